This design comes from an exercise in tuning for small area and a short achievable clock period on the open sky130 flow, not from production work. RTL that was checked went through simulation tests only; none was proved equivalent to the original. Order is by start time. A run may have started before the one above it ended, and the first run may already hold edits. Some runs may be left out. An edit can pass the tests and still lose a function that they never use. Function not checked in run 2: the RTL went through the layout flow alone. No activity file was given, so power comes from the tool's default toggle rates.

==> design/flow/design.v <==
`timescale 1ns/1ps
module controlUnit (
    input  logic [8:0]  i_instr,
    output logic            o_regWe,
    output logic [2:0] o_regDst,
    output logic [2:0]  o_wbSel,
    output logic [2:0] o_imm,
    output logic [3:0]   o_cond,
    output logic [3:0]  o_aluOp,
    output logic [1:0] o_memCtl,
    output logic [2:0] o_regX,
    output logic [2:0] o_regY
);
    logic [2:0] opcode;
    logic [2:0]    fieldHi;     
    logic [2:0]    fieldLo;     
    assign opcode  = i_instr[8:6];
    assign fieldHi = i_instr[5:3];
    assign fieldLo = i_instr[2:0];
    always_comb begin
        o_regWe  = 1'b0;
        o_regDst = '0;
        o_wbSel  = 3'b111;
        o_imm    = '0;
        o_cond   = '0;
        o_aluOp  = '0;
        o_memCtl = 2'b00;
        o_regX   = '0;
        o_regY   = '0;
        case (opcode)
            3'b001: begin
                o_regWe  = 1'b1;
                o_regDst = fieldHi;
                o_wbSel  = 3'b010;
                o_imm    = fieldLo;
            end
            3'b010: begin
                o_regWe  = 1'b1;
                o_regDst = fieldHi;
                o_wbSel  = 3'b001;
                o_memCtl = 2'b01;
                o_regY   = fieldLo;        
            end
            3'b011: begin
                o_memCtl = 2'b10;
                o_imm    = fieldLo;
                o_regX   = fieldHi;
            end
            3'b100: begin
                o_memCtl = 2'b11;
                o_regX   = fieldHi;
                o_regY   = fieldLo;
            end
            3'b101: begin
                o_regWe  = 1'b1;
                o_regDst = fieldHi;
                o_wbSel  = 3'b100;
                o_regY   = fieldLo;
            end
            3'b110: begin
                o_regWe  = 1'b1;           
                o_wbSel  = 3'b011;
                o_aluOp  = {1'b1, fieldLo};
                o_regX   = fieldHi;
            end
            3'b111: begin
                o_regDst = 3'(8 - 1);
                o_cond   = {1'b1, fieldLo};
                o_regX   = fieldHi;        
                if (fieldLo == 3'b001) begin
                    o_regWe = 1'b1;        
                    o_wbSel = 3'b000;
                end
            end
            default: begin
                o_regWe = 1'b0;            
                o_wbSel = 3'b111;
            end
        endcase
    end
endmodule
`timescale 1ns/1ps
module registerBank (
    input  logic            i_clk,
    input  logic            i_arstN,
    input  logic            i_we,
    input  logic [2:0] i_dst,
    input  logic [2:0] i_idxX,
    input  logic [2:0] i_idxY,
    input  logic [2:0]  i_wbSel,
    input  logic [2:0] i_imm,
    input  logic [8-1:0] i_pcNext,
    input  logic [8-1:0]   i_memData,
    input  logic [8-1:0]   i_aluResult,
    output logic [8-1:0]   o_valX,
    output logic [8-1:0]   o_valY,
    output logic [8-1:0]   o_valR0,
    output logic [8-1:0]   o_wrData
);
    logic [8-1:0] regs [8];
    assign o_valX  = regs[i_idxX];
    assign o_valY  = regs[i_idxY];
    assign o_valR0 = regs[0];
    always_comb begin
        case (i_wbSel)
            3'b000:  o_wrData = i_pcNext;     
            3'b001: o_wrData = i_memData;
            3'b010: o_wrData = 8'(i_imm);        
            3'b011: o_wrData = i_aluResult;
            3'b100: o_wrData = o_valY;
            default:  o_wrData = '0;
        endcase
    end
    always_ff @(posedge i_clk or negedge i_arstN) begin
        if (!i_arstN) begin
            for (int i = 0; i < 8; i++) begin
                regs[i] <= '0;
            end
        end else if (i_we) begin
            regs[i_dst] <= o_wrData;
        end
    end
endmodule
`timescale 1ns/1ps
module alu (
    input  logic           i_clk,
    input  logic           i_arstN,
    input  logic [3:0] i_op,
    input  logic [8-1:0]  i_a,
    input  logic [8-1:0]  i_b,
    output logic [8-1:0]  o_result,
    output logic           o_zero,
    output logic           o_carry
);
    logic [8:0] wide;     
    always_comb begin
        case (i_op[2:0])
            3'b000:  wide = {1'b0, i_a} + {1'b0, i_b};
            3'b001:  wide = {1'b0, i_a} - {1'b0, i_b};    
            3'b010:  wide = {1'b0, i_a & i_b};
            3'b011:  wide = {1'b0, i_a | i_b};
            3'b100:  wide = {1'b0, i_a ^ i_b};
            3'b101:  wide = {i_a, 1'b0};                  
            3'b110:  wide = {i_a[0], 1'b0, i_a[8-1:1]};
            default: wide = {1'b0, ~i_a};
        endcase
    end
    assign o_result = wide[8-1:0];
    always_ff @(posedge i_clk or negedge i_arstN) begin
        if (!i_arstN) begin
            o_zero  <= 1'b0;
            o_carry <= 1'b0;
        end else if (i_op[3]) begin     
            o_zero  <= (o_result == '0);
            o_carry <= wide[8];
        end
    end
endmodule
`timescale 1ns/1ps
module instructionFetch (
    input  logic            i_clk,
    input  logic            i_arstN,
    input  logic            i_run,
    input  logic            i_progWe,
    input  logic [8-1:0] i_progAddr,
    input  logic [8:0]  i_progData,
    input  logic [3:0]   i_cond,
    input  logic [8-1:0]   i_target,
    input  logic            i_zero,
    input  logic            i_carry,
    output logic [8:0]  o_instr,
    output logic [8-1:0] o_pc,
    output logic [8-1:0] o_pcNext
);
    logic [8:0] pmem [256];
    logic   condMet;
    logic   jumpTaken;
    always_ff @(posedge i_clk) begin
        if (i_progWe && !i_run) begin
            pmem[i_progAddr] <= i_progData;
        end
    end
    assign o_instr  = i_run ? pmem[o_pc] : '0;     
    assign o_pcNext = o_pc + 1'b1;                 
    always_comb begin
        case (i_cond[2:0])
            3'b000, 3'b001: condMet = 1'b1;        
            3'b010:         condMet = i_zero;
            3'b011:         condMet = !i_zero;
            3'b100:         condMet = i_carry;
            3'b101:         condMet = !i_carry;
            default:        condMet = 1'b0;
        endcase
    end
    assign jumpTaken = i_cond[3] && condMet;
    always_ff @(posedge i_clk or negedge i_arstN) begin
        if (!i_arstN) begin
            o_pc <= '0;
        end else if (i_run) begin
            o_pc <= jumpTaken ? i_target : o_pcNext;
        end
    end
endmodule
`timescale 1ns/1ps
module dataMemory (
    input  logic            i_clk,
    input  logic [1:0] i_ctl,
    input  logic [8-1:0]   i_addrX,
    input  logic [8-1:0]   i_addrY,
    input  logic [2:0] i_imm,
    input  logic [8-1:0]   i_valY,
    output logic [8-1:0]   o_rdData,
    output logic            o_we,
    output logic [8-1:0]   o_addr,
    output logic [8-1:0]   o_wrData
);
    logic [8-1:0] mem [256];
    assign o_we     = i_ctl[1];                           
    assign o_addr   = (i_ctl == 2'b01) ? i_addrY : i_addrX;
    assign o_wrData = (i_ctl == 2'b10) ? 8'(i_imm) : i_valY;
    assign o_rdData = mem[o_addr];
    always_ff @(posedge i_clk) begin
        if (o_we) begin
            mem[o_addr] <= o_wrData;
        end
    end
endmodule
`timescale 1ns/1ps
module cpuTop (
    input  logic            i_clk,
    input  logic            i_arstN,
    input  logic            i_run,
    input  logic            i_progWe,
    input  logic [8-1:0] i_progAddr,
    input  logic [8:0]  i_progData,
    output logic [8-1:0] o_pc,
    output logic            o_regWe,
    output logic [2:0] o_regIdx,
    output logic [8-1:0]   o_regData,
    output logic            o_memWe,
    output logic [8-1:0]   o_memAddr,
    output logic [8-1:0]   o_memData
);
    logic [8:0]  instr;
    logic [8-1:0] pcNext;
    logic [2:0]  wbSel;
    logic [2:0] imm;
    logic [2:0] regX;
    logic [2:0] regY;
    logic [3:0]   cond;
    logic [3:0]  aluOp;
    logic [1:0] memCtl;
    logic [8-1:0]   valX;
    logic [8-1:0]   valY;
    logic [8-1:0]   valR0;
    logic [8-1:0]   aluResult;
    logic [8-1:0]   memRdData;
    logic    zeroFlag;
    logic    carryFlag;
    instructionFetch u_fetch (
        .i_clk      (i_clk),
        .i_arstN    (i_arstN),
        .i_run      (i_run),
        .i_progWe   (i_progWe),
        .i_progAddr (i_progAddr),
        .i_progData (i_progData),
        .i_cond     (cond),
        .i_target   (valX),           
        .i_zero     (zeroFlag),
        .i_carry    (carryFlag),
        .o_instr    (instr),
        .o_pc       (o_pc),
        .o_pcNext   (pcNext)
    );
    controlUnit u_ctrl (
        .i_instr  (instr),
        .o_regWe  (o_regWe),
        .o_regDst (o_regIdx),
        .o_wbSel  (wbSel),
        .o_imm    (imm),
        .o_cond   (cond),
        .o_aluOp  (aluOp),
        .o_memCtl (memCtl),
        .o_regX   (regX),
        .o_regY   (regY)
    );
    registerBank u_regs (
        .i_clk       (i_clk),
        .i_arstN     (i_arstN),
        .i_we        (o_regWe),
        .i_dst       (o_regIdx),
        .i_idxX      (regX),
        .i_idxY      (regY),
        .i_wbSel     (wbSel),
        .i_imm       (imm),
        .i_pcNext    (pcNext),
        .i_memData   (memRdData),
        .i_aluResult (aluResult),
        .o_valX      (valX),
        .o_valY      (valY),
        .o_valR0     (valR0),
        .o_wrData    (o_regData)
    );
    alu u_alu (
        .i_clk    (i_clk),
        .i_arstN  (i_arstN),
        .i_op     (aluOp),
        .i_a      (valR0),            
        .i_b      (valX),
        .o_result (aluResult),
        .o_zero   (zeroFlag),
        .o_carry  (carryFlag)
    );
    dataMemory u_dmem (
        .i_clk    (i_clk),
        .i_ctl    (memCtl),
        .i_addrX  (valX),
        .i_addrY  (valY),
        .i_imm    (imm),
        .i_valY   (valY),
        .o_rdData (memRdData),
        .o_we     (o_memWe),
        .o_addr   (o_memAddr),
        .o_wrData (o_memData)
    );
endmodule
==> design/flow/run.sh <==
#!/bin/bash
# synth_recipe.tcl (not shown) runs the flow's synth.tcl, then flattens the netlist and writes it again
# the make line also repeats each setting of config.mk as NAME=value (left out here)
make -C /OpenROAD-flow-scripts/flow DESIGN_CONFIG=/design/flow/config.mk WORK_HOME=/design/flow/orfs CLKGATE_MAP_FILE= SYNTH_SCRIPT=/design/flow/synth_recipe.tcl finish
==> design/flow/config.mk <==
export PLATFORM = sky130hd
export DESIGN_NAME = cpuTop
export DESIGN_NICKNAME = cpuTop
export VERILOG_FILES = /design/flow/design.v
export SDC_FILE = /design/flow/constraint.sdc
export NUM_CORES = 4
export LEC_CHECK = 0
export CAP_MARGIN = 20
export CELL_PAD_IN_SITES_DETAIL_PLACEMENT = 2
export CELL_PAD_IN_SITES_GLOBAL_PLACEMENT = 3
export CORE_MARGIN = 2
export CORE_UTILIZATION = 30
export PLACE_DENSITY = 0.4
export SETUP_SLACK_MARGIN = 0.3
export SLEW_MARGIN = 20
==> design/flow/constraint.sdc <==
create_clock -name core_clock -period 15.0 [get_ports {i_clk}]
set_input_delay 3.0000 -clock core_clock [delete_from_list [all_inputs] [get_ports {i_clk}]]
set_output_delay 3.0000 -clock core_clock [all_outputs]
set_load 0.01 [all_outputs]
==> metrics.yaml, run 1 <==
placed_design:
  routabilityCongestion: 0.7946
  post_dp_cell_area_mm2: 0.1883
  io_buffers: 57
  dp_cells: 17690
  dp_hpwl_um: 456600
yosys:
  synthMuxAreaShare_pct: 8.823
  synthAdderAreaFrac_pct: 0.2248
  synth-seq-cells: 4426
  ys_types: 109
  synth.avg_cell_area_um2: 17.54
  yosysWarnings: 6
  synth_edf_count: 4352
  synth_async_sr_flop_share_pct: 1.672
  synth_top_area_share_pct: 74.32
  synth-xor-area-share_pct: 0.09463
  syn_inst: 10020
  netlist_area_mm2: 0.1758
  synth_comb_area_leader: "multiplexers"
  synth_common_cells: "edfxtp_1, nor2_1, mux4_2"
  synth_top_cell_by_area: "edfxtp_1"
  synth-seq-area-share_pct: 75.37
  synth_compound_area_share_pct: 8.401
  synth_area_leaders: "edfxtp_1, mux4_2, a211oi_1"
  synth_most_common_cell: "edfxtp_1"
  synthSimpleGateAreaFrac_pct: 4.700
  synthFlopType: "edfxtp_1"
cts:
  hold_buffers: 0
  clock_latency_ps: 1100
  cts_root_buf: "clkbuf_16"
  cts_tree: "built"
  path_clk_slew_ps: 60
  cts.sinks: 4426
  h-tree-depth: 6
  cts.path.max_buffers: 4
  numCtsBuffers: 549
grt:
  grt_pass1_wl_um: 970900
  grt_use_total_pct: 23.60
  overflow: 0
  grt_pass1_vias: 108500
  grt_antenna_before_repair: 34
  grt_max_degree: 130
critical_path:
  rr_endpoint: "u_dmem.mem[24][7]$_DFFE_PP_"
  crit_path_start_kind: "flip-flop"
  reg2reg_from: "u_fetch.o_pc[0]$_DFFE_PN0P_"
  critPathArrivalTime_ps: 11300
  end_kind: "output port"
  rr_worst_depth: 28
  reg2reg_setup_slack_ps: 5130
  cp_data_required_time_ps: 12000
  crit_fanout: 57
  critPathKind: "reg2out"
finish:
  stdcell_count: 18710
  post-route-cell-area_mm2: 0.2066
  area_growth_pct: 17.48
  layout-drive-gt1-share_pct: 20.30
  n_fill_cell: 57100
  nets: 10540
sta:
  fin_crit_ps: 14300
  slew_headroom_pct: 17.54
  slew_violations: 0
  setup-violations-final: 0
  layout_worst_path_cycle_share_pct: 95.34
  fmax_mhz: 69.92
  rsz0062_at_grt: "yes"
  worst_slew_pin_slew_ps: 1237
  skew_ps: 73.46
  hold_viol: 0
detailed_routing:
  drt-total-wl_um: 712100
  ant_nets: 0
  drt_pass1_iterations: 7
  viasPerCell: 5.315
  drc: 0
  dr_wl_met2_um: 364000
  wl_per_cell_um: 38.05
  met1_length_um: 309100
  vias: 99470
  top_layer: "met5"
  wl_met3_um: 20060
  drtIter0Drc: 7089
die:
  core_area_mm2: 0.5847
  die_h_um: 769.6
  dieArea_mm2: 0.5923
  io-pin-count: 58
  initial_core_util_pct: 30.07
  rows: 281
  fp.dieW_um: 769.6
run:
  maxCapViolCount: 0
status:
  status: "finished clean"
hold_path:
  worstHoldPathCells: 1
  timing.hold.worst.start: "u_regs.regs[6][7]$_DFFE_PN0P_"
  hp-class: "reg2reg"
  min_to: "u_regs.regs[6][7]$_DFFE_PN0P_"
-- flip-flops by register name (all words and copies together), names as in the netlist --
register       flops
u_alu.o_carry      1
u_regs.regs       64
u_alu.o_zero       1
u_dmem.mem      2048
u_fetch.o_pc       8
u_fetch.pmem    2304
-- worst max-delay path: stages (launching register included) --
cell,delay (ps)
dfrtp_4,570
buf_12,180
buf_4,180
buf_12,350
mux4_2,640
mux4_2,540
and2_1,190
a2111o_1,560
o311ai_1,400
a21oi_2,30
buf_4,250
mux2i_1,470
or2_2,400
o31a_1,330
inv_2,140
a32oi_4,280
buf_12,250
buf_12,260
o22ai_1,160
o21ai_0,430
a41oi_2,380
nor4_4,600
buf_4,200
o22ai_1,190
o41ai_4,590
buf_4,300
nor2b_1,360
clkdlybuf4s50_1,610
-- metal layers --
metal / up-vias / global-route usage (%)
met5: - / 0
met4: 2 / 5.483
met3: 687 / 2.249
met2: 1694 / 42.05
met1: 54980 / 31.06
li1: 42100 / -
-- placed cells by master, fill, tap and decap left out, types with 125 or more instances in the layout --
| cell type | count |
|---|---|
| edfxtp_1 | 4352 |
| clkbuf_16 | 563 |
| mux4_2 | 530 |
| o21ai_0 | 511 |
| nor2_1 | 508 |
| buf_4 | 499 |
| o22ai_1 | 475 |
| a211oi_1 | 462 |
| and3_1 | 461 |
| mux2i_1 | 287 |
| nand2_1 | 209 |
| a22oi_1 | 153 |
| clkbuf_1 | 135 |
| a21oi_1 | 125 |
-- final cells by class --
type / count / area [µm²] / share of cell area [%]
Sequential cell: 4426 / 132600 / 64.17
Multi-Input combinational cell: 4810 / 40190 / 19.45
Clock buffer: 698 / 14600 / 7.065
Tap cell: 7782 / 9737 / 4.713
Timing Repair Buffer: 648 / 6161 / 2.982
Clock inverter: 283 / 3093 / 1.497
Inverter: 49 / 201.4 / 0.09752
Antenna cell: 17 / 42.54 / 0.02059
-- timing repair --
| item | in CTS | in global routing |
|---|---|---|
| gates resized for setup | 25 | 4 |
| setup endpoints to repair | 8 | 4 |
| pin swaps | 7 | 1 |
| setup buffers | 21 | 0 |
-- kinds of logic after synthesis --
group                      after synthesis
adders and majority gates               31
muxes                                  879
buffers and inverters                  788
AOI/OAI and AO/OA                     2203
DFF                                   4426
xor gates and xnor gates                19
and+or+nand+nor                       1678
-- metrics by stage --
step / setup WS (ps) / utilization (%) / setup TNS, ps / hold slack [ps]
after floorplan: 642.1 / - / 0 / 466.8
after detailed placement: 204.5 / 32.21 / 0 / 499.1
after global routing: 259.7 / 35.32 / 0 / 552.2
final: 698.5 / 35.33 / 0 / 509.3
after global placement: -548.9 / 32.15 / -571.1 / 502.9
after CTS: 307.9 / 35.30 / 0 / 511.2
-- how the worst max path moves through the flow --
stage,start,to,slack (ps),cells past startpoint
6_report,u_fetch.o_pc[0]$_DFFE_PN0P_,o_regData[4],700,27
3_5_place_dp,u_fetch.o_pc[1]$_DFFE_PN0P_,o_regData[2],200,25
3_3_place_gp,u_fetch.o_pc[0]$_DFFE_PN0P_,o_regData[4],-550,29
2_1_floorplan,i_run,o_memData[3],640,12
4_1_cts,u_fetch.o_pc[0]$_DFFE_PN0P_,o_regData[2],310,26
5_1_grt,u_fetch.o_pc[0]$_DFFE_PN0P_,o_regData[2],260,32
Power of run 1 is not shown: the default activity estimate is doubtful for this run.
==> inputs of run 2 (changes only) <==
==> design/flow/design.v (replaced) <==
`timescale 1ns/1ps
module cpuTop (
    input  logic            i_clk,
    input  logic            i_arstN,
    input  logic            i_run,
    input  logic            i_progWe,
    input  logic [8-1:0] i_progAddr,
    input  logic [8:0]  i_progData,
    output logic [8-1:0] o_pc,
    output logic            o_regWe,
    output logic [2:0] o_regIdx,
    output logic [8-1:0]   o_regData,
    output logic            o_memWe,
    output logic [8-1:0]   o_memAddr,
    output logic [8-1:0]   o_memData
);
    logic [8:0] pmem [256];
    logic [7:0] dmem [256];
    logic [7:0] regs [8];
    logic [8:0] ir;           
    logic       rstF;         
    logic       zf, cf;
    logic [7:0] xReg;         
    logic [7:0] yReg;         
    logic [7:0] ldReg;        
    logic [8:0] instr;
    logic [2:0] op, hi, lo;
    logic [7:0] ldData;
    logic [7:0] pcInc, pcNext;
    logic [7:0] aluRes;
    logic       aluC;
    logic       isSti, isStr, isMov, isMath, isJmp, isLdr, isCall;
    logic       regWeDec, condMet, jumpTaken;
    logic [7:0] wrData;
    logic [2:0] dst;
    assign instr  = rstF ? pmem[0] : ir;
    assign ldData = rstF ? dmem[0] : ldReg;
    assign op = instr[8:6];
    assign hi = instr[5:3];
    assign lo = instr[2:0];
    assign isLdr  = (op == 3'b010);
    assign isSti  = (op == 3'b011);
    assign isStr  = (op == 3'b100);
    assign isMov  = (op == 3'b101);
    assign isMath = (op == 3'b110);
    assign isJmp  = (op == 3'b111);
    assign isCall = isJmp && (lo == 3'b001);
    always_comb begin
        logic [8:0] wide;
        case (lo)
            3'b000:  wide = {1'b0, regs[0]} + {1'b0, xReg};
            3'b001:  wide = {1'b0, regs[0]} - {1'b0, xReg};
            3'b010:  wide = {1'b0, regs[0] & xReg};
            3'b011:  wide = {1'b0, regs[0] | xReg};
            3'b100:  wide = {1'b0, regs[0] ^ xReg};
            3'b101:  wide = {regs[0], 1'b0};
            3'b110:  wide = {regs[0][0], 1'b0, regs[0][7:1]};
            default: wide = {1'b0, ~regs[0]};
        endcase
        aluRes = wide[7:0];
        aluC   = wide[8];
    end
    always_comb begin
        case (lo)
            3'b000, 3'b001: condMet = 1'b1;
            3'b010:         condMet = zf;
            3'b011:         condMet = !zf;
            3'b100:         condMet = cf;
            3'b101:         condMet = !cf;
            default:        condMet = 1'b0;
        endcase
    end
    assign jumpTaken = isJmp && condMet;
    assign pcInc  = o_pc + 8'd1;
    assign pcNext = jumpTaken ? xReg : pcInc;
    assign regWeDec = (op == 3'b001) || isLdr || isMov || isMath || isCall;
    assign dst = isMath ? 3'd0 : isJmp ? 3'd7 : hi;
    always_comb begin
        case (1'b1)
            isLdr:   wrData = ldData;
            isMov:   wrData = yReg;
            isMath:  wrData = aluRes;
            isJmp:   wrData = pcInc;
            default: wrData = {5'b0, lo};
        endcase
    end
    assign o_regWe   = i_run && regWeDec;
    assign o_regIdx  = dst;
    assign o_regData = wrData;
    assign o_memWe   = i_run && (isSti || isStr);
    assign o_memAddr = xReg;
    assign o_memData = isSti ? {5'b0, lo} : yReg;
    logic [255:0] pSel;
    logic [8:0]   pRd;
    always_comb begin
        for (int i = 0; i < 256; i++) pSel[i] = (pcNext == 8'(i));
    end
    for (genvar b = 0; b < 9; b++) begin : g_prd
        logic [255:0] col;
        for (genvar i = 0; i < 256; i++) begin : g_c
            assign col[i] = pmem[i][b];
        end
        andOr256 u_rd (.i_d(col), .i_s(pSel), .o_y(pRd[b]));
    end
    logic [8:0] irNext;
    always_comb begin
        if (i_run)                                   irNext = pRd;
        else if (i_progWe && i_progAddr == o_pc)     irNext = i_progData;
        else                                         irNext = ir;
    end
    logic [7:0] xNext, yNext;
    assign xNext = (o_regWe && dst == irNext[5:3]) ? wrData : regs[irNext[5:3]];
    assign yNext = (o_regWe && dst == irNext[2:0]) ? wrData : regs[irNext[2:0]];
    logic [255:0] dSel;
    logic [7:0]   dRd;
    always_comb begin
        for (int i = 0; i < 256; i++) dSel[i] = (yNext == 8'(i));
    end
    for (genvar b = 0; b < 8; b++) begin : g_drd
        logic [255:0] col;
        for (genvar i = 0; i < 256; i++) begin : g_c
            assign col[i] = dmem[i][b];
        end
        andOr256 u_rd (.i_d(col), .i_s(dSel), .o_y(dRd[b]));
    end
    logic [7:0] ldNext;
    assign ldNext = (o_memWe && xReg == yNext) ? o_memData : dRd;
    always_ff @(posedge i_clk) begin
        if (i_progWe && !i_run) pmem[i_progAddr] <= i_progData;
    end
    always_ff @(posedge i_clk) begin
        if (o_memWe) dmem[xReg] <= o_memData;
    end
    always_ff @(posedge i_clk) begin
        ir    <= irNext;
        ldReg <= ldNext;
    end
    always_ff @(posedge i_clk or negedge i_arstN) begin
        if (!i_arstN) begin
            xReg <= 8'd0;
            yReg <= 8'd0;
        end else begin
            xReg <= xNext;
            yReg <= yNext;
        end
    end
    always_ff @(posedge i_clk or negedge i_arstN) begin
        if (!i_arstN) begin
            rstF <= 1'b1;
            o_pc <= 8'd0;
            zf   <= 1'b0;
            cf   <= 1'b0;
        end else if (i_run) begin
            rstF <= 1'b0;
            o_pc <= pcNext;
            if (isMath) begin
                zf <= (aluRes == 8'd0);
                cf <= aluC;
            end
        end
    end
    always_ff @(posedge i_clk or negedge i_arstN) begin
        if (!i_arstN) begin
            for (int i = 0; i < 8; i++) regs[i] <= 8'd0;
        end else if (o_regWe) begin
            regs[dst] <= wrData;
        end
    end
endmodule
module andOr256 (
    input  logic [255:0] i_d,
    input  logic [255:0] i_s,
    output logic         o_y
);
    logic [85:0] n;
    for (genvar g = 0; g < 85; g++) begin : g_aoi
        aoi222 u_g (.a1(i_d[3*g]), .a2(i_s[3*g]), .b1(i_d[3*g+1]), .b2(i_s[3*g+1]),
                    .c1(i_d[3*g+2]), .c2(i_s[3*g+2]), .y(n[g]));
    end
    assign n[85] = ~(i_d[255] & i_s[255]);
    assign o_y = ~&n;
endmodule
module aoi222 (
    input  logic a1, a2, b1, b2, c1, c2,
    output logic y
);
    assign y = ~((a1 & a2) | (b1 & b2) | (c1 & c2));
endmodule
==> design/flow/flow/run.sh (new file) <==
#!/bin/bash
# Own flow: the standard layout, with timing repair asked to leave setup
# slack well beyond zero, so the achieved period shrinks below the clock
# period. Synthesis is the standard one, unchanged.
set -euo pipefail
bash standard.sh SETUP_SLACK_MARGIN=8.2 finish > standard_make.log 2>&1
==> design/flow/standard.sh (new file) <==
#!/bin/bash
# synth_recipe.tcl (not shown) runs the flow's synth.tcl, then flattens the netlist and writes it again
# the make line also repeats each setting of config.mk as NAME=value (left out here)
make -C /OpenROAD-flow-scripts/flow DESIGN_CONFIG=/design/flow/config.mk WORK_HOME=/design/flow/orfs CLKGATE_MAP_FILE= SYNTH_SCRIPT=/design/flow/synth_recipe.tcl "${@:-finish}"
--- a/design/flow/config.mk
+++ b/design/flow/config.mk
@@ -11,5 +11,7 @@
 export CORE_MARGIN = 2
-export CORE_UTILIZATION = 30
-export PLACE_DENSITY = 0.4
+export CORE_UTILIZATION = 50
+export PLACE_DENSITY = 0.6
 export SETUP_SLACK_MARGIN = 0.3
 export SLEW_MARGIN = 20
+export SYNTH_HIERARCHICAL = 1
+export SYNTH_MINIMUM_KEEP_SIZE = 0
removed: design/flow/run.sh
==> metrics.yaml, run 2 <==
yosys:
  synth_most_common_cell: "edfxtp_1"
  netlist_area_mm2: 0.1617  # -8.0%
  syn_inst: 8532  # -15%
  synth_area_leaders: "edfxtp_1, a222oi_1, nor2_1"
  ys_types: 84  # -23%
  synth.avg_cell_area_um2: 18.95  # +8.0%
  synth-seq-area-share_pct: 82.45  # +7.1 points
  synth_common_cells: "edfxtp_1, a222oi_1, nor2_1"
  yosysWarnings: 8  # +2
  synth_async_sr_flop_share_pct: 2.040  # +0.37 points
  synth-seq-cells: 4460  # +0.77%
  synth_top_cell_by_area: "edfxtp_1"
  synth_edf_count: 4355  # +0.069%
  synthFlopType: "edfxtp_1"
  synth_top_area_share_pct: 80.87  # +6.5 points
placed_design:
  routabilityCongestion: 0.8985  # +13%
  dp_hpwl_um: 458000  # +0.30%
  io_buffers: 57  # unchanged
die:
  die_h_um: 572.7  # -26%
  initial_core_util_pct: 50.31  # +20 points
  io-pin-count: 58  # unchanged
  fp.dieW_um: 572.7  # -26%
  rows: 208  # -26%
status:
  stop_stage: "detailed placement"
  stop_error: "[ERROR DPL-0033] detailed placement checks failed during check placement."
  status: "aborted with a tool error"
[run 2: worst max-delay path by stage]
stage	from	endpoint	slack (ps)	cells after the start
global placement	rstF$_DFFE_PN1P_	ldReg[4]$_DFF_P_	450	32
floorplan	i_progAddr[5]	ldReg[2]$_DFF_P_	7300	23
[run 2: cell families after synthesis]
family,count (synthesis),synth area share [%]
buf+inv,244,0.5958
flops,4460,82.45
compound gates,1704,10.10
xor+xnor,34,0.1841
fa+ha+maj,31,0.2445
simple gates,1945,5.591
mux,114,0.8402
[run 2: Yosys stat by module (local to each module, per instance)]
| module | area (µm²) | cells inside | flops+latches | times used |
|---|---|---|---|---|
| andOr256 | 192.7 | 29 | 0 | 17 |
| cpuTop | 144000 | 6594 | 4460 | 1 |
| aoi222 | 10.01 | 1 | 0 | 1445 |
[run 2: metrics by stage]
stage / hold slack [ps] / cell area (µm²)
2_1_floorplan: 465.2 / 162600
3_3_place_gp: 516.0 / 169600
==> inputs of run 3 (changes only) <==
--- a/design/flow/design.v
+++ b/design/flow/design.v
@@ -24,3 +24,4 @@
     logic [7:0] yReg;         
-    logic [7:0] ldReg;        
+    logic [7:0] ldSh [8];    
+    logic [8-1:0] ldV;
     logic [8:0] instr;
@@ -32,3 +33,3 @@
     logic       isSti, isStr, isMov, isMath, isJmp, isLdr, isCall;
-    logic       regWeDec, condMet, jumpTaken;
+    logic       regWeDec, jumpTaken;
     logic [7:0] wrData;
@@ -36,3 +37,3 @@
     assign instr  = rstF ? pmem[0] : ir;
-    assign ldData = rstF ? dmem[0] : ldReg;
+    assign ldData = ldV[lo] ? ldSh[lo] : dmem[0];
     assign op = instr[8:6];
@@ -62,13 +63,7 @@
     end
-    always_comb begin
-        case (lo)
-            3'b000, 3'b001: condMet = 1'b1;
-            3'b010:         condMet = zf;
-            3'b011:         condMet = !zf;
-            3'b100:         condMet = cf;
-            3'b101:         condMet = !cf;
-            default:        condMet = 1'b0;
-        endcase
-    end
-    assign jumpTaken = isJmp && condMet;
+    logic jtReg, jt0;
+    assign jt0 = (pmem[0][8:6] == 3'b111) &&
+                 (pmem[0][2:0] == 3'd0 || pmem[0][2:0] == 3'd1 ||
+                  pmem[0][2:0] == 3'd3 || pmem[0][2:0] == 3'd5);
+    assign jumpTaken = rstF ? jt0 : jtReg;
     assign pcInc  = o_pc + 8'd1;
@@ -94,5 +89,3 @@
     logic [8:0]   pRd;
-    always_comb begin
-        for (int i = 0; i < 256; i++) pSel[i] = (pcNext == 8'(i));
-    end
+    rdDec u_prdec (.i_addr(pcNext), .o_sel(pSel));
     for (genvar b = 0; b < 9; b++) begin : g_prd
@@ -110,10 +103,26 @@
     end
+    logic [7:0] regsNext [8];
+    always_comb begin
+        for (int k = 0; k < 8; k++)
+            regsNext[k] = (o_regWe && dst == 3'(k)) ? wrData : regs[k];
+    end
     logic [7:0] xNext, yNext;
-    assign xNext = (o_regWe && dst == irNext[5:3]) ? wrData : regs[irNext[5:3]];
-    assign yNext = (o_regWe && dst == irNext[2:0]) ? wrData : regs[irNext[2:0]];
+    assign xNext = regsNext[irNext[5:3]];
+    assign yNext = regsNext[irNext[2:0]];
+    logic zNext, cNext, condNext;
+    assign zNext = (i_run && isMath) ? (aluRes == 8'd0) : zf;
+    assign cNext = (i_run && isMath) ? aluC : cf;
+    always_comb begin
+        case (irNext[2:0])
+            3'b000, 3'b001: condNext = 1'b1;
+            3'b010:         condNext = zNext;
+            3'b011:         condNext = !zNext;
+            3'b100:         condNext = cNext;
+            3'b101:         condNext = !cNext;
+            default:        condNext = 1'b0;
+        endcase
+    end
     logic [255:0] dSel;
     logic [7:0]   dRd;
-    always_comb begin
-        for (int i = 0; i < 256; i++) dSel[i] = (yNext == 8'(i));
-    end
+    rdDec u_drdec (.i_addr(wrData), .o_sel(dSel));
     for (genvar b = 0; b < 8; b++) begin : g_drd
@@ -125,9 +134,24 @@
     end
-    logic [7:0] ldNext;
-    assign ldNext = (o_memWe && xReg == yNext) ? o_memData : dRd;
+    logic [7:0] ldShNext [8];
+    logic [8-1:0] ldVNext;
+    always_comb begin
+        for (int k = 0; k < 8; k++) begin
+            ldShNext[k] = ldSh[k];
+            ldVNext[k]  = ldV[k];
+            if (o_regWe && dst == 3'(k)) begin
+                ldShNext[k] = dRd;
+                ldVNext[k]  = 1'b1;
+            end else if (o_memWe && regs[k] == xReg) begin
+                ldShNext[k] = o_memData;
+            end
+        end
+    end
+    logic [255:0] pWe, pHold, dWe, dHold;
+    wrDec u_pwdec (.i_addr(i_progAddr), .i_en(i_progWe && !i_run), .o_we(pWe), .o_hold(pHold));
+    wrDec u_dwdec (.i_addr(xReg), .i_en(o_memWe), .o_we(dWe), .o_hold(dHold));
     always_ff @(posedge i_clk) begin
-        if (i_progWe && !i_run) pmem[i_progAddr] <= i_progData;
-    end
-    always_ff @(posedge i_clk) begin
-        if (o_memWe) dmem[xReg] <= o_memData;
+        for (int i = 0; i < 256; i++) begin
+            pmem[i] <= (pmem[i] & {9{pHold[i]}}) | (i_progData & {9{pWe[i]}});
+            dmem[i] <= (dmem[i] & {8{dHold[i]}}) | (o_memData & {8{dWe[i]}});
+        end
     end
@@ -135,3 +159,4 @@
         ir    <= irNext;
-        ldReg <= ldNext;
+        for (int k = 0; k < 8; k++) ldSh[k] <= ldShNext[k];
+        jtReg <= (irNext[8:6] == 3'b111) && condNext;
     end
@@ -141,2 +166,3 @@
             yReg <= 8'd0;
+            ldV  <= '0;
         end else begin
@@ -144,2 +170,3 @@
             yReg <= yNext;
+            ldV  <= ldVNext;
         end
@@ -150,4 +177,2 @@
             o_pc <= 8'd0;
-            zf   <= 1'b0;
-            cf   <= 1'b0;
         end else if (i_run) begin
@@ -155,6 +180,11 @@
             o_pc <= pcNext;
-            if (isMath) begin
-                zf <= (aluRes == 8'd0);
-                cf <= aluC;
-            end
+        end
+    end
+    always_ff @(posedge i_clk or negedge i_arstN) begin
+        if (!i_arstN) begin
+            zf <= 1'b0;
+            cf <= 1'b0;
+        end else begin
+            zf <= zNext;
+            cf <= cNext;
         end
@@ -164,4 +194,4 @@
             for (int i = 0; i < 8; i++) regs[i] <= 8'd0;
-        end else if (o_regWe) begin
-            regs[dst] <= wrData;
+        end else begin
+            for (int k = 0; k < 8; k++) regs[k] <= regsNext[k];
         end
@@ -174,9 +204,39 @@
 );
-    logic [85:0] n;
-    for (genvar g = 0; g < 85; g++) begin : g_aoi
+    logic [85:0] n1;      
+    logic [21:0] n2;      
+    logic [10:0] n3;      
+    logic [2:0]  n4;      
+    logic        n5;      
+    for (genvar g = 0; g < 85; g++) begin : g_l1
         aoi222 u_g (.a1(i_d[3*g]), .a2(i_s[3*g]), .b1(i_d[3*g+1]), .b2(i_s[3*g+1]),
-                    .c1(i_d[3*g+2]), .c2(i_s[3*g+2]), .y(n[g]));
-    end
-    assign n[85] = ~(i_d[255] & i_s[255]);
-    assign o_y = ~&n;
+                    .c1(i_d[3*g+2]), .c2(i_s[3*g+2]), .y(n1[g]));
+    end
+    nand2 u_l1e (.a(i_d[255]), .b(i_s[255]), .y(n1[85]));
+    for (genvar g = 0; g < 21; g++) begin : g_l2
+        nand4 u_g (.a(n1[4*g]), .b(n1[4*g+1]), .c(n1[4*g+2]), .d(n1[4*g+3]), .y(n2[g]));
+    end
+    nand2 u_l2e (.a(n1[84]), .b(n1[85]), .y(n2[21]));
+    for (genvar g = 0; g < 11; g++) begin : g_l3
+        nor2 u_g (.a(n2[2*g]), .b(n2[2*g+1]), .y(n3[g]));
+    end
+    nand4 u_l4a (.a(n3[0]), .b(n3[1]), .c(n3[2]),  .d(n3[3]), .y(n4[0]));
+    nand4 u_l4b (.a(n3[4]), .b(n3[5]), .c(n3[6]),  .d(n3[7]), .y(n4[1]));
+    nand3 u_l4c (.a(n3[8]), .b(n3[9]), .c(n3[10]), .y(n4[2]));
+    nor3  u_l5  (.a(n4[0]), .b(n4[1]), .c(n4[2]), .y(n5));
+    inv   u_l6  (.a(n5), .y(o_y));
+endmodule
+module rdDec (
+    input  logic [7:0]   i_addr,
+    output logic [255:0] o_sel
+);
+    logic [15:0] hiN, loN;
+    always_comb begin
+        for (int k = 0; k < 16; k++) begin
+            hiN[k] = !(i_addr[7:4] == 4'(k));
+            loN[k] = !(i_addr[3:0] == 4'(k));
+        end
+    end
+    for (genvar i = 0; i < 256; i++) begin : g_s
+        nor2 u_s (.a(hiN[i / 16]), .b(loN[i % 16]), .y(o_sel[i]));
+    end
 endmodule
@@ -188 +248,55 @@
 endmodule
+module nand4 (
+    input  logic a, b, c, d,
+    output logic y
+);
+    assign y = ~(a & b & c & d);
+endmodule
+module nand3 (
+    input  logic a, b, c,
+    output logic y
+);
+    assign y = ~(a & b & c);
+endmodule
+module nor3 (
+    input  logic a, b, c,
+    output logic y
+);
+    assign y = ~(a | b | c);
+endmodule
+module inv (
+    input  logic a,
+    output logic y
+);
+    assign y = ~a;
+endmodule
+module wrDec (
+    input  logic [7:0]   i_addr,
+    input  logic         i_en,
+    output logic [255:0] o_we,
+    output logic [255:0] o_hold
+);
+    logic [15:0] rowA, rowB;
+    always_comb begin
+        for (int k = 0; k < 16; k++) begin
+            rowA[k] = i_en && (i_addr[7:4] == 4'(k));
+            rowB[k] = (i_addr[3:0] == 4'(k));
+        end
+    end
+    for (genvar i = 0; i < 256; i++) begin : g_w
+        nor2  u_we   (.a(~rowA[i / 16]), .b(~rowB[i % 16]), .y(o_we[i]));
+        nand2 u_hold (.a(rowA[i / 16]),  .b(rowB[i % 16]),  .y(o_hold[i]));
+    end
+endmodule
+module nor2 (
+    input  logic a, b,
+    output logic y
+);
+    assign y = ~(a | b);
+endmodule
+module nand2 (
+    input  logic a, b,
+    output logic y
+);
+    assign y = ~(a & b);
+endmodule
--- a/design/flow/flow/run.sh
+++ b/design/flow/flow/run.sh
@@ -5,2 +5,2 @@
 set -euo pipefail
-bash standard.sh SETUP_SLACK_MARGIN=8.2 finish > standard_make.log 2>&1
+bash standard.sh SETUP_SLACK_MARGIN=8.5 finish > standard_make.log 2>&1
--- a/design/flow/config.mk
+++ b/design/flow/config.mk
@@ -8,7 +8,9 @@
 export CAP_MARGIN = 20
-export CELL_PAD_IN_SITES_DETAIL_PLACEMENT = 2
-export CELL_PAD_IN_SITES_GLOBAL_PLACEMENT = 3
+export CELL_PAD_IN_SITES_DETAIL_PLACEMENT = 1
+export CELL_PAD_IN_SITES_GLOBAL_PLACEMENT = 2
 export CORE_MARGIN = 2
-export CORE_UTILIZATION = 50
-export PLACE_DENSITY = 0.6
+export CORE_UTILIZATION = 40
+export CTS_CLUSTER_DIAMETER = 100
+export CTS_CLUSTER_SIZE = 25
+export PLACE_DENSITY = 0.5
 export SETUP_SLACK_MARGIN = 0.3
==> metrics.yaml, run 3 <==
sta:
  skew_ps: 58.27
  layout_worst_path_cycle_share_pct: 45.83
  setup-violations-final: 0
  rsz0062_at_grt: "yes"
  fin_tns_setup_ps: 0
  setup_ws_ps: 8125
  hold_ws_ps: 478.9
  fmax_mhz: 145.5
  fin_crit_ps: 6875
  slew_headroom_pct: 17.18
  worst_slew_pin_slew_ps: 1241
  slew_violations: 0
  hold_viol: 0
cts:
  h-tree-depth: 4
  clock_latency_ps: 1010
  cts.sinks: 4525
  numCtsBuffers: 209
  cts_root_buf: "clkbuf_16"
  cts.path.max_buffers: 4
  path_clk_slew_ps: 100
  cts_tree: "built"
status:
  status: "finished clean"
yosys:
  synth_common_cells: "dfxtp_1, a22o_1, a222oi_1"
  synth_area_leaders: "dfxtp_1, a22o_1, a222oi_1"
  ys_types: 116  # +38%
  netlist_area_mm2: 0.1690  # +4.5%
  synthFlopType: "dfxtp_1"
  syn_inst: 15580  # +83%
  synth.avg_cell_area_um2: 10.85  # -43%
  synth-seq-cells: 4525  # +1.5%
  synth_top_area_share_pct: 51.66  # -29 points
  synth_edf_count: 64  # -99%
  synth_most_common_cell: "dfxtp_1"
  synth_async_sr_flop_share_pct: 2.188  # +0.15 points
  synth_top_cell_by_area: "dfxtp_1"
  yosysWarnings: 15  # +7
  synth-seq-area-share_pct: 54.26  # -28 points
pwr:
  power.total_mw: 25.17
  p_per_area_mw_per_mm2: 137.2
  clkPwrFrac_pct: 27.3
  net-switching-power_mw: 8.765
  seqPwrFrac_pct: 50.2
  irDropWorstVdd_v: 0.0003620
  comb_power_share_pct: 22.6
  internal_power_mw: 16.41
  switching_share_pct: 34.82
  leakage_nw: 65.55
grt:
  grt_max_degree: 132
  grt_pass1_wl_um: 1119000
  overflow: 0
  grt_antenna_before_repair: 42
  grt_pass1_vias: 141800
  grt_use_total_pct: 35.62
hold_path:
  worstHoldPathCells: 1
  hp-class: "reg2reg"
  timing.hold.worst.start: "pmem[36][2]$_DFF_P_"
  min_to: "pmem[36][2]$_DFF_P_"
die:
  fp.dieW_um: 654.1  # +14%
  initial_core_util_pct: 40.20  # -10 points
  core_area_mm2: 0.4205
  dieArea_mm2: 0.4278
  io-pin-count: 58  # unchanged
  die_h_um: 654.1  # +14%
  rows: 238  # +14%
finish:
  layout_commonest_cell: "dfxtp_1"
  reg_top3: "pmem x2304, dmem x2048"
  post-route-util_pct: 43.64
  layout-drive-gt1-share_pct: 8.242
  final_cell_mix: "dfxtp_1, a22o_1, a222oi_1, nor2_1, nand2_1"
  largest_register: "pmem"
  area_growth_pct: 8.557
  largest_reg_flops: 2304
  nets: 14770
run:
  maxCapViolCount: 0
detailed_routing:
  drc: 0
  vias: 145900
  viasPerCell: 7.142
  drt-total-wl_um: 797400
  drt_pass1_iterations: 15
  drtIter0Drc: 21640
  wl_per_cell_um: 39.03
  ant_nets: 0
critical_path:
  rr_endpoint: "ldSh[3][7]$_DFFE_PP_"
  end_kind: "output port"
  reg2reg_from: "rstF$_DFFE_PN1P_"
  cp_data_required_time_ps: 12000
  crit_fanout: 5
  reg2reg_setup_slack_ps: 8450
  rr_worst_depth: 24
  crit_path_start_kind: "flip-flop"
  critPathArrivalTime_ps: 3880
  critPathKind: "reg2out"
placed_design:
  dp_hpwl_um: 507300  # +11%
  dp_slack_ps: 5864
  io_buffers: 57  # unchanged
  routabilityCongestion: 0.9519  # +5.9%
run 3: cell count changes after synthesis, sizes merged, moves of 55 or more:
cell,before,now
nor2,1110,1338
buf,34,1097
o21ai,55,128
dfxtp,14,4362
a22o,1,4353
inv,39,105
edfxtp,4355,64
nand2,187,787
clkbuf,169,545
nor4,65,10
run 3: cells by family (layout without fill, tap and decap cells):
kind of cell	Yosys count	after routing	synth area share, %
xor+xnor	72	72	0.3731
buf+inv	1757	942	4.025
mux	63	66	0.4071
flops	4525	4525	54.26
compound gates	6252	6254	33.00
simple gates	2880	2880	7.726
fa+ha+maj	27	27	0.2087
other cells	0	23	0
run 3: metal layers:
metal,share of wire (%),track usage (%)
met5,0.020,0
met4,6.0,19.13
met3,8.0,5.961
met2,45,55.89
met1,41,46.82
run 3: through the flow:
| stage | area [µm²] | std cells |
|---|---|---|
| finish | 183500 | 20430 |
| global route | 183400 | 20410 |
| CTS | 182600 | 20360 |
| detailed placement | 173300 | 19900 |
| global placement | 173200 | 19900 |
| floorplan | 169000 | 15580 |
run 3: power by group through the flow:
| stage | clock network [mW] | logic [mW] | registers (mW) |
|---|---|---|---|
| floorplan | 0 | 2.09 | 12.8 |
| global placement | 0 | 4.73 | 12.9 |
| detailed placement | 0 | 4.77 | 12.9 |
| CTS | 6.97 | 5.42 | 12.6 |
| global route | 7.39 | 5.67 | 12.7 |
| finish | 6.87 | 5.68 | 12.6 |
run 3: timing repair:
| action | in CTS | in global routing |
|---|---|---|
| cloned | 29 | 1 |
| pin swaps | 113 | 81 |
| setup buffers | 175 | 42 |
| resized for setup | 449 | 118 |
| setup endpoints to repair | 110 | 96 |
| hold buffers | 0 | 0 |
run 3: worst max-delay path by stage:
stage                          start           endpoint  cells after the start
detailed placement  rstF$_DFFE_PN1P_  xReg[2]$_DFF_PN0_                     21
CTS                 rstF$_DFFE_PN1P_       o_regData[6]                     12
global placement    rstF$_DFFE_PN1P_  xReg[2]$_DFF_PN0_                     20
finish              rstF$_DFFE_PN1P_       o_regData[7]                     12
global route        rstF$_DFFE_PN1P_       o_regData[6]                     12
floorplan                      i_run            o_regWe                      4
run 3: worst max-delay path, stage by stage, from the launching register on:
cell,delay [ps]
dfstp_2,610
buf_6,140
buf_16,130
mux2i_4,270
buf_8,190
buf_6,120
nor2_4,50
a32oi_2,200
o221ai_1,200
o211ai_1,470
a22oi_4,160
buf_12,180
buf_12,140
run 3: final cells by class:
cell class / count / area (µm²)
fillers: 44350 / 237000
clock buffers: 233 / 5539
multi-input cells: 9299 / 72500
diodes: 23 / 57.56
flip-flops and latches: 4525 / 91750
well taps: 5640 / 7057
repair inverters: 18 / 150.1
inverters: 115 / 621.8
clock inverters: 25 / 375.4
repair buffers: 551 / 5443
run 3: modules after synthesis (local to each module, per instance), excerpt:
module / cells / flops+latches / cell area [µm²] / copies in the design
cpuTop: 11660 / 4525 / 143500 / 1
wrDec: 96 / 0 / 483.0 / 2
rdDec: 40 / 0 / 372.9 / 2
aoi222: 1 / 0 / 10.01 / 1445
nor3: 1 / 0 / 10.01 / 17
nand4: 1 / 0 / 6.256 / 391
nand3: 1 / 0 / 5.005 / 17
inv: 1 / 0 / 3.754 / 17
nor2: 1 / 0 / 3.754 / 1211
==> inputs of run 4 (changes only) <==
--- a/design/flow/design.v
+++ b/design/flow/design.v
@@ -16,2 +16,55 @@
 );
+    localparam int C_REGWE = 0;     
+    localparam int C_MEMWE = 1;     
+    localparam int C_DST   = 2;     
+    localparam int C_STI   = 5;     
+    localparam int C_MATH  = 6;     
+    localparam int C_SUB   = 7;     
+    localparam int C_FN    = 8;     
+    localparam int C_LO    = 16;    
+    localparam int C_WB    = 19;    
+    localparam int C_W     = 40;
+    localparam int W_ADD = 0;       
+    localparam int W_SUB = 11;      
+    localparam int W_LDR = 12;      
+    localparam int W_AND = 1;
+    localparam int W_OR  = 2;
+    localparam int W_XOR = 3;
+    localparam int W_SHL = 4;
+    localparam int W_SHR = 5;
+    localparam int W_NOT = 6;
+    localparam int W_LD0 = 7;       
+    localparam int W_MOV = 8;       
+    localparam int W_PC  = 9;       
+    localparam int W_IMM = 10;      
+    function automatic logic [C_W-1:0] decode(input logic [8:0] ins);
+        logic [2:0] op, hi, lo;
+        logic [C_W-1:0] c;
+        op = ins[8:6];
+        hi = ins[5:3];
+        lo = ins[2:0];
+        c = '0;
+        c[C_REGWE] = (op == 3'b001) || (op == 3'b010) || (op == 3'b101) ||
+                     (op == 3'b110) || (op == 3'b111 && lo == 3'b001);
+        c[C_MEMWE] = (op == 3'b011) || (op == 3'b100);
+        c[C_DST +: 3] = (op == 3'b110) ? 3'd0 : (op == 3'b111) ? 3'd7 : hi;
+        c[C_STI]   = (op == 3'b011);
+        c[C_MATH]  = (op == 3'b110);
+        c[C_SUB]   = (op == 3'b110) && (lo == 3'd1);
+        c[C_FN +: 8] = (op == 3'b110) ? (8'b1 << lo) : 8'b0;
+        c[C_LO +: 3] = lo;
+        c[C_WB + W_ADD] = (op == 3'b110) && (lo == 3'd0);
+        c[C_WB + W_SUB] = (op == 3'b110) && (lo == 3'd1);
+        c[C_WB + W_AND] = (op == 3'b110) && (lo == 3'd2);
+        c[C_WB + W_OR]  = (op == 3'b110) && (lo == 3'd3);
+        c[C_WB + W_XOR] = (op == 3'b110) && (lo == 3'd4);
+        c[C_WB + W_SHL] = (op == 3'b110) && (lo == 3'd5);
+        c[C_WB + W_SHR] = (op == 3'b110) && (lo == 3'd6);
+        c[C_WB + W_NOT] = (op == 3'b110) && (lo == 3'd7);
+        c[C_WB + W_LD0] = (op == 3'b010);    
+        c[C_WB + W_MOV] = (op == 3'b101);
+        c[C_WB + W_PC]  = (op == 3'b111);
+        c[C_WB + W_IMM] = (op == 3'b001);
+        decode = c;
+    endfunction
     logic [8:0] pmem [256];
@@ -19,47 +72,15 @@
     logic [7:0] regs [8];
-    logic [8:0] ir;           
-    logic       rstF;         
-    logic       zf, cf;
-    logic [7:0] xReg;         
-    logic [7:0] yReg;         
-    logic [7:0] ldSh [8];    
+    logic [8:0]     ir;           
+    logic [C_W-1:0] ctlReg;       
+    logic           jtReg;        
+    logic           rstF;         
+    logic           rstFj;        
+    logic           zf, cf;
+    logic [7:0]     xReg;         
+    logic [7:0]     yReg;         
+    logic [7:0]     ldSh [8];    
     logic [8-1:0] ldV;
-    logic [8:0] instr;
-    logic [2:0] op, hi, lo;
-    logic [7:0] ldData;
-    logic [7:0] pcInc, pcNext;
-    logic [7:0] aluRes;
-    logic       aluC;
-    logic       isSti, isStr, isMov, isMath, isJmp, isLdr, isCall;
-    logic       regWeDec, jumpTaken;
-    logic [7:0] wrData;
-    logic [2:0] dst;
-    assign instr  = rstF ? pmem[0] : ir;
-    assign ldData = ldV[lo] ? ldSh[lo] : dmem[0];
-    assign op = instr[8:6];
-    assign hi = instr[5:3];
-    assign lo = instr[2:0];
-    assign isLdr  = (op == 3'b010);
-    assign isSti  = (op == 3'b011);
-    assign isStr  = (op == 3'b100);
-    assign isMov  = (op == 3'b101);
-    assign isMath = (op == 3'b110);
-    assign isJmp  = (op == 3'b111);
-    assign isCall = isJmp && (lo == 3'b001);
-    always_comb begin
-        logic [8:0] wide;
-        case (lo)
-            3'b000:  wide = {1'b0, regs[0]} + {1'b0, xReg};
-            3'b001:  wide = {1'b0, regs[0]} - {1'b0, xReg};
-            3'b010:  wide = {1'b0, regs[0] & xReg};
-            3'b011:  wide = {1'b0, regs[0] | xReg};
-            3'b100:  wide = {1'b0, regs[0] ^ xReg};
-            3'b101:  wide = {regs[0], 1'b0};
-            3'b110:  wide = {regs[0][0], 1'b0, regs[0][7:1]};
-            default: wide = {1'b0, ~regs[0]};
-        endcase
-        aluRes = wide[7:0];
-        aluC   = wide[8];
-    end
-    logic jtReg, jt0;
+    logic [C_W-1:0] ctl, ctl0;
+    logic           jt0, jumpTaken;
+    assign ctl0 = decode(pmem[0]);
     assign jt0 = (pmem[0][8:6] == 3'b111) &&
@@ -67,25 +88,45 @@
                   pmem[0][2:0] == 3'd3 || pmem[0][2:0] == 3'd5);
-    assign jumpTaken = rstF ? jt0 : jtReg;
+    assign ctl       = rstF ? ctl0 : ctlReg;
+    assign jumpTaken = rstFj ? jt0 : jtReg;
+    logic [2:0] lo, dst;
+    logic [7:0] fn;
+    assign lo  = ctl[C_LO +: 3];
+    assign dst = ctl[C_DST +: 3];
+    assign fn  = ctl[C_FN +: 8];
+    logic [7:0] r0;
+    logic [7:0] sum, diff;
+    logic       sumC, diffC;
+    logic       aluC;
+    assign r0 = regs[0];
+    add8 u_add (.i_a(r0), .i_b(xReg),  .i_c(1'b0), .o_s(sum),  .o_c(sumC));
+    add8 u_sub (.i_a(r0), .i_b(~xReg), .i_c(1'b1), .o_s(diff), .o_c(diffC));
+    assign aluC = (fn[0] & sumC) | (fn[1] & !diffC) | (fn[5] & r0[7]) | (fn[6] & r0[0]);
+    logic [7:0] pcInc, pcNext;
     assign pcInc  = o_pc + 8'd1;
     assign pcNext = jumpTaken ? xReg : pcInc;
-    assign regWeDec = (op == 3'b001) || isLdr || isMov || isMath || isCall;
-    assign dst = isMath ? 3'd0 : isJmp ? 3'd7 : hi;
-    always_comb begin
-        case (1'b1)
-            isLdr:   wrData = ldData;
-            isMov:   wrData = yReg;
-            isMath:  wrData = aluRes;
-            isJmp:   wrData = pcInc;
-            default: wrData = {5'b0, lo};
-        endcase
-    end
-    assign o_regWe   = i_run && regWeDec;
+    logic [7:0] wrData, wrDataOut;
+    logic [63:0] ldFlat;
+    for (genvar k = 0; k < 8; k++) begin : g_ldf
+        assign ldFlat[8*k +: 8] = ldSh[k];
+    end
+    wbMux u_wb (.i_sel(ctl[C_WB +: 20]), .i_sum(sum), .i_diff(diff), .i_a(r0), .i_b(xReg),
+                .i_ld0(dmem[0]), .i_ld(ldFlat), .i_mov(yReg), .i_pc(pcInc), .i_imm(lo),
+                .o_y(wrData));
+    wbMux u_wbOut (.i_sel(ctl[C_WB +: 20]), .i_sum(sum), .i_diff(diff), .i_a(r0), .i_b(xReg),
+                   .i_ld0(dmem[0]), .i_ld(ldFlat), .i_mov(yReg), .i_pc(pcInc), .i_imm(lo),
+                   .o_y(wrDataOut));
+    logic regWe, memWe;
+    and2 u_regWe (.a(i_run), .b(ctl[C_REGWE]), .y(regWe));
+    and2 u_memWe (.a(i_run), .b(ctl[C_MEMWE]), .y(memWe));
+    logic [7:0] memData;
+    assign memData = ctl[C_STI] ? {5'b0, lo} : yReg;
+    assign o_regWe   = regWe;
     assign o_regIdx  = dst;
-    assign o_regData = wrData;
-    assign o_memWe   = i_run && (isSti || isStr);
+    assign o_regData = wrDataOut;
+    assign o_memWe   = memWe;
     assign o_memAddr = xReg;
-    assign o_memData = isSti ? {5'b0, lo} : yReg;
+    assign o_memData = memData;
     logic [255:0] pSel;
     logic [8:0]   pRd;
-    rdDec u_prdec (.i_addr(pcNext), .o_sel(pSel));
+    rdDec2 u_prdec (.i_addrA(xReg), .i_addrB(pcInc), .i_selA(jumpTaken), .o_sel(pSel));
     for (genvar b = 0; b < 9; b++) begin : g_prd
@@ -106,3 +147,3 @@
         for (int k = 0; k < 8; k++)
-            regsNext[k] = (o_regWe && dst == 3'(k)) ? wrData : regs[k];
+            regsNext[k] = (regWe && dst == 3'(k)) ? wrData : regs[k];
     end
@@ -112,4 +153,4 @@
     logic zNext, cNext, condNext;
-    assign zNext = (i_run && isMath) ? (aluRes == 8'd0) : zf;
-    assign cNext = (i_run && isMath) ? aluC : cf;
+    assign zNext = (i_run && ctl[C_MATH]) ? (wrData == 8'd0) : zf;
+    assign cNext = (i_run && ctl[C_MATH]) ? aluC : cf;
     always_comb begin
@@ -134,2 +175,9 @@
     end
+    logic [C_W-1:0] ctlNext;
+    always_comb begin
+        ctlNext = decode(irNext);
+        for (int k = 0; k < 8; k++)
+            ctlNext[C_WB + W_LDR + k] = ctlNext[C_WB + W_LD0] && irNext[2:0] == 3'(k) && ldVNext[k];
+        ctlNext[C_WB + W_LD0] = ctlNext[C_WB + W_LD0] && !ldVNext[irNext[2:0]];
+    end
     logic [7:0] ldShNext [8];
@@ -140,7 +188,7 @@
             ldVNext[k]  = ldV[k];
-            if (o_regWe && dst == 3'(k)) begin
+            if (regWe && dst == 3'(k)) begin
                 ldShNext[k] = dRd;
                 ldVNext[k]  = 1'b1;
-            end else if (o_memWe && regs[k] == xReg) begin
-                ldShNext[k] = o_memData;
+            end else if (memWe && regs[k] == xReg) begin
+                ldShNext[k] = memData;
             end
@@ -150,3 +198,3 @@
     wrDec u_pwdec (.i_addr(i_progAddr), .i_en(i_progWe && !i_run), .o_we(pWe), .o_hold(pHold));
-    wrDec u_dwdec (.i_addr(xReg), .i_en(o_memWe), .o_we(dWe), .o_hold(dHold));
+    wrDec u_dwdec (.i_addr(xReg), .i_en(memWe), .o_we(dWe), .o_hold(dHold));
     always_ff @(posedge i_clk) begin
@@ -154,3 +202,3 @@
             pmem[i] <= (pmem[i] & {9{pHold[i]}}) | (i_progData & {9{pWe[i]}});
-            dmem[i] <= (dmem[i] & {8{dHold[i]}}) | (o_memData & {8{dWe[i]}});
+            dmem[i] <= (dmem[i] & {8{dHold[i]}}) | (memData & {8{dWe[i]}});
         end
@@ -158,5 +206,6 @@
     always_ff @(posedge i_clk) begin
-        ir    <= irNext;
+        ir     <= irNext;
+        ctlReg <= ctlNext;
+        jtReg  <= (irNext[8:6] == 3'b111) && condNext;
         for (int k = 0; k < 8; k++) ldSh[k] <= ldShNext[k];
-        jtReg <= (irNext[8:6] == 3'b111) && condNext;
     end
@@ -167,2 +216,5 @@
             ldV  <= '0;
+            zf   <= 1'b0;
+            cf   <= 1'b0;
+            for (int k = 0; k < 8; k++) regs[k] <= 8'd0;
         end else begin
@@ -171,2 +223,5 @@
             ldV  <= ldVNext;
+            zf   <= zNext;
+            cf   <= cNext;
+            for (int k = 0; k < 8; k++) regs[k] <= regsNext[k];
         end
@@ -183,18 +238,77 @@
     always_ff @(posedge i_clk or negedge i_arstN) begin
-        if (!i_arstN) begin
-            zf <= 1'b0;
-            cf <= 1'b0;
-        end else begin
-            zf <= zNext;
-            cf <= cNext;
-        end
+        if (!i_arstN) rstFj <= 1'b1;
+        else          rstFj <= rstFj && !i_run;
     end
-    always_ff @(posedge i_clk or negedge i_arstN) begin
-        if (!i_arstN) begin
-            for (int i = 0; i < 8; i++) regs[i] <= 8'd0;
-        end else begin
-            for (int k = 0; k < 8; k++) regs[k] <= regsNext[k];
+endmodule
+module wbMux (
+    input  logic [19:0] i_sel,
+    input  logic [7:0]  i_sum,
+    input  logic [7:0]  i_diff,
+    input  logic [7:0]  i_a,
+    input  logic [7:0]  i_b,
+    input  logic [7:0]  i_ld0,
+    input  logic [63:0] i_ld,
+    input  logic [7:0]  i_mov,
+    input  logic [7:0]  i_pc,
+    input  logic [2:0]  i_imm,
+    output logic [7:0]  o_y
+);
+    logic [7:0] ld;
+    always_comb begin
+        ld = {8{i_sel[7]}} & i_ld0;
+        for (int k = 0; k < 8; k++) ld |= {8{i_sel[12+k]}} & i_ld[8*k +: 8];
+    end
+    assign o_y = ({8{i_sel[0]}}  & i_sum) |
+                 ({8{i_sel[1]}}  & (i_a & i_b)) |
+                 ({8{i_sel[2]}}  & (i_a | i_b)) |
+                 ({8{i_sel[3]}}  & (i_a ^ i_b)) |
+                 ({8{i_sel[4]}}  & {i_a[6:0], 1'b0}) |
+                 ({8{i_sel[5]}}  & {1'b0, i_a[7:1]}) |
+                 ({8{i_sel[6]}}  & ~i_a) |
+                 ld |
+                 ({8{i_sel[8]}}  & i_mov) |
+                 ({8{i_sel[9]}}  & i_pc) |
+                 ({8{i_sel[10]}} & {5'b0, i_imm}) |
+                 ({8{i_sel[11]}} & i_diff);
+endmodule
+module add8 (
+    input  logic [7:0] i_a,
+    input  logic [7:0] i_b,
+    input  logic       i_c,
+    output logic [7:0] o_s,
+    output logic       o_c
+);
+    logic [7:0] g, p;
+    logic [8:0] gg [5];    
+    logic [8:0] pp [5];
+    assign g = i_a & i_b;
+    assign p = i_a ^ i_b;
+    always_comb begin
+        gg[0][0] = i_c;
+        pp[0][0] = 1'b0;
+        for (int i = 0; i < 8; i++) begin
+            gg[0][i+1] = g[i];
+            pp[0][i+1] = p[i];
         end
+        for (int l = 0; l < 4; l++) begin
+            for (int i = 0; i < 9; i++) begin
+                if (i >= (1 << l)) begin
+                    gg[l+1][i] = gg[l][i] | (pp[l][i] & gg[l][i - (1 << l)]);
+                    pp[l+1][i] = pp[l][i] & pp[l][i - (1 << l)];
+                end else begin
+                    gg[l+1][i] = gg[l][i];
+                    pp[l+1][i] = pp[l][i];
+                end
+            end
+        end
+        for (int i = 0; i < 8; i++) o_s[i] = p[i] ^ gg[4][i];
+        o_c = gg[4][8];
     end
 endmodule
+module and2 (
+    input  logic a, b,
+    output logic y
+);
+    assign y = a & b;
+endmodule
 module andOr256 (
@@ -227,2 +341,31 @@
 endmodule
+module rdDec2 (
+    input  logic [7:0]   i_addrA,
+    input  logic [7:0]   i_addrB,
+    input  logic         i_selA,
+    output logic [255:0] o_sel
+);
+    logic [15:0] hiA, loA, hiB, loB, hiN, loN;
+    always_comb begin
+        for (int k = 0; k < 16; k++) begin
+            hiA[k] = !(i_addrA[7:4] == 4'(k));
+            loA[k] = !(i_addrA[3:0] == 4'(k));
+            hiB[k] = !(i_addrB[7:4] == 4'(k));
+            loB[k] = !(i_addrB[3:0] == 4'(k));
+        end
+    end
+    for (genvar k = 0; k < 16; k++) begin : g_m
+        mux2 u_h (.s(i_selA), .a(hiB[k]), .b(hiA[k]), .y(hiN[k]));
+        mux2 u_l (.s(i_selA), .a(loB[k]), .b(loA[k]), .y(loN[k]));
+    end
+    for (genvar i = 0; i < 256; i++) begin : g_s
+        nor2 u_s (.a(hiN[i / 16]), .b(loN[i % 16]), .y(o_sel[i]));
+    end
+endmodule
+module mux2 (
+    input  logic s, a, b,
+    output logic y
+);
+    assign y = s ? b : a;
+endmodule
 module rdDec (
==> design/flow/flow/run.sh (replaced) <==
#!/bin/bash
# Own flow: the standard layout (standard synthesis, unchanged), with
#  - timing repair asked to leave setup slack well beyond zero, so the
#    achieved period shrinks below the clock period;
#  - sizing free to change a cell's footprint (the platform limits it to
#    cells of the same size by default);
#  - ports buffered with plain buffers instead of delay cells.
set -euo pipefail
bash standard.sh SETUP_SLACK_MARGIN=8.6 MATCH_CELL_FOOTPRINT=0 \
    "BUFFER_PORTS_ARGS=-buffer_cell sky130_fd_sc_hd__buf_4" \
    finish > standard_make.log 2>&1
==> metrics.yaml, run 4 <==
sta:
  fin_crit_ps: 6657  # -218.1 ps
  rsz0062_at_grt: "yes"
  fmax_mhz: 150.2  # +3.3%
  worst_slew_pin_slew_ps: 1242  # +1.245 ps
  hold_viol: 0  # unchanged
  setup_ws_ps: 8343  # +218.1 ps
  fin_tns_setup_ps: 0  # unchanged
  layout_worst_path_cycle_share_pct: 44.38  # -1.5 points
  slew_headroom_pct: 16.92  # -0.26 points
  skew_ps: 56.81  # -1.454 ps
  setup-violations-final: 0  # unchanged
  slew_violations: 0  # unchanged
die:
  core_area_mm2: 0.4267  # +1.5%
  rows: 240  # +0.84%
  io-pin-count: 58  # unchanged
  dieArea_mm2: 0.4335  # +1.3%
  fp.dieW_um: 658.4  # +0.66%
  die_h_um: 658.4  # +0.66%
  initial_core_util_pct: 40.14  # -0.061 points
yosys:
  yosysWarnings: 26  # +11
  synth_common_cells: "dfxtp_1, a22o_1, a222oi_1"
  synth_edf_count: 64  # unchanged
  synth_top_area_share_pct: 51.35  # -0.32 points
  synth_async_sr_flop_share_pct: 2.194  # +0.0066 points
  netlist_area_mm2: 0.1713  # +1.3%
  synth_most_common_cell: "dfxtp_1"
  synth-seq-cells: 4557  # +0.71%
  syn_inst: 15660  # +0.56%
  ys_types: 97  # -16%
  synth.avg_cell_area_um2: 10.93  # +0.76%
  synthFlopType: "dfxtp_1"
  synth-seq-area-share_pct: 53.93  # -0.33 points
  synth_top_cell_by_area: "dfxtp_1"
  synth_area_leaders: "dfxtp_1, a22o_1, a222oi_1"
detailed_routing:
  drc: 0  # unchanged
  drt-total-wl_um: 805200  # +0.97%
  vias: 145400  # -0.32%
  wl_per_cell_um: 39.37  # +0.85%
  ant_nets: 0  # unchanged
  viasPerCell: 7.110  # -0.44%
  drtIter0Drc: 20470  # -5.4%
  drt_pass1_iterations: 17  # +2
placed_design:
  dp_slack_ps: 6515  # +651.0 ps
  io_buffers: 57  # unchanged
  dp_hpwl_um: 520700  # +2.6%
  routabilityCongestion: 0.9654  # +1.4%
finish:
  layout_commonest_cell: "dfxtp_1"
  n_fill_cell: 44880  # +1.2%
  layout-drive-gt1-share_pct: 7.885  # -0.36 points
  largest_reg_flops: 2304  # unchanged
  nets: 14760  # -0.047%
  reg_top3: "pmem x2304, dmem x2048"
  final_cell_mix: "dfxtp_1, a22o_1, a222oi_1, nor2_1, nand2_1"
  largest_register: "pmem"
  area_growth_pct: 7.420
pwr:
  power.total_mw: 22.98  # -8.7%
  irDropWorstVdd_v: 0.0001066  # -71%
  leakage_nw: 66.76  # +1.8%
  p_per_area_mw_per_mm2: 124.9  # -9.0%
grt:
  use_met1_pct: 44.64  # -2.2 points
  grt_pass1_wl_um: 1125000  # +0.54%
  overflow: 0  # unchanged
  grt_use_total_pct: 35.41  # -0.21 points
  grt_busiest_layer: "met2"
  grt_pass1_vias: 141900  # +0.10%
  grt_antenna_before_repair: 26  # -38%
  grt_max_degree: 145  # +9.8%
  grtUsageMet3_pct: 5.018  # -0.94 points
  grtUsageMet2_pct: 56.80  # +0.91 points
critical_path:
  crit_buf_inv: 4  # -2
  cpPeakStageDelay_ps: 760  # +150 ps
  critPathKind: "reg2reg"
  critPathArrivalTime_ps: 7370  # +3490 ps
  crit_slowest_cell: "nand4_1"
  crit_path_start_kind: "flip-flop"
  path_cells: "fa_2 > a21o_1 > o2bb2ai_2 > o41ai_4 > xnor2_2 > buf_4 > a221oi_2 > and3_4 > o2111ai_4 > buf_12 > nand4b_1 > buf_12 > nor2_4 > a222oi_1 > nand4_1 > nor2_4 > nand4_1 > nor3_4 > inv_2 > nand2_1 > o21ai_0"
  crit_family: "simple AND/OR/NAND/NOR gates"
  end_kind: "flip-flop"
  crit_fanout: 8  # +3
  cp_data_required_time_ps: 15710  # +3710 ps
cts:
  cts_tree: "built"
  path_clk_slew_ps: 110  # about the same
  h-tree-depth: 4  # unchanged
  clock_latency_ps: 1020  # about the same
  cts_root_buf: "clkbuf_16"
  numCtsBuffers: 210  # +0.48%
  cts.sinks: 4557  # +0.71%
  cts.path.max_buffers: 4  # unchanged
run:
  maxCapViolCount: 0  # unchanged
hold_path:
  hp-class: "reg2reg"
status:
  status: "finished clean"
run 4: cell count changes after synthesis, sizes merged, moves of 30 or more:
| cell | before | now |
|---|---|---|
| buf | 1097 | 1270 |
| clkbuf | 545 | 395 |
| xor2 | 3 | 45 |
| a22oi | 16 | 57 |
| nand2 | 787 | 754 |
| mux2 | 24 | 56 |
| dfxtp | 4362 | 4393 |
| a221oi | 4 | 34 |
| a22o | 4353 | 4383 |
run 4: per-stage QoR:
step                      cells  util [%]  hold slack, ps  area (µm²)
after floorplan           15670         -           427.5      171300
after global placement    20010     40.98           451.8      174900
after detailed placement  20020     41.01           453.5      175000
after CTS                 20380     42.87           481.6      182900
after global routing      20430     43.10           493.7      183900
final                     20450     43.12           479.8      184000
run 4: layout make-up:
cell class / count / area [µm²] / share of cell area (%)
repair buffers: 468 / 4449 / 2.418
well taps: 5687 / 7116 / 3.867
multi-input cells: 9306 / 73370 / 39.88
inverters: 139 / 655.6 / 0.3563
flip-flops and latches: 4557 / 92410 / 50.22
clock buffers: 239 / 5540 / 3.011
repair inverters: 2 / 15.01 / 0.008160
clock inverters: 26 / 362.8 / 0.1972
diodes: 29 / 72.57 / 0.03944
run 4: kinds of logic after synthesis:
kind of cell | count (synthesis) | share of synthesized area (%)
flops | 4557 | 53.93
xor+xnor | 92 | 0.4704
simple gates | 2823 | 7.572
fa+ha+maj | 55 | 0.4105
other cells | 2 | 0.004385
compound gates | 6221 | 32.58
buf+inv | 1804 | 4.272
mux | 110 | 0.7561
run 4: routing by layer:
layer	wire, µm	share of wire [%]	vias to the layer above
met5	143	0.018	-
met4	59190	7.4	14
met3	56320	7.0	1685
met2	366000	45	7226
met1	323500	40	75830
li1	-	-	60680
run 4: path summary, 6_finish.rpt:
path	cells past startpoint	slack (ps)	start	endpoint
max in group asynchronous	2	11490	i_arstN	xReg[3]$_DFF_PN0_
min in group asynchronous	1	2080	i_arstN	regs[0][7]$_DFF_PN0_
min	1	480	pmem[83][6]$_DFF_P_	pmem[83][6]$_DFF_P_
max reg2reg	21	8340	xReg[0]$_DFF_PN0_	ldSh[7][2]$_DFFE_PP_
max	21	8340	xReg[0]$_DFF_PN0_	ldSh[7][2]$_DFFE_PP_
min reg2reg	1	480	pmem[83][6]$_DFF_P_	pmem[83][6]$_DFF_P_
run 4: modules after synthesis, one instance, submodules excluded, excerpt:
| module | cells | copies in the design | cell area [µm²] |
|---|---|---|---|
| add8 | 38 | 2 | 327.8 |
| aoi222 | 1 | 1445 | 10.01 |
| cpuTop | 11300 | 1 | 141900 |
| inv | 1 | 17 | 3.754 |
| nor3 | 1 | 17 | 10.01 |
| rdDec | 40 | 1 | 372.9 |
| rdDec2 | 80 | 1 | 738.2 |
| wbMux | 149 | 2 | 1186 |
run 4: what timing repair did:
action                     4_1_cts  5_1_grt
setup endpoints to repair      138      114
resized for setup              273      128
gates cloned                     5        3
hold buffers                     0        0
setup buffers                   92       41
pin swaps                       99      117
run 4: power breakdown:
group | internal [mW] | leakage (nW) | total [mW] | switching (mW)
registers | 12.4 | 37.4 | 12.6 | 0.228
clock network | 2.72 | 2.89 | 6.86 | 4.14
logic | 0.782 | 26.5 | 3.50 | 2.72
==> inputs of run 5 (changes only) <==
--- a/design/flow/design.v
+++ b/design/flow/design.v
@@ -117,11 +117,13 @@
                    .o_y(wrDataOut));
-    logic regWe, memWe;
+    logic regWe, memWe, regWeOut, memWeOut;
     and2 u_regWe (.a(i_run), .b(ctl[C_REGWE]), .y(regWe));
     and2 u_memWe (.a(i_run), .b(ctl[C_MEMWE]), .y(memWe));
+    and2 u_regWeOut (.a(i_run), .b(ctl[C_REGWE]), .y(regWeOut));
+    and2 u_memWeOut (.a(i_run), .b(ctl[C_MEMWE]), .y(memWeOut));
     logic [7:0] memData;
     assign memData = ctl[C_STI] ? {5'b0, lo} : yReg;
-    assign o_regWe   = regWe;
+    assign o_regWe   = regWeOut;
     assign o_regIdx  = dst;
     assign o_regData = wrDataOut;
-    assign o_memWe   = memWe;
+    assign o_memWe   = memWeOut;
     assign o_memAddr = xReg;
==> metrics.yaml, run 5 <==
status:
  status: "finished clean"
finish:
  largest_reg_flops: 2304  # unchanged
  post-route-util_pct: 43.12  # about the same
  nets: 14750  # -0.068%
  final_cell_mix: "dfxtp_1, a22o_1, a222oi_1, nor2_1, nand2_1"
  layout-drive-gt1-share_pct: 7.935  # +0.050 points
  layout_commonest_cell: "dfxtp_1"
  area_growth_pct: 7.428  # about the same
  reg_top3: "pmem x2304, dmem x2048"
  largest_register: "pmem"
placed_design:
  dp_hpwl_um: 512500  # -1.6%
  io_buffers: 57  # unchanged
  routabilityCongestion: 0.9520  # -1.4%
sta:
  fin_tns_setup_ps: 0  # unchanged
  fmax_mhz: 152.7  # +1.7%
  fin_crit_ps: 6548  # -108.9 ps
  layout_worst_path_cycle_share_pct: 43.65  # -0.73 points
  setup-violations-final: 0  # unchanged
  rsz0062_at_grt: "yes"
  hold_viol: 0  # unchanged
  slew_headroom_pct: 18.74  # +1.8 points
  slew_violations: 0  # unchanged
  worst_slew_pin_slew_ps: 1218  # -24.58 ps
  skew_ps: 75.43  # +18.62 ps
  hold_ws_ps: 465.0  # -14.89 ps
detailed_routing:
  vias: 144700  # -0.48%
  ant_nets: 0  # unchanged
  drtIter0Drc: 19950  # -2.6%
  wl_per_cell_um: 38.98  # -0.98%
  drt_pass1_iterations: 15  # -2
  drc: 0  # unchanged
  drt-total-wl_um: 796800  # -1.0%
  viasPerCell: 7.080  # -0.43%
critical_path:
  crit_path_start_kind: "flip-flop"
  crit_family: "simple AND/OR/NAND/NOR gates"
  critPathKind: "reg2reg"
  path_cells: "fa_2 > a21o_1 > o2bb2ai_2 > o41ai_4 > xnor2_2 > buf_4 > a221oi_2 > and3_4 > o2111ai_4 > buf_12 > buf_12 > nand4b_1 > buf_6 > buf_12 > nor2_2 > a222oi_1 > nand4_1 > nor2_4 > nand4_1 > nor3_4 > inv_4 > nand2_1 > o21ai_0"
  path_common_cell: "buf_12"
  critPathArrivalTime_ps: 7260  # -110 ps
  rr_worst_depth: 23  # +9.5%
  cp_data_required_time_ps: 15710  # about the same
  cpPeakStageDelay_ps: 690  # -70 ps
  critical_path_depth: 23  # +9.5%
  reg2reg_from: "xReg[0]$_DFF_PN0_"
  crit_fanout: 8  # unchanged
  startpoint: "xReg[0]$_DFF_PN0_"
  crit_path_end: "ldSh[6][3]$_DFFE_PP_"
  crit_buf_inv: 6  # +2
  crit_slowest_cell: "nor3_4"
  end_kind: "flip-flop"
  rr_endpoint: "ldSh[6][3]$_DFFE_PP_"
  reg2reg_setup_slack_ps: 8450  # +110 ps
cts:
  cts_tree: "built"
  clock_latency_ps: 1030  # about the same
  path_clk_slew_ps: 100  # about the same
  cts.path.max_buffers: 4  # unchanged
  cts_root_buf: "clkbuf_16"
  h-tree-depth: 4  # unchanged
  hold_buffers: 0  # unchanged
  numCtsBuffers: 213  # +1.4%
  cts.sinks: 4557  # unchanged
die:
  core_area_mm2: 0.4267  # unchanged
  rows: 240  # unchanged
  initial_core_util_pct: 40.14  # about the same
  die_h_um: 658.4  # about the same
  dieArea_mm2: 0.4335  # about the same
  io-pin-count: 58  # unchanged
  fp.dieW_um: 658.4  # about the same
hold_path:
  hp-class: "reg2reg"
yosys:
  synth_common_cells: "dfxtp_1, a22o_1, a222oi_1"
  netlist_area_mm2: 0.1713  # about the same
  synth-seq-cells: 4557  # unchanged
  synth_most_common_cell: "dfxtp_1"
  syn_inst: 15670  # +0.013%
  synth-seq-area-share_pct: 53.93  # about the same
  synth.avg_cell_area_um2: 10.93  # about the same
  synth_area_leaders: "dfxtp_1, a22o_1, a222oi_1"
  synth_async_sr_flop_share_pct: 2.194  # unchanged
  yosysWarnings: 26  # unchanged
  ys_types: 97  # unchanged
  synthFlopType: "dfxtp_1"
  synth_top_cell_by_area: "dfxtp_1"
  synth_edf_count: 64  # unchanged
  synth_top_area_share_pct: 51.34  # about the same
pwr:
  leakage_nw: 66.72  # about the same
  p_per_area_mw_per_mm2: 125.7  # +0.61%
  irDropWorstVdd_v: 0.00009829  # -7.7%
run:
  maxCapViolCount: 0  # unchanged
grt:
  grt_antenna_before_repair: 39  # +50%
  overflow: 0  # unchanged
  grt_max_degree: 120  # -17%
  grt_pass1_vias: 142800  # +0.59%
  grt_pass1_wl_um: 1119000  # -0.49%
  grt_use_total_pct: 35.08  # -0.33 points
[run 5: cell count changes after synthesis, sizes merged]
cell,delta
and2,+2
[run 5: how the worst min path moves through the flow]
stage	from	endpoint	slack, ps	cells after the start
final	ldV[5]$_DFF_PN0_	ldV[5]$_DFF_PN0_	460	2
after detailed placement	ldV[5]$_DFF_PN0_	ldV[5]$_DFF_PN0_	440	2
after global placement	ldV[5]$_DFF_PN0_	ldV[5]$_DFF_PN0_	440	2
after global routing	pmem[3][4]$_DFF_P_	pmem[3][4]$_DFF_P_	490	1
after floorplan	ldV[1]$_DFF_PN0_	ldV[1]$_DFF_PN0_	430	2
after CTS	ldV[5]$_DFF_PN0_	ldV[5]$_DFF_PN0_	470	2
[run 5: area by class of cell]
type | count | area, µm²
antenna | 22 | 55.05
clock buffer | 245 | 5670
clock inverter | 29 | 452.9
fill | 44780 | 242700
inverter | 139 | 658.1
multi-input combinational | 9308 | 73420
sequential | 4557 | 92420
tap | 5687 | 7116
timing repair buffer | 450 | 4188
timing repair inverter | 5 | 40.04
[run 5: through the flow]
step | worst slack (ps) | area, µm² | std cells | power (mW)
floorplan | 8835 | 171300 | 15670 | 14.28
global placement | 5785 | 174900 | 20020 | 16.05
detailed placement | 6201 | 174900 | 20020 | 16.08
CTS | 8388 | 183400 | 20400 | 23.13
global route | 8435 | 184000 | 20420 | 23.71
finish | 8452 | 184000 | 20440 | 23.13
[run 5: kinds of logic (layout without fill, tap and decap cells)]
family                     after synthesis  in the layout  share of synthesized area [%]
AOI/OAI and AO/OA                     6221           6222                          32.58
muxes                                  110            110                         0.7560
xor gates and xnor gates                92             92                         0.4704
DFF                                   4557           4557                          53.93
adders and majority gates               55             55                         0.4105
and+or+nand+nor                       2825           2825                          7.579
buffers and inverters                 1804            868                          4.272
other                                    2             26                       0.004384
[run 5: worst register-to-register path, stage by stage (launching register included)]
cell	delay [ps]
dfrtp_4	540
fa_2	380
a21o_1	180
o2bb2ai_2	140
o41ai_4	280
xnor2_2	150
buf_4	160
a221oi_2	250
and3_4	220
o2111ai_4	200
buf_12	240
buf_12	140
nand4b_1	250
buf_6	160
buf_12	140
nor2_2	110
a222oi_1	420
nand4_1	370
nor2_4	260
nand4_1	670
nor3_4	690
inv_4	140
nand2_1	100
o21ai_0	90
[run 5: power by group]
part / switching, mW / internal [mW]
Sequential: 0.224 / 12.4
Clock: 4.18 / 2.82
Combinational: 2.76 / 0.754
Total: 7.16 / 16.0
[run 5: timing repair]
action | CTS | global route
resized for setup | 339 | 103
setup buffers | 99 | 21
setup endpoints to repair | 139 | 100
pin swaps | 102 | 83
cloned | 7 | 1
[run 5: layer usage]
metal / global-route usage [%] / vias to the layer above / routed length (µm) / share of wire (%)
met1: 44.21 / 75660 / 322100 / 40
met4: 20.73 / 17 / 54210 / 6.8
met3: 4.967 / 1687 / 53900 / 6.8
li1: - / 60660 / - / -
met2: 57.21 / 6701 / 366400 / 46
met5: 0 / - / 136 / 0.017
[run 5: per-module statistics from Yosys (local to each module, per instance), a selection]
module | cells | area [µm²] | flops+latches | times used
nand2 | 1 | 3.754 | 0 | 546
nor2 | 1 | 3.754 | 0 | 1211
wrDec | 96 | 483.0 | 0 | 2
nor3 | 1 | 10.01 | 0 | 17
add8 | 38 | 327.8 | 0 | 2
rdDec2 | 80 | 738.2 | 0 | 1
mux2 | 1 | 15.01 | 0 | 32
cpuTop | 11300 | 141900 | 4557 | 1
and2 | 1 | 6.256 | 0 | 4
wbMux | 149 | 1186 | 0 | 2
nand4 | 1 | 6.256 | 0 | 391
rdDec | 40 | 372.9 | 0 | 1
aoi222 | 1 | 10.01 | 0 | 1445
==> inputs of run 6 (changes only) <==
--- a/design/flow/config.mk
+++ b/design/flow/config.mk
@@ -7,3 +7,3 @@
 export LEC_CHECK = 0
-export CAP_MARGIN = 20
+export CAP_MARGIN = 10
 export CELL_PAD_IN_SITES_DETAIL_PLACEMENT = 1
@@ -11,8 +11,8 @@
 export CORE_MARGIN = 2
-export CORE_UTILIZATION = 40
+export CORE_UTILIZATION = 45
 export CTS_CLUSTER_DIAMETER = 100
 export CTS_CLUSTER_SIZE = 25
-export PLACE_DENSITY = 0.5
+export PLACE_DENSITY = 0.55
 export SETUP_SLACK_MARGIN = 0.3
-export SLEW_MARGIN = 20
+export SLEW_MARGIN = 10
 export SYNTH_HIERARCHICAL = 1
==> metrics.yaml, run 6 <==
status:
  status: "finished clean"
run:
  maxCapViolCount: 0  # unchanged
yosys:
  ys_types: 97  # unchanged
  syn_inst: 15670  # unchanged
  synth-seq-area-share_pct: 53.93  # unchanged
  synth_common_cells: "dfxtp_1, a22o_1, a222oi_1"
  synth-seq-cells: 4557  # unchanged
  synth_top_area_share_pct: 51.34  # unchanged
  netlist_area_mm2: 0.1713  # unchanged
  synth_top_cell_by_area: "dfxtp_1"
  synth_area_leaders: "dfxtp_1, a22o_1, a222oi_1"
  synth_async_sr_flop_share_pct: 2.194  # unchanged
  synth_edf_count: 64  # unchanged
  yosysWarnings: 26  # unchanged
  synth.avg_cell_area_um2: 10.93  # unchanged
  synthFlopType: "dfxtp_1"
  synth_most_common_cell: "dfxtp_1"
cts:
  path_clk_slew_ps: 90  # about the same
  cts.sinks: 4557  # unchanged
  clock_latency_ps: 990  # -40 ps
  cts.path.max_buffers: 4  # unchanged
  cts_root_buf: "clkbuf_16"
  h-tree-depth: 4  # unchanged
  cts_tree: "built"
  numCtsBuffers: 208  # -2.3%
  hold_buffers: 0  # unchanged
detailed_routing:
  viasPerCell: 7.385  # +4.3%
  vias: 145600  # +0.63%
  drt-total-wl_um: 769300  # -3.5%
  wl_per_cell_um: 39.00  # about the same
  drtIter0Drc: 20310  # +1.8%
  drc: 0  # unchanged
  ant_nets: 0  # unchanged
  drt_pass1_iterations: 14  # -1
sta:
  worst_slew_pin_slew_ps: 1326  # +108.3 ps
  layout_worst_path_cycle_share_pct: 44.54  # +0.89 points
  fin_tns_setup_ps: 0  # unchanged
  fin_crit_ps: 6681  # +133.2 ps
  rsz0062_at_grt: "yes"
  hold_ws_ps: 478.6  # +13.66 ps
  skew_ps: 40.63  # -34.79 ps
  setup_ws_ps: 8319  # -133.2 ps
  setup-violations-final: 0  # unchanged
  hold_viol: 0  # unchanged
  slew_headroom_pct: 11.39  # -7.3 points
  slew_violations: 0  # unchanged
  fmax_mhz: 149.7  # -2.0%
hold_path:
  hp-class: "reg2reg"
  timing.hold.worst.start: "pmem[88][6]$_DFF_P_"
finish:
  nets: 14720  # -0.19%
  area_growth_pct: 6.397
  largest_reg_flops: 2304  # unchanged
  post-route-cell-area_mm2: 0.1822  # -0.96%
  post-route-util_pct: 48.10  # +5.0 points
  reg_top3: "pmem x2304, dmem x2048"
  n_fill_cell: 39590  # -12%
  largest_register: "pmem"
  final_cell_mix: "dfxtp_1, a22o_1, a222oi_1, nor2_1, nand2_1"
  layout-drive-gt1-share_pct: 7.244  # -0.69 points
  stdcell_count: 19720  # -3.5%
  layout_commonest_cell: "dfxtp_1"
placed_design:
  dp_cells: 19330  # -3.5%
  dp_slack_ps: 7019  # +818.0 ps
  routabilityCongestion: 0.9971  # +4.7%
  io_buffers: 57  # unchanged
  dp_hpwl_um: 491800  # -4.0%
  post_dp_cell_area_mm2: 0.1739  # -0.58%
die:
  dieArea_mm2: 0.3856  # -11%
  fp.dieW_um: 621.0  # -5.7%
  die_h_um: 621.0  # -5.7%
  initial_core_util_pct: 45.21  # +5.1 points
  core_area_mm2: 0.3789  # -11%
  rows: 226  # -5.8%
  io-pin-count: 58  # unchanged
critical_path:
  end_kind: "flip-flop"
  critPathArrivalTime_ps: 7370  # +110 ps
  startpoint: "xReg[0]$_DFF_PN0_"
  crit_path_start_kind: "flip-flop"
  critPathKind: "reg2reg"
  reg2reg_from: "xReg[0]$_DFF_PN0_"
  cp_data_required_time_ps: 15690  # -20 ps
  crit_fanout: 8  # unchanged
pwr:
  irDropWorstVdd_v: 0.0002544  # +160%
  power.total_mw: 22.73  # -1.7%
  p_per_area_mw_per_mm2: 124.7  # -0.75%
  leakage_nw: 66.49  # -0.35%
grt:
  grt_pass1_wl_um: 1086000  # -3.0%
  overflow: 0  # unchanged
  grt_antenna_before_repair: 27  # -31%
  grt_pass1_vias: 142900  # +0.061%
  grt_max_degree: 135  # +13%
  grt_use_total_pct: 38.30  # +3.2 points
## run 6: cell counts after synthesis
No cell type changed its count.
## run 6: area by class of cell
class	instances	area, µm²	share of cell area (%)
multi-input combinational	9307	73090	40.11
antenna	19	47.55	0.02609
clock buffer	229	5368	2.945
tap	5016	6276	3.444
sequential	4557	92400	50.70
clock inverter	23	301.5	0.1655
inverter	139	645.6	0.3543
timing repair buffer	431	4098	2.248
timing repair inverter	2	15.01	0.008238
## run 6: path summary, 6_finish.rpt
check | slack, ps | cells after the start | to
setup reg to reg | 8320 | 23 | ldSh[6][1]$_DFFE_PP_
hold / removal | 480 | 1 | pmem[88][6]$_DFF_P_
max in group asynchronous | 11270 | 3 | xReg[4]$_DFF_PN0_
min in group asynchronous | 1920 | 1 | ldV[3]$_DFF_PN0_
setup / recovery | 8320 | 23 | ldSh[6][1]$_DFFE_PP_
hold reg to reg | 480 | 1 | pmem[88][6]$_DFF_P_
## run 6: where the power goes
| part | switching [mW] | internal, mW | leakage [nW] |
|---|---|---|---|
| Combinational | 2.71 | 0.751 | 26.3 |
| Clock | 4.05 | 2.61 | 2.78 |
| Sequential | 0.211 | 12.4 | 37.4 |
## run 6: Yosys stat by module (local to each module, per instance), a selection
module  cells inside  flops+latches
cpuTop         11300           4557
wbMux            149              0
rdDec2            80              0
add8              38              0
mux2               1              0
nor3               1              0
aoi222             1              0
and2               1              0
nand4              1              0
nand3              1              0
inv                1              0
nor2               1              0
## run 6: logic make-up after synthesis
logic type / count (synthesis) / share of synthesized area, %
other cells: 2 / 0.004384
compound gates: 6221 / 32.58
xor+xnor: 92 / 0.4704
fa+ha+maj: 55 / 0.4105
buf+inv: 1804 / 4.272
mux: 110 / 0.7560
flops: 4557 / 53.93
simple gates: 2825 / 7.579
## run 6: worst max-delay path, stage by stage (launching register included)
cell and delay, ps:
dfrtp_2 460, buf_12 150, fa_2 340, a21o_1 220
o2bb2ai_4 150, o41ai_4 360, xnor2_2 150, a221oi_2 270
and3_1 230, o2111ai_4 150, buf_12 190, nand4b_1 140
buf_12 170, buf_12 170, nor2_4 70, a222oi_1 550
nand4_1 390, nor2_4 290, nand4_1 770, nor3_4 630
buf_6 170, clkinvlp_4 150, nand2_1 100, o21ai_1 70
## run 6: layer usage
metal,global-route usage (%),wire [µm]
met1,47.41,298500
met2,60.55,346600
met3,6.370,62390
met4,27.55,61610
met5,0,164
## run 6: what timing repair did
item | CTS | global route
resized for setup | 234 | 90
setup buffers | 86 | 32
cloned | 8 | 0
endpoints found under the setup margin | 136 | 114
pin swaps | 58 | 85
hold endpoints to repair | 0 | 0

[re-timing with driven ports]
Ports are ideal in the flow. The routed layouts listed here were re-timed in OpenROAD. Step 1, drivers: a clkbuf_16 drives i_clk and a buf_2 each remaining input, both assumed. Step 2 also shifts input and output timing later by t, the mid clock arrival at the registers, as if the neighbouring blocks saw the same clock. Three values: ideal, step 1, step 2; two values: the first two.
run	shift t [ns]	setup WS [ns]	worst setup path after step 2	pins driven straight from the clock port
run 1	1.191	0.699 / 0.570 / 0.878	input to output	1
run 3	1.100	8.125 / 8.009 / 7.716	input to register	1
run 4	1.107	8.343 / 8.278 / 8.309	input to output	1
run 5	1.103	8.452 / 8.418 / 8.452	register to register	1
run 6	1.075	8.319 / 8.319 / 7.985	input to register	1
After both steps every run listed still meets setup and hold. The setup slack of run 3, which loses most, moves by -0.116 ns with the drivers and by -0.409 ns with both steps.
